What follows belongs to an exercise in optimizing a design on an open flow for small area; a production flow would make more cautious choices.
In this exercise RTL edits were held to simulation tests only and were not proved equivalent to the original.
Runs are listed by start time; runs that overlapped did not see each other's results, and the first one shown may already differ from the original design.
Not every run is shown, and edits may drop behaviour that the tests do not exercise.
The clock port is modelled as an ideal driver; clocking choices that lean on that would not hold on a real chip.
Power is estimated from default activity; no workload was simulated.

[design/flow/config.mk]
export PLATFORM = sky130hd
export DESIGN_NAME = bpu_entry_buffer
export DESIGN_NICKNAME = bpu_entry_buffer
export VERILOG_FILES = /design/flow/design.v
export SDC_FILE = /design/flow/constraint.sdc
export NUM_CORES = 4
export LEC_CHECK = 0
export ABC_AREA = 1
export CAP_MARGIN = 20
export CORE_MARGIN = 2
export CORE_UTILIZATION = 60
export PLACE_DENSITY = 0.7
export SLEW_MARGIN = 20
[design/flow/constraint.sdc]
create_clock -name core_clock -period 5.0 [get_ports {clk}]
set_input_delay 1.0000 -clock core_clock [delete_from_list [all_inputs] [get_ports {clk}]]
set_output_delay 1.0000 -clock core_clock [all_outputs]
set_load 0.01 [all_outputs]
[design/flow/design.v]
`timescale 1ns/1ps
package bpu_entry_pkg;
    localparam int pc_width   = 32;
    localparam int ctr_width  = 2;
    localparam int btb_ways   = 4;
    localparam int plru_width = btb_ways - 1;
    typedef struct packed {
        logic [pc_width-1:0]   pred_pc;
        logic [ctr_width-1:0]  ctr;
        logic [btb_ways-1:0]   way_valid;
        logic [btb_ways-1:0]   way_hit;
        logic [plru_width-1:0] plru;
    } bp_entry_t;
endpackage
`timescale 1ns/1ps
import bpu_entry_pkg::*;
module bpu_entry_buffer
#(
    parameter int depth = 8
) (
    input  logic                  clk,
    input  logic                  rst_n,
    input  logic                  flush,
    input  logic                  in_vld,
    output logic                  in_rdy,
    input  logic [pc_width-1:0]   in_pc,
    input  logic [ctr_width-1:0]  in_ctr,
    input  logic [btb_ways-1:0]   in_way_valid,
    input  logic [btb_ways-1:0]   in_way_hit,
    input  logic [plru_width-1:0] in_plru,
    input  logic                  commit_vld,
    input  logic                  commit_taken,
    output logic                  out_vld,
    input  logic                  out_rdy,
    output logic [pc_width-1:0]   out_pc,
    output logic [ctr_width-1:0]  out_ctr,
    output logic [btb_ways-1:0]   out_way_valid,
    output logic [btb_ways-1:0]   out_way_hit,
    output logic [plru_width-1:0] out_plru
);
    localparam int idx_w = $clog2(depth);
    localparam int ptr_w = idx_w + 1;
    logic [ptr_w-1:0] wr_ptr;
    logic [ptr_w-1:0] cmt_ptr;
    logic [ptr_w-1:0] rd_ptr;
    logic [ptr_w-1:0] cmt_ptr_nxt;
    logic             wr_fire;
    logic             rd_fire;
    assign in_rdy  = !((wr_ptr[idx_w-1:0] == rd_ptr[idx_w-1:0]) && (wr_ptr[idx_w] != rd_ptr[idx_w]));
    assign out_vld = cmt_ptr != rd_ptr;
    assign wr_fire = in_vld && in_rdy && !flush;
    assign rd_fire = out_vld && out_rdy;
    assign cmt_ptr_nxt = commit_vld ? cmt_ptr + ptr_w'(1) : cmt_ptr;
    always_ff @(posedge clk or negedge rst_n) begin
        if (!rst_n) begin
            wr_ptr <= '0;
        end else if (flush) begin
            wr_ptr <= cmt_ptr_nxt;
        end else if (wr_fire) begin
            wr_ptr <= wr_ptr + ptr_w'(1);
        end
    end
    always_ff @(posedge clk or negedge rst_n) begin
        if (!rst_n) begin
            cmt_ptr <= '0;
            rd_ptr  <= '0;
        end else begin
            cmt_ptr <= cmt_ptr_nxt;
            if (rd_fire) begin
                rd_ptr <= rd_ptr + ptr_w'(1);
            end
        end
    end
    logic                  in_left;
    logic                  in_right;
    logic [plru_width-1:0] wr_plru;
    logic                  wr_hit;
    assign in_left  = in_way_hit[0] | in_way_hit[1];
    assign in_right = in_way_hit[2] | in_way_hit[3];
    assign wr_hit   = in_left | in_right;
    always_comb begin
        wr_plru = in_plru;
        if (in_left) begin
            wr_plru[0] = 1'b1;
            wr_plru[1] = in_way_hit[0];
        end else if (in_right) begin
            wr_plru[0] = 1'b0;
            wr_plru[2] = in_way_hit[2];
        end
    end
    logic [pc_width-1:0]   m_pc   [depth];
    logic [ctr_width-1:0]  m_ctr  [depth];
    logic [btb_ways-1:0]   m_wv   [depth];
    logic                  m_hit  [depth];
    logic [plru_width-1:0] m_plru [depth];
    logic                  m_tk   [depth];
    for (genvar i = 0; i < depth; i++) begin : g_slot
        always_ff @(posedge clk) begin
            if (wr_fire && wr_ptr[idx_w-1:0] == idx_w'(i)) begin
                m_pc[i]   <= in_pc;
                m_ctr[i]  <= in_ctr;
                m_wv[i]   <= in_way_valid;
                m_hit[i]  <= wr_hit;
                m_plru[i] <= wr_plru;
            end
        end
        always_ff @(posedge clk) begin
            if (commit_vld && cmt_ptr[idx_w-1:0] == idx_w'(i)) begin
                m_tk[i] <= commit_taken;
            end
        end
    end
    logic [idx_w-1:0]      ri;
    logic [ctr_width-1:0]  r_ctr;
    logic [btb_ways-1:0]   r_wv;
    logic                  r_hit;
    logic [plru_width-1:0] r_plru;
    logic                  r_tk;
    logic [btb_ways-1:0]   r_hway;
    logic [btb_ways-1:0]   r_inv;
    logic [btb_ways-1:0]   r_first_inv;
    logic [btb_ways-1:0]   r_victim;
    logic [btb_ways-1:0]   r_alloc;
    assign ri     = rd_ptr[idx_w-1:0];
    assign out_pc = m_pc[ri];
    assign r_ctr  = m_ctr[ri];
    assign r_wv   = m_wv[ri];
    assign r_hit  = m_hit[ri];
    assign r_plru = m_plru[ri];
    assign r_tk   = m_tk[ri];
    assign r_hway[0] = r_hit &  r_plru[0] &  r_plru[1];
    assign r_hway[1] = r_hit &  r_plru[0] & ~r_plru[1];
    assign r_hway[2] = r_hit & ~r_plru[0] &  r_plru[2];
    assign r_hway[3] = r_hit & ~r_plru[0] & ~r_plru[2];
    assign r_victim[0] = ~r_plru[0] & ~r_plru[1];
    assign r_victim[1] = ~r_plru[0] &  r_plru[1];
    assign r_victim[2] =  r_plru[0] & ~r_plru[2];
    assign r_victim[3] =  r_plru[0] &  r_plru[2];
    assign r_inv       = ~r_wv;
    assign r_first_inv = r_inv & (~r_inv + btb_ways'(1));
    always_comb begin
        if (r_hit) begin
            r_alloc = r_hway;
        end else if (|r_inv) begin
            r_alloc = r_first_inv;
        end else begin
            r_alloc = r_victim;
        end
    end
    always_comb begin
        out_ctr       = r_ctr;
        out_way_valid = r_wv;
        out_way_hit   = r_hway;
        out_plru      = r_plru;
        if (r_tk) begin
            if (r_ctr != 2'b11) out_ctr = r_ctr + 2'd1;
            out_way_valid = r_wv | r_alloc;
            out_way_hit   = r_alloc;
            if (r_alloc[0] | r_alloc[1]) begin
                out_plru[0] = 1'b1;
                out_plru[1] = r_alloc[0];
            end else begin
                out_plru[0] = 1'b0;
                out_plru[2] = r_alloc[2];
            end
        end else begin
            if (r_ctr != 2'b00) out_ctr = r_ctr - 2'd1;
        end
    end
endmodule
[design/flow/run.sh]
#!/bin/bash
# synth_recipe.tcl (not shown) runs the flow's synth.tcl, then flattens the netlist and writes it again
# the make line also repeats each setting of config.mk as NAME=value (left out here)
make -C /OpenROAD-flow-scripts/flow DESIGN_CONFIG=/design/flow/config.mk WORK_HOME=/design/flow/orfs CLKGATE_MAP_FILE= SYNTH_SCRIPT=/design/flow/synth_recipe.tcl finish
==> qor.csv, run 1 <==
stage,metric,value,unit
status,status,no timing/DRC/antenna violations,
sta,period_needed,4.66,ns
logic_synthesis,syn_inst,922,
layout,area_growth,18.1,%
die,num_io_pins,99,
logic_synthesis,ys_ff_latch,356,
power,p_leak,5.77,nW
clock_tree,cts.clk_slew.worst_paths,0.06,ns
logic_synthesis,syn_area,0.0140,sq mm
global_routing,grt_overflow,0,
sta,final_max_slew_viol_count,0,
place,place_ws,0.768,ns
die,coreArea,0.0227,sq mm
sta,finalCritPeriodShare,0.933,
sta,rsz0062_at_grt,false,
critical_path,crit_arrival,3.66,ns
clock_tree,tritoncts,done,
layout,final_area,0.0165,sq mm
die,die_w,157,um
clock_tree,cts.sinks,356,
critical_path,reg2reg_depth,7,
worst_hold_path,holdPathStages,1,
run,cap_violations,0,
drt,via_count,8106,
critical_path,r2r_end,m_pc[3][20],
die,fp-row-count,55,
logic_synthesis,synth-main-ff-cell,edfxtp_1,
drt,ant_nets,0,
logic_synthesis,ys_seq_area_frac,0.762,
critical_path,start_kind,flip-flop,
critical_path,end_kind,primary output,
place,place_congestion,0.866,
clock_tree,clk_latency,0.52,ns
layout,fin_nets,1114,
worst_hold_path,hold_path_end,cmt_ptr[3],
drt,drt_wl_total,28.9,mm
clock_tree,clockBufferDepth,3,
clock_tree,root_buffer,clkbuf_16,
global_routing,grt_max_degree,44,
drt,avgRoutedWirePerCell,21.3,um
drt,viasPerCell,5.99,
drt,drc,0,
power,powerDensity,629,mW/mm^2
logic_synthesis,synth_nets,992,
global_routing,antenna_found_initial,0,
critical_path,worst-path-max-fanout,20,
sta,maxSlewHeadroom,0.458,
sta,setup_slack,0.337,ns
place,place_hpwl,16.8,mm
sta,tns,0,ns
critical_path,cpPeakStageDelay,0.60,ns
sta,max_freq,214,MHz
drt,drt-initial-drc-count,717,
drt,firstDrtPassIters,5,
logic_synthesis,synth_edf_count,344,
critical_path,cp_data_required_time,4.00,ns
die,initial_core_util,0.615,
logic_synthesis,async_reset_ff_frac,0.0337,
place,placement.cell_area,0.0153,sq mm
clock_tree,cts-htree-levels,2,
critical_path,crit_type,flip-flop to primary output,
power,vdd_drop_max,0.385,mV
sta,final-setup-viol-count,0,
layout,fin_cells,1353,
sta,worst_pin_slew,0.811,ns
global_routing,first_global_vias,8021,
worst_hold_path,hp-class,flip-flop to flip-flop,
sta,finalHoldViolCount,0,
sta,fin_skew,0.0248,ns
layout,antenna_cells,0,
global_routing,grt_usage,0.246,
critical_path,cp_slowest_cell,clkdlybuf4s50_1,
layout,fillerInstances,1473,
place,dp_cells,1288,
die,die_y,157,um
critical_path,timing.rr.start,rd_ptr[2],
global_routing,grt_pass1_wl,44.9,mm
layout,drive_above_1_share,0.128,
worst_hold_path,worstHoldStart,cmt_ptr[3],
logic_synthesis,syn_avg_cell_area,15.1,sq um
clock_tree,cts_hold_buf,0,
critical_path,rrSetupSlack,2.29,ns
die,die-area,0.0245,sq mm
critical_path,crit_path_cell_trace,inv_1 -> ha_2 -> nand2_1 -> inv_2 -> buf_4 -> nand2_1 -> nand2_1 -> nor2_1 -> nand3_2 -> a21oi_1 -> o31ai_1 -> clkdlybuf4s50_1,
place,io_buffers,98,
power,power,0.0104,W
logic_synthesis,yosys_warnings,7,
logic_synthesis,ys_types,46,
clock_tree,cts_made_buffers,36,
critical_path,path_common_cell,nand2_1,
[cell families (layout without fill, tap and decap cells)]
| kind of cell | Yosys count | in the layout | synth area share |
|---|---|---|---|
| and+or+nand+nor | 304 | 304 | 0.102 |
| DFF | 356 | 356 | 0.762 |
| buffers and inverters | 78 | 224 | 0.0276 |
| AOI/OAI and AO/OA | 155 | 155 | 0.0856 |
| xor gates and xnor gates | 11 | 11 | 0.00690 |
| adders and majority gates | 18 | 18 | 0.0161 |
[layout make-up]
| class | count | area (sq um) | area share |
|---|---|---|---|
| Timing Repair Buffer | 124 | 1190 | 0.0721 |
| Inverter | 38 | 148 | 0.00896 |
| Multi-Input combinational cell | 488 | 3000 | 0.182 |
| Sequential cell | 356 | 10600 | 0.645 |
| Clock inverter | 19 | 205 | 0.0125 |
| Tap cell | 285 | 357 | 0.0216 |
| Clock buffer | 43 | 948 | 0.0576 |
[cell usage after synthesis, types with 7 or more instances]
cell type  number  area (sq um)
edfxtp_1      344         10300
nand2_1       157           589
a22o_1         60           526
nand3_1        58           290
a21oi_1        38           190
nor2_1         38           143
a221oi_1       32           280
inv_1          28           105
clkbuf_1       22          82.6
ha_1           18           225
dfrtp_1        12           300
nand3_2        10           100
buf_6           8          90.1
inv_2           8          30.0
nor3_1          8          40.0
a32o_1          7          70.1
nor2_2          7          43.8
[worst max path at each step]
stage / from / to / slack [ns]
2_1_floorplan: rd_ptr[2] / m_ctr[4][0] / 0.26
5_1_grt: rd_ptr[2] / out_way_hit[0] / 0.09
3_5_place_dp: rd_ptr[0] / out_way_hit[3] / 0.77
6_report: rd_ptr[0] / out_way_hit[3] / 0.34
3_3_place_gp: rd_ptr[0] / out_way_hit[3] / 0.82
4_1_cts: rd_ptr[0] / out_way_valid[2] / 0.21
[registers in the layout, summed over array words and instances (netlist names)]
| signal | count |
|---|---|
| wr_ptr | 4 |
| m_hit | 8 |
| m_ctr | 16 |
| cmt_ptr | 4 |
| m_pc | 256 |
| m_plru | 24 |
| m_tk | 8 |
| rd_ptr | 4 |
| m_wv | 32 |
[report_power, final]
group / switching (W) / leakage (nW) / total (W) / internal, W
clock network: 0.00105 / 0.560 / 0.00261 / 0.00156
registers: 0.000133 / 3.25 / 0.00367 / 0.00354
logic: 0.00235 / 1.96 / 0.00408 / 0.00173
total: 0.00353 / 5.77 / 0.0104 / 0.00684
[cell usage in the layout, fill, tap and decap left out, types with 5 or more instances in the layout]
cell type        instances
clkinv_1                 5
nor2_4                   7
inv_2                    8
nand2_2                  6
edfxtp_1               344
a221oi_1                32
nand3_2                 10
clkbuf_1                 6
nand4_1                  5
dfrtp_1                 12
a32o_1                   7
nor3_2                   6
nand3_1                 58
o21ai_0                  6
ha_1                    14
clkdlybuf4s50_1         98
clkinv_2                 5
inv_1                   28
clkbuf_16               37
nor2_1                  36
a22o_1                  60
a21oi_1                 38
buf_4                   25
nor2_2                   6
xnor2_1                  6
nand2_1                157
xor2_1                   5
[stage by stage]
step / hold slack, ns / utilization
floorplan: 0.478 / -
global route: 0.555 / 0.726
CTS: 0.524 / 0.724
finish: 0.517 / 0.726
global placement: 0.505 / 0.674
detailed placement: 0.513 / 0.674
[critical path, delay by kind of cell (launching register included)]
kind,cells,cell delay (ns)
AO/OA/AOI/OAI,2,0.41
buffers and inverters,4,1.50
flip-flops,1,0.46
adder cells (fa/ha/maj),1,0.35
AND/OR/NAND/NOR,5,0.43
[what timing repair did]
item                                    in CTS  in global routing
resized for setup                            0                  3
setup buffers                                0                  3
hold endpoints to repair                     0                  0
endpoints found under the setup margin       0                  3
[metal layers]
layer,track usage,vias to the layer above,part of all wire
met4,0.0699,0,0.019
met5,0,-,0
met1,0.337,4037,0.42
li1,-,3729,-
met3,0.0424,51,0.069
met2,0.411,289,0.49
==> run 2, diff against run 1 <==
--- a/design/flow/design.v
+++ b/design/flow/design.v
@@ -12,6 +12,15 @@
         logic [plru_width-1:0] plru;
     } bp_entry_t;
 endpackage
+`timescale 1ns/1ps
+module sel8
+(
+    input  logic [7:0] s,
+    input  logic [7:0] d,
+    output logic       y
+);
+    assign y = |(s & d);
+endmodule
 `timescale 1ns/1ps
 import bpu_entry_pkg::*;
 module bpu_entry_buffer
@@ -50,25 +59,16 @@
     assign out_vld = cmt_ptr != rd_ptr;
     assign wr_fire = in_vld && in_rdy && !flush;
     assign rd_fire = out_vld && out_rdy;
-    assign cmt_ptr_nxt = commit_vld ? cmt_ptr + ptr_w'(1) : cmt_ptr;
+    assign cmt_ptr_nxt = cmt_ptr + ptr_w'(commit_vld);
     always_ff @(posedge clk or negedge rst_n) begin
         if (!rst_n) begin
-            wr_ptr <= '0;
-        end else if (flush) begin
-            wr_ptr <= cmt_ptr_nxt;
-        end else if (wr_fire) begin
-            wr_ptr <= wr_ptr + ptr_w'(1);
-        end
-    end
-    always_ff @(posedge clk or negedge rst_n) begin
-        if (!rst_n) begin
+            wr_ptr  <= '0;
             cmt_ptr <= '0;
             rd_ptr  <= '0;
         end else begin
+            wr_ptr  <= flush ? cmt_ptr_nxt : wr_ptr + ptr_w'(wr_fire);
             cmt_ptr <= cmt_ptr_nxt;
-            if (rd_fire) begin
-                rd_ptr <= rd_ptr + ptr_w'(1);
-            end
+            rd_ptr  <= rd_ptr + ptr_w'(rd_fire);
         end
     end
     logic                  in_left;
@@ -94,7 +94,9 @@
     logic                  m_hit  [depth];
     logic [plru_width-1:0] m_plru [depth];
     logic                  m_tk   [depth];
+    logic [pc_width+ctr_width+btb_ways+1+plru_width:0] m_rec [depth];
     for (genvar i = 0; i < depth; i++) begin : g_slot
+        assign m_rec[i] = {m_pc[i], m_ctr[i], m_wv[i], m_hit[i], m_plru[i], m_tk[i]};
         always_ff @(posedge clk) begin
             if (wr_fire && wr_ptr[idx_w-1:0] == idx_w'(i)) begin
                 m_pc[i]   <= in_pc;
@@ -122,12 +124,20 @@
     logic [btb_ways-1:0]   r_victim;
     logic [btb_ways-1:0]   r_alloc;
     assign ri     = rd_ptr[idx_w-1:0];
-    assign out_pc = m_pc[ri];
-    assign r_ctr  = m_ctr[ri];
-    assign r_wv   = m_wv[ri];
-    assign r_hit  = m_hit[ri];
-    assign r_plru = m_plru[ri];
-    assign r_tk   = m_tk[ri];
+    localparam int rec_w = pc_width + ctr_width + btb_ways + 1 + plru_width + 1;
+    logic [depth-1:0] rsel;
+    logic [rec_w-1:0] r_rec;
+    for (genvar i = 0; i < depth; i++) begin : g_rsel
+        assign rsel[i] = (ri == idx_w'(i));
+    end
+    for (genvar b = 0; b < rec_w; b++) begin : g_rbit
+        logic [depth-1:0] col;
+        for (genvar i = 0; i < depth; i++) begin : g_col
+            assign col[i] = m_rec[i][b];
+        end
+        sel8 i_sel (.s(rsel), .d(col), .y(r_rec[b]));
+    end
+    assign {out_pc, r_ctr, r_wv, r_hit, r_plru, r_tk} = r_rec;
     assign r_hway[0] = r_hit &  r_plru[0] &  r_plru[1];
     assign r_hway[1] = r_hit &  r_plru[0] & ~r_plru[1];
     assign r_hway[2] = r_hit & ~r_plru[0] &  r_plru[2];
@@ -136,8 +146,11 @@
     assign r_victim[1] = ~r_plru[0] &  r_plru[1];
     assign r_victim[2] =  r_plru[0] & ~r_plru[2];
     assign r_victim[3] =  r_plru[0] &  r_plru[2];
-    assign r_inv       = ~r_wv;
-    assign r_first_inv = r_inv & (~r_inv + btb_ways'(1));
+    assign r_inv          = ~r_wv;
+    assign r_first_inv[0] = r_inv[0];
+    assign r_first_inv[1] = r_inv[1] & r_wv[0];
+    assign r_first_inv[2] = r_inv[2] & r_wv[0] & r_wv[1];
+    assign r_first_inv[3] = r_inv[3] & r_wv[0] & r_wv[1] & r_wv[2];
     always_comb begin
         if (r_hit) begin
             r_alloc = r_hway;
@@ -153,7 +166,7 @@
         out_way_hit   = r_hway;
         out_plru      = r_plru;
         if (r_tk) begin
-            if (r_ctr != 2'b11) out_ctr = r_ctr + 2'd1;
+            out_ctr = {r_ctr[1] | r_ctr[0], r_ctr[1] | ~r_ctr[0]};
             out_way_valid = r_wv | r_alloc;
             out_way_hit   = r_alloc;
             if (r_alloc[0] | r_alloc[1]) begin
@@ -164,7 +177,7 @@
                 out_plru[2] = r_alloc[2];
             end
         end else begin
-            if (r_ctr != 2'b00) out_ctr = r_ctr - 2'd1;
+            out_ctr = {r_ctr[1] & r_ctr[0], r_ctr[1] & ~r_ctr[0]};
         end
     end
 endmodule
==> design/flow/flow/run.sh (new file) <==
#!/bin/bash
# Standard ORFS layout (standard.sh, unchanged synthesis) with two layout settings changed:
#  - port buffers use the smallest buffer, sky130_fd_sc_hd__buf_1
#  - clock tree built from clkbuf_4 with larger sink clusters and no dummy loads
set -euo pipefail
bash standard.sh \
  'BUFFER_PORTS_ARGS=-buffer_cell sky130_fd_sc_hd__buf_1' \
  'CTS_ARGS=-sink_clustering_enable -repair_clock_nets -dont_use_dummy_load -buf_list sky130_fd_sc_hd__clkbuf_4 -sink_clustering_size 10 -sink_clustering_max_diameter 100 -sink_buffer_max_cap_derate 1.0' \
  finish > standard_flow.log 2>&1
==> design/flow/standard.sh (new file) <==
#!/bin/bash
# synth_recipe.tcl (not shown) runs the flow's synth.tcl, then flattens the netlist and writes it again
# the make line also repeats each setting of config.mk as NAME=value (left out here)
make -C /OpenROAD-flow-scripts/flow DESIGN_CONFIG=/design/flow/config.mk WORK_HOME=/design/flow/orfs CLKGATE_MAP_FILE= SYNTH_SCRIPT=/design/flow/synth_recipe.tcl "${@:-finish}"
--- a/design/flow/config.mk
+++ b/design/flow/config.mk
@@ -5,9 +5,10 @@
 export SDC_FILE = /design/flow/constraint.sdc
 export NUM_CORES = 4
 export LEC_CHECK = 0
-export ABC_AREA = 1
 export CAP_MARGIN = 20
 export CORE_MARGIN = 2
 export CORE_UTILIZATION = 60
 export PLACE_DENSITY = 0.7
 export SLEW_MARGIN = 20
+export SYNTH_HIERARCHICAL = 1
+export SYNTH_MINIMUM_KEEP_SIZE = 0
removed: design/flow/run.sh
==> qor.csv, run 2 <==
stage,metric,value,unit,change
status,status,no timing/DRC/antenna violations,,
drt,drt_wl_total,28.0,mm,-2.9%
logic_synthesis,synthMuxAreaShare,0.00255,,+0.00255
sta,max_freq,216,MHz,+0.90%
sta,period_needed,4.62,ns,-0.0417 ns
logic_synthesis,yosysTopAreaCell,edfxtp_1,,
sta,final_max_slew_viol_count,0,,unchanged
clock_tree,cts_hold_buf,0,,unchanged
sta,worst_pin_slew,1.00,ns,+0.190 ns
global_routing,grt_pass1_wl,42.9,mm,-4.5%
sta,final-setup-viol-count,0,,unchanged
clock_tree,post_cts_buffers,0,,unchanged
layout,utilization,0.658,,-0.0680
logic_synthesis,synth_compound_area_frac,0.107,,+0.0216
logic_synthesis,synth_nets,787,,-21%
logic_synthesis,yosys_warnings,14,,+7
logic_synthesis,async_reset_ff_frac,0.0337,,unchanged
global_routing,grt_max_degree,44,,unchanged
sta,finalHoldViolCount,0,,unchanged
layout,layout_commonest_cell,edfxtp_1,,
power,vdd_drop_max,0.328,mV,-15%
power,pwr-share-clk,0.161,,-0.091
drt,ant_nets,0,,unchanged
run,cap_violations,0,,unchanged
critical_path,r2r_end,m_pc[4][16],,
die,initial_core_util,0.609,,-0.00556
logic_synthesis,yosys.area_share.simple,0.0491,,-0.0531
sta,finalCritPeriodShare,0.924,,-0.00835
sta,fin_skew,0.0364,ns,+0.0116 ns
layout,area_growth,7.97,%,
global_routing,antenna_found_initial,2,,+2
layout,fillerInstances,1506,,+2.2%
drt,firstDrtPassIters,5,,unchanged
logic_synthesis,synth_top_area_frac,0.780,,+0.0395
critical_path,end_kind,primary output,,
sta,hold_slack,0.314,ns,-0.202 ns
logic_synthesis,syn_area,0.0133,sq mm,-5.1%
layout,drive_above_1_share,0.0988,,-0.0295
logic_synthesis,yosysMostFrequentCell,edfxtp_1,,
logic_synthesis,synth-main-ff-cell,edfxtp_1,,
power,p_leak,4.36,nW,-24%
power,intPower,0.00479,W,-30%
clock_tree,cts.sinks,356,,unchanged
critical_path,worst-path-max-fanout,18,,-10%
drt,avgRoutedWirePerCell,24.8,um,+16%
logic_synthesis,synth_fa_ha_area_frac,0.00718,,-0.00896
clock_tree,cts_made_buffers,41,,+14%
power,pwr-share-seq,0.498,,+0.144
critical_path,crit_arrival,3.62,ns,-0.04 ns
clock_tree,clockBufferDepth,3,,unchanged
layout,reg_top3,"m_pc x256, m_wv x32, m_plru x24",,
sta,maxSlewHeadroom,0.332,,-0.126
place,io_buffers,98,,unchanged
clock_tree,root_buffer,clkbuf_4,,
critical_path,rrSetupSlack,2.23,ns,-0.06 ns
logic_synthesis,ys_ff_latch,356,,unchanged
place,place_congestion,0.763,,-12%
layout,largest_reg_flops,256,,unchanged
power,switching_share,0.363,,+0.0220
logic_synthesis,synth_edf_count,344,,unchanged
drt,drc,0,,unchanged
critical_path,start_kind,flip-flop,,
layout,fin_nets,910,,-18%
global_routing,grt_usage,0.242,,-0.00325
power,switchingPower,0.00273,W,-23%
logic_synthesis,ys_types,37,,-20%
drt,via_count,7301,,-9.9%
logic_synthesis,synth_comb_area_leader,compound AO/OA/AOI/OAI gates,,
die,fp-row-count,54,,-1.8%
logic_synthesis,synth_xor_area_frac,0.00925,,+0.00235
place,place_hpwl,15.6,mm,-7.1%
drt,drt-initial-drc-count,774,,+7.9%
drt,viasPerCell,6.45,,+7.7%
die,coreArea,0.0218,sq mm,-4.2%
clock_tree,tritoncts,done,,
critical_path,reg2reg_depth,4,,-3
worst_hold_path,hp-class,input pin to asynchronous set/reset pin,,
logic_synthesis,syn_inst,729,,-21%
layout,layout_common_cells,"344 x edfxtp_1, 172 x a22oi_1, 98 x buf_1, 45 x nand4_1, 41 x clkbuf_4",,
die,die_y,153,um,-2.5%
global_routing,first_global_vias,7560,,-5.7%
critical_path,cp_data_required_time,4.00,ns,about the same
logic_synthesis,syn_avg_cell_area,18.2,sq um,+20%
clock_tree,clk_latency,0.68,ns,+0.16 ns
sta,tns,0,ns,unchanged
logic_synthesis,yosys-top-cells-count,"344 x edfxtp_1, 172 x a22oi_1, 45 x nand4_1",,
die,num_io_pins,99,,unchanged
logic_synthesis,ys_seq_area_frac,0.802,,+0.0406
critical_path,timing.rr.start,rd_ptr[2],,
layout,max_flop_register,m_pc,,
logic_synthesis,synth.area.top_cells,"edfxtp_1 78%, a22oi_1 9.7%, dfrtp_1 2.3%",,
die,die-area,0.0233,sq mm,-4.9%
power,combPwrFrac,0.341,,-0.053
sta,rsz0062_at_grt,false,,
die,die_w,153,um,-2.5%
clock_tree,cts_resized,0,,unchanged
power,powerDensity,525,mW/mm^2,-17%
critical_path,crit_type,flip-flop to primary output,,
global_routing,grt_overflow,0,,unchanged
clock_tree,cts-htree-levels,2,,unchanged
clock_tree,cts.clk_slew.worst_paths,0.11,ns,+0.05 ns
run 2: area by class of cell:
cell class | instances | area, sq um | area share
flip-flops and latches | 356 | 10600 | 0.743
multi-input cells | 327 | 2460 | 0.172
repair buffers | 120 | 533 | 0.0373
well taps | 280 | 350 | 0.0245
clock buffers | 41 | 308 | 0.0215
inverters | 6 | 22.5 | 0.00157
diodes | 2 | 5.00 | 0.000350
run 2: cells by family after synthesis:
logic type               count (synthesis)
adder cells (fa/ha/maj)                  8
AND/OR/NAND/NOR                        111
flip-flops                             356
multiplexers                             3
XOR/XNOR                                14
buffers and inverters                   46
AO/OA/AOI/OAI                          191
run 2: power groups by stage:
stage | Sequential [W] | Combinational [W] | Clock, W
5_1_grt | 0.00377 | 0.00278 | 0.00134
6_report | 0.00374 | 0.00256 | 0.00121
3_5_place_dp | 0.00381 | 0.00256 | 0
3_3_place_gp | 0.00379 | 0.00250 | 0
2_1_floorplan | 0.00372 | 0.00197 | 0
4_1_cts | 0.00374 | 0.00257 | 0.00124
run 2: worst max-delay path by stage:
| stage | start | endpoint | slack [ns] |
|---|---|---|---|
| floorplan | in_vld | m_ctr[0][0] | -1.01 |
| detailed placement | rd_ptr[2] | out_way_hit[3] | 1.12 |
| finish | rd_ptr[0] | out_way_hit[3] | 0.38 |
| global route | rd_ptr[0] | out_plru[1] | 0.04 |
| global placement | rd_ptr[0] | out_plru[1] | 1.28 |
| CTS | rd_ptr[2] | out_way_hit[3] | 0.39 |
run 2: stage by stage:
step	instance area [sq um]	worst slack [ns]	cells	power [W]
2_1_floorplan	13300	-1.01	729	0.00569
3_3_place_gp	14000	1.28	1089	0.00629
3_5_place_dp	14000	1.12	1089	0.00638
4_1_cts	14300	0.390	1130	0.00755
5_1_grt	14300	0.0389	1131	0.00789
6_report	14300	0.379	1132	0.00752
run 2: critical path, stage by stage (launching register included):
cell and delay (ns):
dfrtp_1 0.73, nor3b_4 0.92, a22oi_1 0.16, nand4_1 0.35
nor2b_1 0.31, nand4_1 0.17, o2bb2ai_1 0.17, buf_1 0.17
run 2: per-module statistics from Yosys, one instance, submodules excluded:
module,cell area [sq um],copies in the design
sel8,36.3,43
bpu_entry_buffer,11700,1
run 2: metal layers:
layer,GRT usage,vias up,routed length (um)
met1,0.328,3661,10900
met2,0.404,326,14300
met5,0,-,0
met4,0.0772,0,557
met3,0.0481,46,2320
li1,-,3268,-
==> run 3, diff against run 2 <==
--- a/design/flow/design.v
+++ b/design/flow/design.v
@@ -19,7 +19,25 @@
     input  logic [7:0] d,
     output logic       y
 );
-    assign y = |(s & d);
+    logic n0;
+    logic n1;
+    aoi222 i_g0 (.a(s[0]), .b(d[0]), .c(s[1]), .d(d[1]), .e(s[2]), .f(d[2]), .y(n0));
+    aoi222 i_g1 (.a(s[3]), .b(d[3]), .c(s[4]), .d(d[4]), .e(s[5]), .f(d[5]), .y(n1));
+    or_aoi22 i_g2 (.n0(n0), .n1(n1), .a(s[6]), .b(d[6]), .c(s[7]), .d(d[7]), .y(y));
+endmodule
+module or_aoi22
+(
+    input  logic n0, n1, a, b, c, d,
+    output logic y
+);
+    assign y = ~n0 | ~n1 | (a & b) | (c & d);
+endmodule
+module aoi222
+(
+    input  logic a, b, c, d, e, f,
+    output logic y
+);
+    assign y = ~((a & b) | (c & d) | (e & f));
 endmodule
 `timescale 1ns/1ps
 import bpu_entry_pkg::*;
==> qor.csv, run 3 <==
stage,metric,value,unit,change
status,status,no timing/DRC/antenna violations,,
logic_synthesis,ys_types,38,,+2.7%
place,place_hpwl,15.4,mm,-1.5%
critical_path,reg2reg_depth,4,,unchanged
die,initial_core_util,0.605,,-0.00366
layout,reg_top3,"m_pc x256, m_wv x32, m_plru x24",,
run,cap_violations,0,,unchanged
global_routing,grt_pass1_wl,41.0,mm,-4.5%
logic_synthesis,syn_area,0.0131,sq mm,-1.2%
critical_path,crit_path_cell_trace,and3b_4 -> a222oi_1 -> nand3_1 -> nor2b_1 -> o21ai_0 -> a21boi_0 -> buf_1,,
logic_synthesis,synth_edf_count,344,,unchanged
layout,area_growth,8.14,%,
sta,maxSlewHeadroom,0.360,,+0.0280
logic_synthesis,synth_top_area_frac,0.789,,+0.00961
sta,max_freq,219,MHz,+1.4%
drt,via_count,7260,,-0.56%
drt,drt_wl_total,27.4,mm,-2.4%
logic_synthesis,synth-main-ff-cell,edfxtp_1,,
sta,hold_slack,0.371,ns,+0.0567 ns
die,fp-row-count,54,,unchanged
logic_synthesis,yosysTopAreaCell,edfxtp_1,,
layout,final_area,0.0142,sq mm,-1.1%
sta,period_needed,4.56,ns,-0.0626 ns
logic_synthesis,ys_seq_area_frac,0.812,,+0.00989
place,io_buffers,98,,unchanged
logic_synthesis,synth_xor_area_frac,0.00937,,+0.000114
critical_path,worst-path-max-fanout,43,,+25
global_routing,grt_max_degree,44,,unchanged
die,num_io_pins,99,,unchanged
critical_path,cp_data_required_time,4.00,ns,about the same
clock_tree,cts-htree-levels,2,,unchanged
logic_synthesis,yosys.area_share.simple,0.0456,,-0.00350
critical_path,critical-path-top-delay-family,simple AND/OR/NAND/NOR gates,,
logic_synthesis,ys_ff_latch,356,,unchanged
sta,rsz0062_at_grt,false,,
logic_synthesis,synth_comb_area_leader,compound AO/OA/AOI/OAI gates,,
sta,finalHoldViolCount,0,,unchanged
logic_synthesis,synth_compound_area_frac,0.100,,-0.00690
logic_synthesis,syn_avg_cell_area,19.1,sq um,+5.0%
layout,fin_nets,868,,-4.6%
sta,final_max_slew_viol_count,0,,unchanged
critical_path,r2r_end,m_pc[4][23],,
layout,largest_reg_flops,256,,unchanged
layout,layout_commonest_cell,edfxtp_1,,
critical_path,cp_slowest_cell,and3b_4,,
worst_hold_path,hp-class,input pin to asynchronous set/reset pin,,
power,p_leak,4.39,nW,+0.63%
clock_tree,root_buffer,clkbuf_4,,
critical_path,end_kind,primary output,,
place,place_congestion,0.754,,-1.1%
critical_path,cpPeakStageDelay,0.78,ns,-0.14 ns
global_routing,antenna_found_initial,2,,unchanged
power,powerDensity,533,mW/mm^2,+1.4%
logic_synthesis,synth.area.top_cells,"edfxtp_1 79%, a222oi_1 6.6%, a22oi_1 2.5%",,
critical_path,crit_arrival,3.56,ns,-0.06 ns
place,placement.cell_area,0.0138,sq mm,-1.1%
logic_synthesis,synth_fa_ha_area_frac,0.00726,,+0.0000885
power,vdd_drop_max,0.330,mV,+0.62%
die,die_w,152,um,-0.59%
drt,firstDrtPassIters,6,,+1
drt,avgRoutedWirePerCell,25.1,um,+1.3%
die,coreArea,0.0216,sq mm,-0.62%
sta,finalCritPeriodShare,0.912,,-0.0125
logic_synthesis,yosys_warnings,14,,unchanged
logic_synthesis,async_reset_ff_frac,0.0337,,unchanged
clock_tree,tritoncts,done,,
sta,worst_pin_slew,0.953,ns,-0.0480 ns
clock_tree,cts_resized,0,,unchanged
drt,viasPerCell,6.66,,+3.3%
clock_tree,cts.clk_slew.worst_paths,0.10,ns,about the same
logic_synthesis,syn_inst,686,,-5.9%
die,die_y,152,um,-0.59%
power,power,0.00754,W,+0.33%
layout,max_flop_register,m_pc,,
critical_path,start_kind,flip-flop,,
clock_tree,cts_made_buffers,41,,unchanged
critical_path,rrSetupSlack,2.17,ns,-0.06 ns
clock_tree,post_cts_buffers,0,,unchanged
layout,utilization,0.655,,-0.00289
logic_synthesis,yosysMostFrequentCell,edfxtp_1,,
critical_path,timing.rr.start,rd_ptr[2],,
drt,drc,0,,unchanged
die,die-area,0.0230,sq mm,-1.2%
critical_path,path_buf_inv,1,,unchanged
clock_tree,clk_latency,0.67,ns,about the same
place,place_ws,0.854,ns,-0.268 ns
critical_path,crit_type,flip-flop to primary output,,
drt,drt-initial-drc-count,901,,+16%
logic_synthesis,yosys-top-cells-count,"344 x edfxtp_1, 86 x a222oi_1, 47 x nand3_1",,
global_routing,grt_overflow,0,,unchanged
clock_tree,cts_hold_buf,0,,unchanged
layout,drive_above_1_share,0.105,,+0.00637
global_routing,first_global_vias,7315,,-3.2%
sta,fin_skew,0.0613,ns,+0.0249 ns
layout,layout_common_cells,"344 x edfxtp_1, 98 x buf_1, 86 x a222oi_1, 47 x nand3_1, 43 x a22oi_1",,
clock_tree,clockBufferDepth,3,,unchanged
clock_tree,cts.sinks,356,,unchanged
sta,final-setup-viol-count,0,,unchanged
global_routing,grt_usage,0.242,,-0.000364
logic_synthesis,synth_nets,744,,-5.5%
logic_synthesis,synthMuxAreaShare,0.00258,,+0.0000314
sta,setup_slack,0.441,ns,+0.0626 ns
drt,ant_nets,0,,unchanged
==> run 3: layout make-up <==
type	instances	area, sq um
antenna	2	5.00
clock buffer	41	308
fill	1476	7460
inverter	6	22.5
multi-input combinational	284	2300
sequential	356	10600
tap	280	350
timing repair buffer	121	541
==> run 3: how the worst max path moves through the flow <==
| stage | endpoint | cells after the start | from |
|---|---|---|---|
| detailed placement | out_plru[1] | 7 | rd_ptr[2] |
| global placement | out_plru[1] | 7 | rd_ptr[2] |
| CTS | out_plru[1] | 7 | rd_ptr[2] |
| global route | out_way_hit[3] | 7 | rd_ptr[2] |
| floorplan | m_ctr[0][0] | 2 | in_vld |
| finish | out_plru[1] | 7 | rd_ptr[2] |
==> run 3: layer usage <==
metal  vias up  GRT usage  part of all wire
met3        55     0.0515             0.086
met2       333      0.412              0.51
met1      3678      0.319              0.38
met4         0     0.0708             0.020
li1       3194          -                 -
met5         -          0                 0
==> run 3: report_power, final <==
group          switching [W]  internal (W)
clock               0.000809      0.000379
sequential          0.000182       0.00356
combinational        0.00172      0.000895
total                0.00271       0.00483
==> run 3: metrics by stage <==
| stage | instances | setup TNS [ns] |
|---|---|---|
| CTS | 1088 | 0 |
| detailed placement | 1047 | 0 |
| global route | 1089 | 0 |
| floorplan | 686 | -42.21 |
| finish | 1090 | 0 |
| global placement | 1047 | 0 |
==> run 3: kinds of logic (layout without fill, tap and decap cells) <==
kind of cell	Yosys count	count (layout)
buffers and inverters	46	168
DFF	356	356
AOI/OAI and AO/OA	148	148
adders and majority gates	8	8
and+or+nand+nor	111	111
muxes	3	3
xor gates and xnor gates	14	14
other	0	2
==> run 3: per-module statistics from Yosys (local to each module, per instance), excerpt <==
module,area (sq um),cells inside
bpu_entry_buffer,11700,514
or_aoi22,12.5,2
aoi222,10.0,1
==> run 4, diff against run 3 <==
--- a/design/flow/design.v
+++ b/design/flow/design.v
@@ -38,6 +38,26 @@
     output logic y
 );
     assign y = ~((a & b) | (c & d) | (e & f));
+endmodule
+`timescale 1ns/1ps
+module dec8
+(
+    input  logic       en,
+    input  logic [2:0] a,
+    output logic [7:0] y
+);
+    for (genvar i = 0; i < 8; i++) begin : g_out
+        assign y[i] = en && (a == 3'(i));
+    end
+endmodule
+module dec8n
+(
+    input  logic [2:0] a,
+    output logic [7:0] y
+);
+    for (genvar i = 0; i < 8; i++) begin : g_out
+        assign y[i] = (a == 3'(i));
+    end
 endmodule
 `timescale 1ns/1ps
 import bpu_entry_pkg::*;
@@ -113,10 +133,14 @@
     logic [plru_width-1:0] m_plru [depth];
     logic                  m_tk   [depth];
     logic [pc_width+ctr_width+btb_ways+1+plru_width:0] m_rec [depth];
+    logic [depth-1:0] wsel;
+    logic [depth-1:0] csel;
+    dec8 i_wdec (.en(wr_fire),    .a(wr_ptr[idx_w-1:0]),  .y(wsel));
+    dec8 i_cdec (.en(commit_vld), .a(cmt_ptr[idx_w-1:0]), .y(csel));
     for (genvar i = 0; i < depth; i++) begin : g_slot
         assign m_rec[i] = {m_pc[i], m_ctr[i], m_wv[i], m_hit[i], m_plru[i], m_tk[i]};
         always_ff @(posedge clk) begin
-            if (wr_fire && wr_ptr[idx_w-1:0] == idx_w'(i)) begin
+            if (wsel[i]) begin
                 m_pc[i]   <= in_pc;
                 m_ctr[i]  <= in_ctr;
                 m_wv[i]   <= in_way_valid;
@@ -125,7 +149,7 @@
             end
         end
         always_ff @(posedge clk) begin
-            if (commit_vld && cmt_ptr[idx_w-1:0] == idx_w'(i)) begin
+            if (csel[i]) begin
                 m_tk[i] <= commit_taken;
             end
         end
@@ -145,9 +169,7 @@
     localparam int rec_w = pc_width + ctr_width + btb_ways + 1 + plru_width + 1;
     logic [depth-1:0] rsel;
     logic [rec_w-1:0] r_rec;
-    for (genvar i = 0; i < depth; i++) begin : g_rsel
-        assign rsel[i] = (ri == idx_w'(i));
-    end
+    dec8n i_rdec (.a(ri), .y(rsel));
     for (genvar b = 0; b < rec_w; b++) begin : g_rbit
         logic [depth-1:0] col;
         for (genvar i = 0; i < depth; i++) begin : g_col
==> design/flow/flow/run.sh (replaced) <==
#!/bin/bash
# Standard ORFS layout (standard.sh, unchanged synthesis) with these layout settings changed:
#  - port buffers use the smallest buffer, sky130_fd_sc_hd__buf_1
#  - clock tree built from clkbuf_4 with sink clusters of 10 and no dummy loads
#  - power recovery (downsizing of non-critical gates) after global routing
set -euo pipefail
bash standard.sh \
  'BUFFER_PORTS_ARGS=-buffer_cell sky130_fd_sc_hd__buf_1' \
  'CTS_ARGS=-sink_clustering_enable -repair_clock_nets -dont_use_dummy_load -buf_list sky130_fd_sc_hd__clkbuf_4 -sink_clustering_size 10 -sink_clustering_max_diameter 100 -sink_buffer_max_cap_derate 1.0' \
  RECOVER_POWER=100 \
  finish > standard_flow.log 2>&1
==> qor.csv, run 4 <==
stage,metric,value,unit,change
critical_path,end_kind,primary output,,
drt,avgRoutedWirePerCell,25.1,um,+0.18%
logic_synthesis,yosysTopAreaCell,edfxtp_1,,
critical_path,startpoint,rd_ptr[2],,
logic_synthesis,ys_seq_area_frac,0.809,,-0.00302
place,place_congestion,0.810,,+7.4%
critical_path,rrSetupSlack,0.95,ns,-1.22 ns
critical_path,cpPeakStageDelay,0.96,ns,+0.18 ns
clock_tree,cts.clk_slew.worst_paths,0.11,ns,about the same
clock_tree,cts_hold_buf,0,,unchanged
die,initial_core_util,0.606,,about the same
logic_synthesis,synth_top_area_frac,0.786,,-0.00293
clock_tree,post_cts_buffers,0,,unchanged
critical_path,cp_slowest_cell,nor3b_1,,
drt,drt-initial-drc-count,898,,-0.33%
sta,period_needed,4.72,ns,+0.159 ns
global_routing,antenna_found_initial,1,,-1
clock_tree,clockBufferDepth,3,,unchanged
layout,reg_top3,"m_pc x256, m_wv x32, m_plru x24",,
die,die-area,0.0231,sq mm,+0.36%
critical_path,critPathCapture,out_pc[15],,
global_routing,grt_max_degree,44,,unchanged
critical_path,reg2reg_depth,5,,+1
clock_tree,cts_made_buffers,41,,unchanged
die,die_y,152,um,+0.18%
place,place_hpwl,15.4,mm,about the same
sta,final-setup-viol-count,0,,unchanged
die,coreArea,0.0217,sq mm,+0.31%
place,dp_cells,1032,,-1.4%
logic_synthesis,synth_nets,726,,-2.4%
sta,setup_slack,0.282,ns,-0.159 ns
critical_path,crit_path_cell_trace,nor3b_1 -> clkbuf_4 -> clkbuf_2 -> a222oi_1 -> nand3_1 -> buf_1,,
place,io_buffers,98,,unchanged
logic_synthesis,yosys_warnings,14,,unchanged
drt,ant_nets,0,,unchanged
die,fp-row-count,54,,unchanged
sta,rsz0062_at_grt,false,,
logic_synthesis,async_reset_ff_frac,0.0337,,unchanged
critical_path,crit_type,flip-flop to primary output,,
critical_path,timing.rr.start,rd_ptr[2],,
power,powerDensity,533,mW/mm^2,about the same
sta,tns,0,ns,unchanged
die,die_w,152,um,+0.18%
sta,finalHoldViolCount,0,,unchanged
status,violations,"max-capacitance violations, max-slew violations",,
power,vdd_drop_max,0.287,mV,-13%
logic_synthesis,yosys-top-cells-count,"344 x edfxtp_1, 86 x a222oi_1, 46 x nand3_1",,
logic_synthesis,ys_ff_latch,356,,unchanged
global_routing,first_global_vias,7280,,-0.48%
global_routing,grt_overflow,0,,unchanged
die,num_io_pins,99,,unchanged
power,p_leak,4.38,nW,-0.17%
layout,fin_nets,853,,-1.7%
sta,maxSlewHeadroom,-0.207,,-0.567
critical_path,crit_arrival,3.72,ns,+0.16 ns
layout,fin_cells,1074,,-1.5%
sta,fin_skew,0.0532,ns,-0.00809 ns
logic_synthesis,yosysMostFrequentCell,edfxtp_1,,
worst_hold_path,hp-class,input pin to asynchronous set/reset pin,,
logic_synthesis,synth_edf_count,344,,unchanged
logic_synthesis,syn_inst,668,,-2.6%
critical_path,cp_data_required_time,4.00,ns,about the same
layout,layout_common_cells,"344 x edfxtp_1, 86 x a222oi_1, 57 x buf_1, 48 x clkbuf_1, 46 x nand3_1",,
sta,worst_pin_slew,1.81,ns,+0.858 ns
global_routing,grt_pass1_wl,41.4,mm,+0.99%
clock_tree,cts-htree-levels,2,,unchanged
critical_path,start_kind,flip-flop,,
sta,hold_slack,0.347,ns,-0.0241 ns
run,cap_violations,7,,+7
clock_tree,cts.sinks,356,,unchanged
status,status,finished with violations,,
sta,final_max_slew_viol_count,197,,+197
clock_tree,clk_latency,0.67,ns,about the same
drt,viasPerCell,6.71,,+0.78%
critical_path,r2r_end,m_pc[1][1],,
layout,drive_above_1_share,0.0933,,-0.0119
layout,area_growth,6.79,%,
layout,layout_commonest_cell,edfxtp_1,,
logic_synthesis,ys_types,41,,+7.9%
logic_synthesis,synth.area.top_cells,"edfxtp_1 79%, a222oi_1 6.6%, a22oi_1 2.5%",,
drt,via_count,7209,,-0.70%
logic_synthesis,syn_avg_cell_area,19.7,sq um,+3.1%
sta,max_freq,212,MHz,-3.4%
clock_tree,cts_resized,0,,unchanged
layout,largest_reg_flops,256,,unchanged
sta,finalCritPeriodShare,0.944,,+0.0319
drt,drt_wl_total,27.0,mm,-1.3%
logic_synthesis,syn_area,0.0131,sq mm,+0.37%
clock_tree,root_buffer,clkbuf_4,,
place,place_ws,1.08,ns,+0.228 ns
layout,max_flop_register,m_pc,,
drt,firstDrtPassIters,6,,unchanged
critical_path,worst-path-max-fanout,27,,-37%
layout,fillerInstances,1516,,+2.7%
logic_synthesis,synth-main-ff-cell,edfxtp_1,,
drt,drc,0,,unchanged
global_routing,grt_usage,0.233,,-0.00891
clock_tree,tritoncts,done,,
run 4: critical path, delay by kind of cell (launching register included):
| kind | cells | cell delay, ns |
|---|---|---|
| AND/OR/NAND/NOR | 2 | 1.12 |
| buffers and inverters | 3 | 1.12 |
| flip-flops | 1 | 0.64 |
| AO/OA/AOI/OAI | 1 | 0.17 |
run 4: worst min path at each step:
stage	from	endpoint	cells past startpoint	slack [ns]
floorplan	cmt_ptr[3]	cmt_ptr[3]	1	0.48
CTS	rst_n	cmt_ptr[2]	1	0.31
global route	rst_n	cmt_ptr[2]	1	0.35
finish	rst_n	cmt_ptr[2]	1	0.35
detailed placement	rd_ptr[3]	rd_ptr[3]	1	0.53
global placement	cmt_ptr[3]	cmt_ptr[3]	1	0.51
run 4: power breakdown:
part	internal (W)	switching (W)
Combinational	0.000907	0.00164
Clock	0.000379	0.000815
Sequential	0.00357	0.000172
Total	0.00485	0.00263
run 4: kinds of logic (layout without fill, tap and decap cells):
group,after synthesis,after routing,share of synthesized area
DFF,356,356,0.809
AOI/OAI and AO/OA,147,147,0.0996
and+or+nand+nor,100,100,0.0494
buffers and inverters,38,163,0.0211
xor gates and xnor gates,14,14,0.00933
adders and majority gates,8,8,0.00724
muxes,5,5,0.00419
other,0,1,0
run 4: layer usage:
| layer | part of all wire | vias to the layer above | GRT usage | wire length [um] |
|---|---|---|---|---|
| li1 | - | 3170 | - | - |
| met1 | 0.39 | 3620 | 0.306 | 10600 |
| met2 | 0.50 | 371 | 0.400 | 13500 |
| met3 | 0.087 | 48 | 0.0448 | 2350 |
| met4 | 0.022 | 0 | 0.0717 | 592 |
| met5 | 0 | - | 0 | 0 |
run 4: metrics by stage:
| step | utilization | power [W] | area, sq um |
|---|---|---|---|
| after floorplan | - | 0.00573 | 13100 |
| after global placement | 0.636 | 0.00628 | 13800 |
| after detailed placement | 0.636 | 0.00636 | 13800 |
| after CTS | 0.650 | 0.00754 | 14100 |
| after global routing | 0.647 | 0.00786 | 14000 |
| final | 0.647 | 0.00748 | 14000 |
run 4: per-module statistics from Yosys, one instance, submodules excluded, a selection:
module            times used  area (sq um)  flops+latches  cells
dec8n                      1          65.1              0      8
or_aoi22                  43          12.5              0      2
bpu_entry_buffer           1         11500            356    472
aoi222                    86          10.0              0      1
dec8                       2          96.3              0      8
run 4: cell type report:
| type | instances | area [sq um] | area share |
|---|---|---|---|
| Sequential cell | 356 | 10600 | 0.758 |
| Multi-Input combinational cell | 274 | 2230 | 0.159 |
| Inverter | 3 | 11.3 | 0.000803 |
| Clock buffer | 41 | 308 | 0.0219 |
| Timing Repair Buffer | 119 | 494 | 0.0352 |
| Tap cell | 280 | 350 | 0.0250 |
| Antenna cell | 1 | 2.50 | 0.000178 |
==> run 5, diff against run 4 <==
--- a/design/flow/design.v
+++ b/design/flow/design.v
@@ -160,11 +160,6 @@
     logic                  r_hit;
     logic [plru_width-1:0] r_plru;
     logic                  r_tk;
-    logic [btb_ways-1:0]   r_hway;
-    logic [btb_ways-1:0]   r_inv;
-    logic [btb_ways-1:0]   r_first_inv;
-    logic [btb_ways-1:0]   r_victim;
-    logic [btb_ways-1:0]   r_alloc;
     assign ri     = rd_ptr[idx_w-1:0];
     localparam int rec_w = pc_width + ctr_width + btb_ways + 1 + plru_width + 1;
     logic [depth-1:0] rsel;
@@ -178,46 +173,34 @@
         sel8 i_sel (.s(rsel), .d(col), .y(r_rec[b]));
     end
     assign {out_pc, r_ctr, r_wv, r_hit, r_plru, r_tk} = r_rec;
-    assign r_hway[0] = r_hit &  r_plru[0] &  r_plru[1];
-    assign r_hway[1] = r_hit &  r_plru[0] & ~r_plru[1];
-    assign r_hway[2] = r_hit & ~r_plru[0] &  r_plru[2];
-    assign r_hway[3] = r_hit & ~r_plru[0] & ~r_plru[2];
-    assign r_victim[0] = ~r_plru[0] & ~r_plru[1];
-    assign r_victim[1] = ~r_plru[0] &  r_plru[1];
-    assign r_victim[2] =  r_plru[0] & ~r_plru[2];
-    assign r_victim[3] =  r_plru[0] &  r_plru[2];
-    assign r_inv          = ~r_wv;
-    assign r_first_inv[0] = r_inv[0];
-    assign r_first_inv[1] = r_inv[1] & r_wv[0];
-    assign r_first_inv[2] = r_inv[2] & r_wv[0] & r_wv[1];
-    assign r_first_inv[3] = r_inv[3] & r_wv[0] & r_wv[1] & r_wv[2];
+    logic                  o_hit;
+    logic [plru_width-1:0] o_plru;
+    assign o_hit = r_hit | r_tk;
     always_comb begin
-        if (r_hit) begin
-            r_alloc = r_hway;
-        end else if (|r_inv) begin
-            r_alloc = r_first_inv;
-        end else begin
-            r_alloc = r_victim;
-        end
-    end
-    always_comb begin
-        out_ctr       = r_ctr;
-        out_way_valid = r_wv;
-        out_way_hit   = r_hway;
-        out_plru      = r_plru;
-        if (r_tk) begin
-            out_ctr = {r_ctr[1] | r_ctr[0], r_ctr[1] | ~r_ctr[0]};
-            out_way_valid = r_wv | r_alloc;
-            out_way_hit   = r_alloc;
-            if (r_alloc[0] | r_alloc[1]) begin
-                out_plru[0] = 1'b1;
-                out_plru[1] = r_alloc[0];
+        o_plru = r_plru;
+        if (r_tk && !r_hit) begin
+            if (&r_wv) begin
+                o_plru[0] = ~r_plru[0];
+                if (r_plru[0]) begin
+                    o_plru[2] = ~r_plru[2];
+                end else begin
+                    o_plru[1] = ~r_plru[1];
+                end
+            end else if (!r_wv[0] || !r_wv[1]) begin
+                o_plru[0] = 1'b1;
+                o_plru[1] = ~r_wv[0];
             end else begin
-                out_plru[0] = 1'b0;
-                out_plru[2] = r_alloc[2];
+                o_plru[0] = 1'b0;
+                o_plru[2] = ~r_wv[2];
             end
-        end else begin
-            out_ctr = {r_ctr[1] & r_ctr[0], r_ctr[1] & ~r_ctr[0]};
-        end
-    end
-endmodule
+        end
+    end
+    assign out_plru         = o_plru;
+    assign out_way_hit[0]   = o_hit &  o_plru[0] &  o_plru[1];
+    assign out_way_hit[1]   = o_hit &  o_plru[0] & ~o_plru[1];
+    assign out_way_hit[2]   = o_hit & ~o_plru[0] &  o_plru[2];
+    assign out_way_hit[3]   = o_hit & ~o_plru[0] & ~o_plru[2];
+    assign out_way_valid    = r_wv | (out_way_hit & {btb_ways{r_tk}});
+    assign out_ctr = r_tk ? {r_ctr[1] | r_ctr[0], r_ctr[1] | ~r_ctr[0]}
+                          : {r_ctr[1] & r_ctr[0], r_ctr[1] & ~r_ctr[0]};
+endmodule
==> design/flow/flow/run.sh (replaced) <==
#!/bin/bash
# Standard ORFS layout (standard.sh, unchanged synthesis) with two layout settings changed:
#  - port buffers use the smallest buffer, sky130_fd_sc_hd__buf_1
#  - clock tree built from clkbuf_4 with larger sink clusters and no dummy loads
set -euo pipefail
bash standard.sh \
  'BUFFER_PORTS_ARGS=-buffer_cell sky130_fd_sc_hd__buf_1' \
  'CTS_ARGS=-sink_clustering_enable -repair_clock_nets -dont_use_dummy_load -buf_list sky130_fd_sc_hd__clkbuf_4 -sink_clustering_size 10 -sink_clustering_max_diameter 100 -sink_buffer_max_cap_derate 1.0' \
  finish > standard_flow.log 2>&1
==> qor.csv, run 5 <==
stage,metric,value,unit,change
global_routing,grt_overflow,0,,unchanged
clock_tree,cts.sinks,356,,unchanged
critical_path,crit_arrival,3.74,ns,+0.02 ns
clock_tree,root_buffer,clkbuf_4,,
global_routing,grt_max_degree,43,,-2.3%
drt,drt_wl_total,27.5,mm,+2.0%
logic_synthesis,synth_top_area_frac,0.789,,+0.00316
sta,tns,0,ns,unchanged
clock_tree,clk_latency,0.67,ns,about the same
die,num_io_pins,99,,unchanged
drt,viasPerCell,6.73,,+0.20%
logic_synthesis,ys_types,44,,+7.3%
critical_path,end_kind,primary output,,
drt,ant_nets,0,,unchanged
critical_path,reg2reg_depth,5,,unchanged
critical_path,critPathCapture,out_way_hit[0],,
sta,rsz0062_at_grt,false,,
die,die-area,0.0230,sq mm,-0.39%
critical_path,crit_type,flip-flop to primary output,,
logic_synthesis,yosysMostFrequentCell,edfxtp_1,,
sta,fin_skew,0.0507,ns,-0.00254 ns
sta,final-setup-viol-count,0,,unchanged
critical_path,rrSetupSlack,2.00,ns,+1.05 ns
global_routing,grt_usage,0.245,,+0.0115
logic_synthesis,syn_avg_cell_area,19.9,sq um,+1.1%
logic_synthesis,syn_inst,658,,-1.5%
power,vdd_drop_max,0.370,mV,+29%
layout,register_area,0.0106,sq mm,about the same
power,powerDensity,535,mW/mm^2,+0.36%
sta,final_max_slew_viol_count,0,,-100%
place,io_buffers,98,,unchanged
clock_tree,clockBufferDepth,3,,unchanged
layout,max_flop_register,m_pc,,
critical_path,r2r_end,m_pc[6][28],,
place,place_hpwl,15.5,mm,+0.92%
die,initial_core_util,0.605,,about the same
critical_path,startpoint,rd_ptr[0],,
clock_tree,cts-htree-levels,2,,unchanged
global_routing,first_global_vias,7131,,-2.0%
run,cap_violations,0,,-7
layout,reg_top3,"m_pc x256, m_wv x32, m_plru x24",,
sta,period_needed,4.74,ns,+0.0251 ns
die,coreArea,0.0216,sq mm,-0.31%
drt,drc,0,,unchanged
logic_synthesis,synth.area.top_cells,"edfxtp_1 79%, a222oi_1 6.6%, a22oi_1 2.5%",,
logic_synthesis,synth_nets,716,,-1.4%
power,p_leak,4.37,nW,-0.21%
status,status,no timing/DRC/antenna violations,,
clock_tree,cts.clk_slew.worst_paths,0.11,ns,about the same
critical_path,critical-path-top-delay-family,simple AND/OR/NAND/NOR gates,,
layout,final_area,0.0140,sq mm,+0.12%
layout,area_growth,7.34,%,
clock_tree,tritoncts,done,,
logic_synthesis,yosysTopAreaCell,edfxtp_1,,
logic_synthesis,ys_ff_latch,356,,unchanged
place,dp_cells,1020,,-1.2%
drt,avgRoutedWirePerCell,25.9,um,+3.1%
layout,largest_reg_flops,256,,unchanged
logic_synthesis,yosys-top-cells-count,"344 x edfxtp_1, 86 x a222oi_1, 46 x nand3_1",,
place,place_congestion,0.780,,-3.7%
clock_tree,post_cts_buffers,0,,unchanged
critical_path,timing.rr.start,rd_ptr[0],,
critical_path,crit_cells,9,,+3
critical_path,path_buf_inv,2,,-1
place,placement.cell_area,0.0137,sq mm,-0.35%
logic_synthesis,async_reset_ff_frac,0.0337,,unchanged
critical_path,cpPeakStageDelay,0.68,ns,-0.28 ns
layout,layout_commonest_cell,edfxtp_1,,
worst_hold_path,hp-class,input pin to asynchronous set/reset pin,,
die,die_w,152,um,-0.19%
drt,firstDrtPassIters,5,,-1
layout,multi_input_area,0.00223,sq mm,-0.11%
logic_synthesis,yosys_warnings,14,,unchanged
global_routing,antenna_found_initial,1,,unchanged
sta,worst_pin_slew,1.10,ns,-0.715 ns
logic_synthesis,synth_edf_count,344,,unchanged
sta,finalHoldViolCount,0,,unchanged
layout,fin_cells,1062,,-1.1%
drt,drt-initial-drc-count,811,,-9.7%
layout,drive_above_1_share,0.119,,+0.0258
logic_synthesis,ys_seq_area_frac,0.812,,+0.00325
sta,maxSlewHeadroom,0.269,,+0.477
drt,via_count,7143,,-0.92%
die,die_y,152,um,-0.19%
critical_path,worst-path-max-fanout,28,,+3.7%
critical_path,crit_path_cell_trace,and3b_2 -> buf_4 -> a222oi_1 -> nand3_1 -> nand3b_1 -> o31ai_1 -> a22o_4 -> nor3b_1 -> buf_1,,
logic_synthesis,synth-main-ff-cell,edfxtp_1,,
layout,fillerInstances,1536,,+1.3%
layout,fin_nets,841,,-1.4%
die,fp-row-count,54,,unchanged
global_routing,grt_pass1_wl,41.2,mm,-0.43%
clock_tree,cts_hold_buf,0,,unchanged
layout,layout_common_cells,"344 x edfxtp_1, 98 x buf_1, 86 x a222oi_1, 46 x nand3_1, 43 x a22oi_1",,
sta,finalCritPeriodShare,0.949,,+0.00502
logic_synthesis,syn_area,0.0131,sq mm,-0.40%
sta,max_freq,211,MHz,-0.53%
clock_tree,cts_made_buffers,41,,unchanged
critical_path,start_kind,flip-flop,,
critical_path,cp_slowest_cell,dfrtp_1,,
critical_path,cp_data_required_time,4.00,ns,about the same
==> run 5: worst min path at each step <==
stage	startpoint	to	slack [ns]	depth (start not counted)
finish	rst_n	rd_ptr[0]	0.35	1
global placement	cmt_ptr[3]	cmt_ptr[3]	0.52	1
CTS	rst_n	wr_ptr[0]	0.34	1
floorplan	cmt_ptr[3]	cmt_ptr[3]	0.49	1
detailed placement	cmt_ptr[3]	cmt_ptr[3]	0.52	1
global route	rst_n	rd_ptr[0]	0.38	1
==> run 5: layout make-up <==
class                           instances  area share
Tap cell                              280      0.0249
Clock buffer                           41      0.0219
Timing Repair Buffer                  115      0.0353
Antenna cell                            1    0.000178
Inverter                                7     0.00187
Sequential cell                       356       0.757
Multi-Input combinational cell        262       0.159
==> run 5: metal layers <==
layer  vias up  share of wire  track usage
li1       3118              -            -
met1      3616           0.39        0.328
met2       367           0.50        0.417
met3        42          0.084       0.0383
met4         0          0.022       0.0778
met5         -              0            0
==> run 5: worst register-to-register path, delay by kind of cell, from the launching register on <==
| kind | cells | cell delay (ns) |
|---|---|---|
| buffers and inverters | 1 | 0.39 |
| flip-flops | 1 | 0.68 |
| AND/OR/NAND/NOR | 3 | 1.52 |
| XOR/XNOR | 1 | 0.11 |
==> run 5: where the power goes <==
group	internal [W]	switching, W
Clock	0.000380	0.000828
Combinational	0.000915	0.00164
Sequential	0.00356	0.000195
==> run 5: metrics by stage <==
step	hold slack (ns)	utilization	worst slack [ns]	total power, W
finish	0.350	0.650	0.257	0.00751
detailed placement	0.520	0.635	0.931	0.00638
CTS	0.341	0.649	0.242	0.00755
global route	0.375	0.650	0.0264	0.00791
global placement	0.516	0.635	1.11	0.00630
floorplan	0.486	-	0.759	0.00572
==> run 5: kinds of logic (layout without fill, tap and decap cells) <==
family                     Yosys count  after routing  share of synthesized area
buffers and inverters               40            163                     0.0212
AOI/OAI and AO/OA                  145            145                      0.100
and+or+nand+nor                     93             93                     0.0481
xor gates and xnor gates            14             14                    0.00937
adders and majority gates            8              8                    0.00727
DFF                                356            356                      0.812
other                                0              1                          0
muxes                                2              2                    0.00172
==> run 5: modules after synthesis (local to each module, per instance), excerpt <==
module	cell area (sq um)	times used
bpu_entry_buffer	11400	1
dec8	96.3	2
dec8n	65.1	1
or_aoi22	12.5	43
aoi222	10.0	86
==> run 5: timing repair <==
action                                  CTS  global route
gates resized for setup                   0             2
endpoints found under the hold margin     0             0
endpoints found under the setup margin    0             3
==> run 6, diff against run 5 <==
==> design/flow/flow/run.sh (replaced) <==
#!/bin/bash
# Standard ORFS layout (standard.sh, unchanged synthesis) with these layout settings changed:
#  - port buffers use the smallest buffer, sky130_fd_sc_hd__buf_1
#  - clock tree built from clkbuf_4 with sink clusters of 10 and no dummy loads
#  - after floorplan, multi-drive logic gates are swapped for their drive-1 variant
#    (flow/downsize.tcl); placement's repair and the timing repairs size up what needs it
set -euo pipefail
here=$(pwd)
bash standard.sh \
  'BUFFER_PORTS_ARGS=-buffer_cell sky130_fd_sc_hd__buf_1' \
  'CTS_ARGS=-sink_clustering_enable -repair_clock_nets -dont_use_dummy_load -buf_list sky130_fd_sc_hd__clkbuf_4 -sink_clustering_size 10 -sink_clustering_max_diameter 100 -sink_buffer_max_cap_derate 1.0' \
  "POST_FLOORPLAN_TCL=$here/flow/downsize.tcl" \
  finish > standard_flow.log 2>&1
==> design/flow/flow/downsize.tcl (new file) <==
# swap every multi-drive gate for its drive-1 variant; placement's repair_design
# and the timing repairs size back up what the limits and timing need
set db [ord::get_db]
set n 0
foreach inst [[ord::get_db_block] getInsts] {
  set m [[$inst getMaster] getName]
  if {[regexp {^(sky130_fd_sc_hd__[a-z0-9]+)_([0-9]+)$} $m -> base drive] && $drive > 1} {
    foreach d {1 0} {
      set cand "${base}_$d"
      set master [$db findMaster $cand]
      if {$master ne "NULL" && ![string match *dfrtp* $base] && ![string match *edfxtp* $base]} {
        if {[$inst swapMaster $master]} { incr n }
        break
      }
    }
  }
}
puts "downsized $n instances"
==> qor.csv, run 6 <==
stage,metric,value,unit,change
sta,setup_slack,0.300,ns,+0.0438 ns
sta,fin_skew,0.0223,ns,-0.0284 ns
global_routing,grt_pass1_wl,41.5,mm,+0.84%
logic_synthesis,ys_ff_latch,356,,unchanged
place,place_congestion,0.774,,-0.68%
place,io_buffers,98,,unchanged
critical_path,end_kind,primary output,,
power,combPwrFrac,0.335,,-0.005
drt,ant_nets,0,,unchanged
critical_path,worst-path-max-fanout,16,,-43%
layout,multi_input_area,0.00215,sq mm,-3.6%
power,vdd_drop_max,0.316,mV,-15%
drt,wl_met2,13.4,mm,-3.0%
run,cap_violations,0,,unchanged
place,place_ws,1.04,ns,+0.105 ns
sta,tns,0,ns,unchanged
clock_tree,cts-htree-levels,2,,unchanged
drt,drt_wl_total,27.5,mm,-0.25%
logic_synthesis,synthMuxAreaShare,0.00172,,unchanged
sta,finalHoldViolCount,0,,unchanged
logic_synthesis,synth_edf_count,344,,unchanged
layout,reg_top3,"m_pc x256, m_wv x32, m_plru x24",,
status,status,no timing/DRC/antenna violations,,
sta,maxSlewHeadroom,0.354,,+0.0844
sta,max_freq,213,MHz,+0.93%
power,pwr-share-seq,0.502,,+0.003
logic_synthesis,synth.area.top_cells,"edfxtp_1 79%, a222oi_1 6.6%, a22oi_1 2.5%",,
drt,met1_length,11.1,mm,+2.5%
layout,register_area,0.0106,sq mm,about the same
logic_synthesis,synth_comb_area_leader,compound AO/OA/AOI/OAI gates,,
clock_tree,cts_hold_buf,0,,unchanged
power,power,0.00743,W,-1.1%
die,fp-row-count,54,,unchanged
logic_synthesis,syn_area,0.0131,sq mm,unchanged
sta,worst_pin_slew,0.969,ns,-0.127 ns
critical_path,crit_path_cell_trace,and3b_2 -> a222oi_1 -> nand3_1 -> and2b_1 -> o22ai_1 -> o21ai_0 -> nor2b_1 -> buf_1,,
logic_synthesis,synth_fa_ha_area_frac,0.00727,,unchanged
sta,period_needed,4.70,ns,-0.0438 ns
global_routing,grt_overflow,0,,unchanged
global_routing,grt_usage,0.244,,-0.000969
critical_path,crit_type,flip-flop to primary output,,
drt,avgRoutedWirePerCell,25.7,um,-0.81%
layout,fin_nets,844,,+0.36%
die,die_y,152,um,unchanged
worst_hold_path,hp-class,input pin to asynchronous set/reset pin,,
layout,fillerInstances,1505,,-2.0%
clock_tree,root_buffer,clkbuf_4,,
logic_synthesis,yosysTopAreaCell,edfxtp_1,,
layout,largest_reg_flops,256,,unchanged
logic_synthesis,synth_top_area_frac,0.789,,unchanged
layout,drive_above_1_share,0.0982,,-0.0209
layout,layout_commonest_cell,edfxtp_1,,
drt,top_layer,met4,,
drt,firstDrtPassIters,5,,unchanged
sta,final_max_slew_viol_count,0,,unchanged
clock_tree,cts.sinks,356,,unchanged
clock_tree,post_cts_buffers,0,,unchanged
logic_synthesis,synth_nets,716,,unchanged
place,place_hpwl,15.7,mm,+1.6%
power,intPower,0.00480,W,-1.1%
drt,drt-initial-drc-count,1073,,+32%
sta,final-setup-viol-count,0,,unchanged
drt,viasPerCell,6.72,,-0.10%
critical_path,crit_arrival,3.70,ns,-0.04 ns
logic_synthesis,ys_seq_area_frac,0.812,,unchanged
die,num_io_pins,99,,unchanged
power,p_leak,4.36,nW,-0.21%
die,coreArea,0.0216,sq mm,unchanged
critical_path,reg2reg_depth,5,,unchanged
logic_synthesis,synth_compound_area_frac,0.100,,unchanged
critical_path,path_buf_inv,1,,-1
clock_tree,cts_made_buffers,41,,unchanged
logic_synthesis,synth-main-ff-cell,edfxtp_1,,
sta,rsz0062_at_grt,false,,
logic_synthesis,async_reset_ff_frac,0.0337,,unchanged
global_routing,grt_max_degree,44,,+2.3%
logic_synthesis,yosysMostFrequentCell,edfxtp_1,,
die,die_w,152,um,unchanged
clock_tree,cts_resized,0,,unchanged
sta,finalCritPeriodShare,0.940,,-0.00876
clock_tree,tritoncts,done,,
layout,max_flop_register,m_pc,,
logic_synthesis,yosys.area_share.simple,0.0481,,unchanged
power,powerDensity,531,mW/mm^2,-0.69%
die,die-area,0.0230,sq mm,unchanged
clock_tree,clockBufferDepth,3,,unchanged
clock_tree,cts.clk_slew.worst_paths,0.11,ns,about the same
die,initial_core_util,0.605,,unchanged
logic_synthesis,yosys_warnings,14,,unchanged
power,switching_share,0.354,,about the same
layout,area_growth,6.93,%,
power,pwr-share-clk,0.163,,+0.002
critical_path,critical-path-top-delay-family,simple AND/OR/NAND/NOR gates,,
drt,drc,0,,unchanged
logic_synthesis,syn_avg_cell_area,19.9,sq um,unchanged
critical_path,cp_slowest_cell,dfrtp_1,,
critical_path,cp_data_required_time,4.00,ns,about the same
global_routing,first_global_vias,7266,,+1.9%
layout,layout_common_cells,"344 x edfxtp_1, 98 x buf_1, 86 x a222oi_1, 46 x nand3_1, 43 x a22oi_1",,
drt,wl_met3,2.38,mm,+2.9%
power,switchingPower,0.00264,W,-1.1%
critical_path,cpPeakStageDelay,0.64,ns,-0.04 ns
logic_synthesis,yosys-top-cells-count,"344 x edfxtp_1, 86 x a222oi_1, 46 x nand3_1",,
critical_path,crit_cells,8,,-1
logic_synthesis,ys_types,44,,unchanged
logic_synthesis,syn_inst,658,,unchanged
global_routing,antenna_found_initial,1,,unchanged
logic_synthesis,synth_xor_area_frac,0.00937,,unchanged
critical_path,start_kind,flip-flop,,
clock_tree,clk_latency,0.64,ns,-0.03 ns
drt,via_count,7176,,+0.46%
## run 6: logic make-up after synthesis
group,after synthesis
muxes,2
DFF,356
adders and majority gates,8
xor gates and xnor gates,14
AOI/OAI and AO/OA,145
and+or+nand+nor,93
buffers and inverters,40
## run 6: cell type report
cell class	instances	area share
Tap cell	280	0.0250
Multi-Input combinational cell	262	0.154
Antenna cell	4	0.000715
Inverter	7	0.00188
Clock buffer	41	0.0220
Sequential cell	356	0.760
Timing Repair Buffer	118	0.0370
## run 6: path summary, 6_finish.rpt
| check | end | from | slack [ns] |
|---|---|---|---|
| min in group core_clock | cmt_ptr[3] | cmt_ptr[3] | 0.53 |
| setup reg to reg | m_pc[2][31] | rd_ptr[2] | 2.07 |
| max in group asynchronous | rd_ptr[2] | rst_n | 4.26 |
| hold reg to reg | cmt_ptr[3] | cmt_ptr[3] | 0.53 |
| setup / recovery | out_way_hit[2] | rd_ptr[2] | 0.30 |
| hold / removal | cmt_ptr[2] | rst_n | 0.33 |
## run 6: Yosys stat by module, one instance, submodules excluded, a selection
| module | area, sq um | cells inside | flops+latches |
|---|---|---|---|
| or_aoi22 | 12.5 | 2 | 0 |
| bpu_entry_buffer | 11400 | 462 | 356 |
| aoi222 | 10.0 | 1 | 0 |
| dec8n | 65.1 | 8 | 0 |
| dec8 | 96.3 | 8 | 0 |
## run 6: power groups by stage
stage / clock, W / sequential [W] / combinational, W
2_1_floorplan: 0 / 0.00375 / 0.00197
5_1_grt: 0.00135 / 0.00376 / 0.00272
6_report: 0.00121 / 0.00373 / 0.00249
3_5_place_dp: 0 / 0.00380 / 0.00248
4_1_cts: 0.00124 / 0.00373 / 0.00249
3_3_place_gp: 0 / 0.00377 / 0.00243
## run 6: through the flow
step	instance area, sq um	hold slack, ns	util	std cells
finish	14000	0.335	0.647	1068
global route	14000	0.371	0.647	1065
CTS	14000	0.333	0.647	1064
detailed placement	13700	0.518	0.633	1023
global placement	13700	0.522	0.633	1023
floorplan	13100	0.486	-	658
## run 6: routing by layer
layer  global-route usage  vias to the layer above
met1                0.342                     3623
met3               0.0434                       44
met2                0.393                      383
li1                     -                     3126
met4               0.0833                        0
met5                    0                        -
==> run 7, diff against run 6 <==
--- a/design/flow/config.mk
+++ b/design/flow/config.mk
@@ -8,7 +8,7 @@
 export CAP_MARGIN = 20
 export CORE_MARGIN = 2
 export CORE_UTILIZATION = 60
-export PLACE_DENSITY = 0.7
+export PLACE_DENSITY = 0.85
 export SLEW_MARGIN = 20
 export SYNTH_HIERARCHICAL = 1
 export SYNTH_MINIMUM_KEEP_SIZE = 0
==> qor.csv, run 7 <==
stage,metric,value,unit,change
place,place_ws,0.790,ns,-0.246 ns
layout,layout_commonest_cell,edfxtp_1,,
critical_path,crit_arrival,3.67,ns,-0.03 ns
global_routing,grt_overflow,0,,unchanged
worst_hold_path,hp-class,input pin to asynchronous set/reset pin,,
clock_tree,root_buffer,clkbuf_4,,
sta,finalHoldViolCount,0,,unchanged
critical_path,cp_data_required_time,4.00,ns,about the same
die,initial_core_util,0.605,,unchanged
clock_tree,post_cts_buffers,0,,unchanged
drt,drc,0,,unchanged
layout,area_growth,6.65,%,
drt,firstDrtPassIters,6,,+1
die,die-area,0.0230,sq mm,unchanged
layout,layout_common_cells,"344 x edfxtp_1, 98 x buf_1, 86 x a222oi_1, 46 x nand3_1, 43 x a22oi_1",,
power,p_leak,4.33,nW,-0.75%
clock_tree,cts.sinks,356,,unchanged
status,status,no timing/DRC/antenna violations,,
clock_tree,tritoncts,done,,
layout,drive_above_1_share,0.0924,,-0.00579
logic_synthesis,synth_top_area_frac,0.789,,unchanged
critical_path,crit_type,flip-flop to primary output,,
clock_tree,cts.clk_slew.worst_paths,0.11,ns,about the same
sta,fin_skew,0.0516,ns,+0.0293 ns
clock_tree,clockBufferDepth,3,,unchanged
logic_synthesis,syn_avg_cell_area,19.9,sq um,unchanged
logic_synthesis,synth_edf_count,344,,unchanged
layout,fin_nets,839,,-0.59%
clock_tree,cts_hold_buf,0,,unchanged
drt,wl_met2,13.4,mm,about the same
sta,worst_pin_slew,1.08,ns,+0.112 ns
sta,rsz0062_at_grt,false,,
layout,max_flop_register,m_pc,,
logic_synthesis,yosys_warnings,14,,unchanged
critical_path,end_kind,primary output,,
drt,drt_wl_total,27.2,mm,-1.1%
logic_synthesis,synth_nets,716,,unchanged
logic_synthesis,async_reset_ff_frac,0.0337,,unchanged
clock_tree,clk_latency,0.67,ns,+0.03 ns
die,fp-row-count,54,,unchanged
sta,finalCritPeriodShare,0.935,,-0.00519
logic_synthesis,synth.area.top_cells,"edfxtp_1 79%, a222oi_1 6.6%, a22oi_1 2.5%",,
drt,drt-initial-drc-count,1128,,+5.1%
global_routing,grt_pass1_wl,40.9,mm,-1.5%
global_routing,first_global_vias,7224,,-0.58%
logic_synthesis,synth-main-ff-cell,edfxtp_1,,
clock_tree,cts_made_buffers,41,,unchanged
place,place_congestion,0.859,,+11%
sta,final-setup-viol-count,0,,unchanged
place,io_buffers,98,,unchanged
die,die_y,152,um,unchanged
sta,tns,0,ns,unchanged
drt,ant_nets,0,,unchanged
drt,top_layer,met4,,
layout,largest_reg_flops,256,,unchanged
logic_synthesis,syn_inst,658,,unchanged
die,die_w,152,um,unchanged
power,powerDensity,531,mW/mm^2,about the same
power,vdd_drop_max,0.287,mV,-9.0%
layout,fin_cells,1060,,-0.75%
power,power,0.00742,W,-0.24%
clock_tree,cts-htree-levels,2,,unchanged
logic_synthesis,ys_seq_area_frac,0.812,,unchanged
logic_synthesis,yosysTopAreaCell,edfxtp_1,,
global_routing,grt_max_degree,44,,unchanged
critical_path,start_kind,flip-flop,,
sta,final_max_slew_viol_count,0,,unchanged
layout,reg_top3,"m_pc x256, m_wv x32, m_plru x24",,
drt,avgRoutedWirePerCell,25.6,um,-0.35%
global_routing,grt_usage,0.242,,-0.00194
die,coreArea,0.0216,sq mm,unchanged
logic_synthesis,yosys-top-cells-count,"344 x edfxtp_1, 86 x a222oi_1, 46 x nand3_1",,
drt,met1_length,10.1,mm,-9.1%
logic_synthesis,yosysMostFrequentCell,edfxtp_1,,
sta,max_freq,214,MHz,+0.55%
logic_synthesis,ys_ff_latch,356,,unchanged
logic_synthesis,ys_types,44,,unchanged
critical_path,worst-path-max-fanout,43,,+27
sta,period_needed,4.67,ns,-0.0259 ns
drt,wl_met3,2.81,mm,+18%
run,cap_violations,0,,unchanged
global_routing,antenna_found_initial,1,,unchanged
drt,viasPerCell,6.75,,+0.52%
logic_synthesis,syn_area,0.0131,sq mm,unchanged
place,dp_cells,1018,,-0.49%
sta,setup_slack,0.326,ns,+0.0259 ns
drt,via_count,7159,,-0.24%
sta,maxSlewHeadroom,0.279,,-0.0746
die,num_io_pins,99,,unchanged
place,place_hpwl,15.6,mm,-0.85%
-- run 7: cell counts after synthesis --
Identical to the previous run, type by type.
-- run 7: power breakdown --
group | leakage (nW) | internal [W] | switching [W]
Sequential | 3.24 | 0.00356 | 0.000177
Clock | 0.189 | 0.000379 | 0.000829
Combinational | 0.893 | 0.000857 | 0.00162
Total | 4.33 | 0.00479 | 0.00263
-- run 7: critical path, stage by stage (launching register included) --
cell,delay [ns]
dfrtp_1,0.60
and3b_4,0.44
a222oi_1,0.37
nand3_1,0.39
and2b_1,0.34
o22ai_1,0.37
o21ai_0,0.22
nor2b_1,0.15
buf_1,0.16
-- run 7: per-stage QoR --
step / cell area (sq um) / util / hold WS [ns]
floorplan: 13100 / - / 0.486
global placement: 13600 / 0.631 / 0.519
detailed placement: 13600 / 0.631 / 0.502
CTS: 13900 / 0.645 / 0.356
global route: 14000 / 0.645 / 0.381
finish: 14000 / 0.645 / 0.376
-- run 7: timing repair --
item	in CTS	in global routing
hold endpoints to repair	0	0
gates resized for setup	0	1
setup endpoints to repair	0	7
-- run 7: cells by family after synthesis --
family	count (synthesis)	share of synthesized area
flops	356	0.812
compound gates	145	0.100
simple gates	93	0.0481
buf+inv	40	0.0212
xor+xnor	14	0.00937
fa+ha+maj	8	0.00727
mux	2	0.00172
-- run 7: area by class of cell --
cell class	count	area [sq um]
well taps	280	350
diodes	1	2.50
fillers	1465	7660
repair buffers	113	480
inverters	7	26.3
flip-flops and latches	356	10600
multi-input cells	262	2160
clock buffers	41	308
-- run 7: routing by layer --
metal / track usage / vias up
met1: 0.322 / 3554
met5: 0 / -
met4: 0.0954 / 0
met3: 0.0470 / 70
met2: 0.399 / 426
li1: - / 3109
-- run 7: Yosys stat by module, one instance, submodules excluded, a selection --
module | flip-flops and latches | cells
aoi222 | 0 | 1
bpu_entry_buffer | 356 | 462
dec8 | 0 | 8
dec8n | 0 | 8
or_aoi22 | 0 | 2
-- run 7: worst paths after layout --
check | startpoint | endpoint | slack [ns] | depth (start not counted)
max in group asynchronous | rst_n | wr_ptr[2] | 4.19 | 1
min in group core_clock | cmt_ptr[3] | cmt_ptr[3] | 0.52 | 1
worst max-delay path | rd_ptr[1] | out_way_hit[2] | 0.33 | 8
worst min register to register | cmt_ptr[3] | cmt_ptr[3] | 0.52 | 1
worst min-delay path | rst_n | rd_ptr[1] | 0.38 | 1
worst max register to register | rd_ptr[2] | m_pc[1][14] | 2.02 | 5
==> run 8, diff against run 7 <==
--- a/design/flow/design.v
+++ b/design/flow/design.v
@@ -15,29 +15,29 @@
 `timescale 1ns/1ps
 module sel8
 (
-    input  logic [7:0] s,
+    input  logic [7:0] sn,
     input  logic [7:0] d,
     output logic       y
 );
-    logic n0;
-    logic n1;
-    aoi222 i_g0 (.a(s[0]), .b(d[0]), .c(s[1]), .d(d[1]), .e(s[2]), .f(d[2]), .y(n0));
-    aoi222 i_g1 (.a(s[3]), .b(d[3]), .c(s[4]), .d(d[4]), .e(s[5]), .f(d[5]), .y(n1));
-    or_aoi22 i_g2 (.n0(n0), .n1(n1), .a(s[6]), .b(d[6]), .c(s[7]), .d(d[7]), .y(y));
-endmodule
-module or_aoi22
-(
-    input  logic n0, n1, a, b, c, d,
+    logic [3:0] t;
+    for (genvar i = 0; i < 4; i++) begin : g_pair
+        oai22 i_oai (.a1(sn[2*i]), .a2(d[2*i]), .b1(sn[2*i+1]), .b2(d[2*i+1]), .y(t[i]));
+    end
+    nor4 i_nor (.a(t[0]), .b(t[1]), .c(t[2]), .d(t[3]), .y(y));
+endmodule
+module oai22
+(
+    input  logic a1, a2, b1, b2,
     output logic y
 );
-    assign y = ~n0 | ~n1 | (a & b) | (c & d);
-endmodule
-module aoi222
-(
-    input  logic a, b, c, d, e, f,
+    assign y = ~((a1 | a2) & (b1 | b2));
+endmodule
+module nor4
+(
+    input  logic a, b, c, d,
     output logic y
 );
-    assign y = ~((a & b) | (c & d) | (e & f));
+    assign y = ~(a | b | c | d);
 endmodule
 `timescale 1ns/1ps
 module dec8
@@ -53,10 +53,10 @@
 module dec8n
 (
     input  logic [2:0] a,
-    output logic [7:0] y
+    output logic [7:0] yn
 );
     for (genvar i = 0; i < 8; i++) begin : g_out
-        assign y[i] = (a == 3'(i));
+        assign yn[i] = (a != 3'(i));
     end
 endmodule
 `timescale 1ns/1ps
@@ -162,15 +162,15 @@
     logic                  r_tk;
     assign ri     = rd_ptr[idx_w-1:0];
     localparam int rec_w = pc_width + ctr_width + btb_ways + 1 + plru_width + 1;
-    logic [depth-1:0] rsel;
+    logic [depth-1:0] rsel_n;
     logic [rec_w-1:0] r_rec;
-    dec8n i_rdec (.a(ri), .y(rsel));
+    dec8n i_rdec (.a(ri), .yn(rsel_n));
     for (genvar b = 0; b < rec_w; b++) begin : g_rbit
         logic [depth-1:0] col;
         for (genvar i = 0; i < depth; i++) begin : g_col
             assign col[i] = m_rec[i][b];
         end
-        sel8 i_sel (.s(rsel), .d(col), .y(r_rec[b]));
+        sel8 i_sel (.sn(rsel_n), .d(col), .y(r_rec[b]));
     end
     assign {out_pc, r_ctr, r_wv, r_hit, r_plru, r_tk} = r_rec;
     logic                  o_hit;
==> qor.csv, run 8 <==
stage,metric,value,unit,change
logic_synthesis,yosys_warnings,14,,unchanged
logic_synthesis,async_reset_ff_frac,0.0337,,unchanged
logic_synthesis,synth_comb_area_leader,compound AO/OA/AOI/OAI gates,,
global_routing,grt_usage,0.239,,-0.00306
die,num_io_pins,99,,unchanged
sta,final-setup-viol-count,0,,unchanged
sta,fin_skew,0.0250,ns,-0.0266 ns
die,die-area,0.0234,sq mm,+1.6%
layout,fillerInstances,1469,,+0.27%
power,vdd_drop_max,0.297,mV,+3.4%
sta,worst_pin_slew,0.734,ns,-0.347 ns
sta,tns,0,ns,unchanged
place,dp_cells,1066,,+4.7%
layout,register_area,0.0106,sq mm,unchanged
critical_path,reg2reg_depth,5,,unchanged
clock_tree,cts_hold_buf,0,,unchanged
logic_synthesis,synth_edf_count,344,,unchanged
logic_synthesis,synth_compound_area_frac,0.0903,,-0.00967
place,place_congestion,0.863,,+0.42%
layout,fin_cells,1112,,+4.9%
sta,maxSlewHeadroom,0.511,,+0.232
sta,rsz0062_at_grt,false,,
global_routing,grt_pass1_wl,42.2,mm,+3.3%
drt,ant_nets,0,,unchanged
clock_tree,clk_latency,0.63,ns,-0.04 ns
die,die_y,153,um,+0.78%
critical_path,crit_type,flip-flop to primary output,,
layout,drive_above_1_share,0.0976,,+0.00516
logic_synthesis,synth_top_area_frac,0.777,,-0.0125
logic_synthesis,yosys-top-cells-count,"344 x edfxtp_1, 173 x o22ai_1, 43 x nor4_2",,
clock_tree,clockBufferDepth,3,,unchanged
critical_path,crit_path_cell_trace,or3b_2 -> buf_4 -> o22ai_1 -> nor4_1 -> nand3b_1 -> o31ai_1 -> a22o_1 -> nor3b_1 -> buf_1,,
layout,max_flop_register,m_pc,,
worst_hold_path,hp-class,input pin to asynchronous set/reset pin,,
clock_tree,root_buffer,clkbuf_4,,
sta,finalHoldViolCount,0,,unchanged
critical_path,cp_data_required_time,4.00,ns,about the same
logic_synthesis,yosys.area_share.simple,0.0712,,+0.0231
global_routing,grt_overflow,0,,unchanged
clock_tree,cts-htree-levels,2,,unchanged
global_routing,first_global_vias,7558,,+4.6%
logic_synthesis,synth_xor_area_frac,0.00922,,-0.000148
critical_path,cpPeakStageDelay,0.56,ns,-0.04 ns
layout,fin_nets,890,,+6.1%
drt,drt_wl_total,27.9,mm,+2.7%
drt,via_count,7388,,+3.2%
critical_path,rrSetupSlack,2.13,ns,+0.11 ns
logic_synthesis,ys_seq_area_frac,0.799,,-0.0128
drt,drt-initial-drc-count,686,,-39%
clock_tree,cts.sinks,356,,unchanged
logic_synthesis,synth_nets,759,,+6.0%
critical_path,cp_slowest_cell,dfrtp_1,,
sta,finalCritPeriodShare,0.946,,+0.0114
logic_synthesis,yosysTopAreaCell,edfxtp_1,,
critical_path,crit_arrival,3.73,ns,+0.06 ns
drt,drc,0,,unchanged
logic_synthesis,synth.area.top_cells,"edfxtp_1 78%, o22ai_1 8.1%, nor4_2 4.0%",,
power,p_leak,4.27,nW,-1.4%
sta,period_needed,4.73,ns,+0.0572 ns
layout,multi_input_area,0.00211,sq mm,-2.1%
logic_synthesis,ys_ff_latch,356,,unchanged
run,cap_violations,0,,unchanged
layout,layout_common_cells,"344 x edfxtp_1, 174 x o22ai_1, 98 x buf_1, 41 x clkbuf_4, 39 x nor4_1",,
drt,avgRoutedWirePerCell,25.1,um,-2.1%
clock_tree,tritoncts,done,,
global_routing,grt_max_degree,43,,-2.3%
sta,final_max_slew_viol_count,0,,unchanged
die,initial_core_util,0.611,,+0.00590
layout,largest_reg_flops,256,,unchanged
die,die_w,153,um,+0.78%
logic_synthesis,yosysMostFrequentCell,edfxtp_1,,
logic_synthesis,syn_area,0.0133,sq mm,+1.6%
logic_synthesis,synth-main-ff-cell,edfxtp_1,,
status,status,no timing/DRC/antenna violations,,
drt,firstDrtPassIters,7,,+1
sta,max_freq,211,MHz,-1.2%
logic_synthesis,syn_avg_cell_area,19.0,sq um,-4.6%
critical_path,critical-path-top-delay-family,simple AND/OR/NAND/NOR gates,,
layout,reg_top3,"m_pc x256, m_wv x32, m_plru x24",,
logic_synthesis,ys_types,43,,-2.3%
layout,layout_commonest_cell,edfxtp_1,,
critical_path,timing.rr.start,rd_ptr[2],,
critical_path,r2r_end,m_pc[3][5],,
layout,area_growth,5.08,%,
drt,viasPerCell,6.64,,-1.6%
global_routing,antenna_found_initial,1,,unchanged
power,powerDensity,537,mW/mm^2,+1.1%
clock_tree,cts_made_buffers,41,,unchanged
critical_path,path_buf_inv,2,,+1
critical_path,worst-path-max-fanout,24,,-44%
logic_synthesis,synthMuxAreaShare,0.00169,,-0.0000272
place,place_hpwl,15.9,mm,+1.7%
critical_path,end_kind,primary output,,
die,coreArea,0.0218,sq mm,+0.63%
die,fp-row-count,54,,unchanged
critical_path,start_kind,flip-flop,,
logic_synthesis,synth_fa_ha_area_frac,0.00715,,-0.000115
place,io_buffers,98,,unchanged
logic_synthesis,syn_inst,701,,+6.5%
clock_tree,cts.clk_slew.worst_paths,0.12,ns,about the same
==> run 8: cell types whose count changed after synthesis, moves of 3 or more <==
cell / previous run / this run
a22oi_1: 43 / 0
and3b_2: 3 / 0
a222oi_1: 86 / 0
nor3b_1: 4 / 1
nor4_2: 0 / 43
nand3_1: 46 / 4
o22ai_1: 1 / 173
nand3b_1: 1 / 4
or3b_1: 0 / 3
==> run 8: stage by stage <==
step	area [sq um]	worst slack [ns]	util	total power, W	hold slack (ns)
after floorplan	13300	0.865	-	0.00590	0.486
after global placement	13600	0.980	0.626	0.00623	0.512
after detailed placement	13600	0.844	0.626	0.00630	0.513
after CTS	13900	0.0961	0.640	0.00746	0.342
after global routing	14000	0.0208	0.642	0.00785	0.360
final	14000	0.269	0.642	0.00751	0.372
==> run 8: worst reg2reg max path, delay by kind of cell (launching register included) <==
kind | cells | cell delay, ns
xor gates and xnor gates | 1 | 0.19
DFF | 1 | 0.56
and+or+nand+nor | 3 | 1.29
buffers and inverters | 1 | 0.47
==> run 8: layer usage <==
layer  share of wire  wire [um]  GRT usage  up-vias
li1                -          -          -     3222
met1            0.38      10600      0.312     3622
met2            0.49      13800      0.398      460
met3           0.094       2630     0.0471       84
met4           0.033        927      0.101        0
met5               0          0          0        -
==> run 8: kinds of logic (layout without fill, tap and decap cells) <==
kind of cell | Yosys count | count (layout)
XOR/XNOR | 14 | 14
adder cells (fa/ha/maj) | 8 | 8
other | 0 | 2
AND/OR/NAND/NOR | 93 | 93
AO/OA/AOI/OAI | 188 | 188
buffers and inverters | 40 | 169
multiplexers | 2 | 2
flip-flops | 356 | 356
==> run 8: layout make-up <==
type,count,share of cell area
timing repair buffer,121,0.0387
tap,280,0.0251
sequential,356,0.761
inverter,7,0.00188
clock buffer,41,0.0220
antenna,2,0.000358
multi-input combinational,305,0.151
==> run 8: per-module statistics from Yosys, one instance, submodules excluded, a selection <==
module / area, sq um / cells inside
bpu_entry_buffer: 11400 / 462
nor4: 12.5 / 1
dec8n: 60.1 / 8
dec8: 96.3 / 8
oai22: 6.26 / 1
==> run 8: worst max-delay path by stage <==
stage / from / depth (start not counted) / endpoint
final: rd_ptr[2] / 9 / out_way_hit[0]
after global routing: rd_ptr[2] / 9 / out_way_hit[0]
after CTS: rd_ptr[2] / 8 / out_way_hit[2]
after detailed placement: rd_ptr[2] / 8 / out_way_hit[2]
after global placement: rd_ptr[2] / 8 / out_way_hit[2]
after floorplan: flush / 2 / m_ctr[0][0]
==> run 8: power by group <==
part	internal (W)	leakage [nW]	switching, W
registers	0.00355	3.24	0.000175
logic	0.000846	0.834	0.00174
clock network	0.000380	0.189	0.000820
total	0.00478	4.27	0.00273
==> run 8: repair_timing <==
action	CTS	global route
setup buffers	0	3
setup endpoints to repair	0	8
gates resized for setup	0	4
hold endpoints to repair	0	0
==> run 9, diff against run 8 <==
--- a/design/flow/config.mk
+++ b/design/flow/config.mk
@@ -8,7 +8,7 @@
 export CAP_MARGIN = 20
 export CORE_MARGIN = 2
 export CORE_UTILIZATION = 60
-export PLACE_DENSITY = 0.85
+export PLACE_DENSITY = 0.7
 export SLEW_MARGIN = 20
 export SYNTH_HIERARCHICAL = 1
 export SYNTH_MINIMUM_KEEP_SIZE = 0
==> qor.csv, run 9 <==
stage,metric,value,unit,change
global_routing,first_global_vias,7253,,-4.0%
global_routing,grt_overflow,0,,unchanged
critical_path,timing.rr.start,rd_ptr[2],,
logic_synthesis,synth.area.top_cells,"edfxtp_1 78%, o22ai_1 8.1%, nor4_2 4.0%",,
clock_tree,tritoncts,done,,
drt,avgRoutedWirePerCell,25.2,um,+0.35%
layout,layout_commonest_cell,edfxtp_1,,
logic_synthesis,synth_fa_ha_area_frac,0.00715,,unchanged
critical_path,critical-path-top-delay-family,simple AND/OR/NAND/NOR gates,,
sta,finalHoldViolCount,0,,unchanged
layout,utilization,0.642,,about the same
layout,max_flop_register,m_pc,,
clock_tree,cts.sinks,356,,unchanged
clock_tree,cts_made_buffers,41,,unchanged
die,die-area,0.0234,sq mm,unchanged
die,num_io_pins,99,,unchanged
logic_synthesis,yosysMostFrequentCell,edfxtp_1,,
sta,maxSlewHeadroom,0.393,,-0.118
drt,drc,0,,unchanged
logic_synthesis,syn_area,0.0133,sq mm,unchanged
critical_path,cpPeakStageDelay,0.71,ns,+0.15 ns
die,die_y,153,um,unchanged
clock_tree,root_buffer,clkbuf_4,,
die,fp-row-count,54,,unchanged
sta,worst_pin_slew,0.910,ns,+0.177 ns
critical_path,worst-path-max-fanout,12,,-50%
drt,viasPerCell,6.54,,-1.6%
power,power,0.00746,W,-0.67%
die,coreArea,0.0218,sq mm,unchanged
clock_tree,clk_latency,0.68,ns,+0.05 ns
logic_synthesis,yosys_warnings,14,,unchanged
critical_path,cp_data_required_time,4.00,ns,about the same
place,place_congestion,0.768,,-11%
critical_path,crit_path_cell_trace,nand3b_1 -> o22ai_1 -> nor4_1 -> and3b_1 -> o21ai_1 -> a22o_1 -> nor3_1 -> buf_1,,
power,p_leak,4.27,nW,+0.14%
global_routing,grt_usage,0.237,,-0.00174
logic_synthesis,yosys.area_share.simple,0.0712,,unchanged
logic_synthesis,ys_seq_area_frac,0.799,,unchanged
logic_synthesis,syn_inst,701,,unchanged
logic_synthesis,yosysTopAreaCell,edfxtp_1,,
sta,rsz0062_at_grt,false,,
place,io_buffers,98,,unchanged
logic_synthesis,synth_comb_area_leader,compound AO/OA/AOI/OAI gates,,
drt,drt-initial-drc-count,607,,-12%
logic_synthesis,ys_types,43,,unchanged
drt,firstDrtPassIters,5,,-2
logic_synthesis,async_reset_ff_frac,0.0337,,unchanged
place,place_hpwl,15.8,mm,-0.72%
logic_synthesis,syn_avg_cell_area,19.0,sq um,unchanged
drt,drt_wl_total,28.0,mm,+0.35%
global_routing,grt_pass1_wl,42.1,mm,-0.26%
critical_path,r2r_end,m_pc[3][26],,
logic_synthesis,synth-main-ff-cell,edfxtp_1,,
logic_synthesis,yosys-top-cells-count,"344 x edfxtp_1, 173 x o22ai_1, 43 x nor4_2",,
clock_tree,clockBufferDepth,3,,unchanged
critical_path,end_kind,primary output,,
status,status,no timing/DRC/antenna violations,,
layout,layout_common_cells,"344 x edfxtp_1, 173 x o22ai_1, 98 x buf_1, 42 x nor4_1, 41 x clkbuf_4",,
clock_tree,cts.clk_slew.worst_paths,0.11,ns,about the same
critical_path,crit_type,flip-flop to primary output,,
power,vdd_drop_max,0.274,mV,-7.6%
logic_synthesis,synthMuxAreaShare,0.00169,,unchanged
global_routing,antenna_found_initial,2,,+1
logic_synthesis,synth_compound_area_frac,0.0903,,unchanged
logic_synthesis,synth_nets,759,,unchanged
die,die_w,153,um,unchanged
critical_path,rrSetupSlack,2.17,ns,+0.04 ns
sta,period_needed,4.83,ns,+0.0945 ns
sta,tns,0,ns,unchanged
layout,reg_top3,"m_pc x256, m_wv x32, m_plru x24",,
layout,largest_reg_flops,256,,unchanged
drt,via_count,7272,,-1.6%
layout,fin_nets,890,,unchanged
sta,final-setup-viol-count,0,,unchanged
logic_synthesis,ys_ff_latch,356,,unchanged
sta,max_freq,207,MHz,-2.0%
sta,fin_skew,0.0765,ns,+0.0515 ns
critical_path,path_buf_inv,1,,-1
clock_tree,cts-htree-levels,2,,unchanged
critical_path,reg2reg_depth,5,,unchanged
logic_synthesis,synth_xor_area_frac,0.00922,,unchanged
critical_path,start_kind,flip-flop,,
logic_synthesis,synth_top_area_frac,0.777,,unchanged
global_routing,grt_max_degree,43,,unchanged
sta,finalCritPeriodShare,0.965,,+0.0189
layout,area_growth,5.10,%,about the same
logic_synthesis,synth_edf_count,344,,unchanged
worst_hold_path,hp-class,input pin to asynchronous set/reset pin,,
layout,drive_above_1_share,0.0952,,-0.00241
run,cap_violations,0,,unchanged
drt,ant_nets,0,,unchanged
critical_path,crit_arrival,3.83,ns,+0.10 ns
power,powerDensity,534,mW/mm^2,-0.69%
critical_path,cp_slowest_cell,nor4_1,,
sta,final_max_slew_viol_count,0,,unchanged
die,initial_core_util,0.611,,unchanged
## run 9: kinds of logic after synthesis
logic type      after synthesis
simple gates                 93
mux                           2
buf+inv                      40
flops                       356
fa+ha+maj                     8
compound gates              188
xor+xnor                     14
## run 9: what timing repair did
| action | in CTS | in global routing |
|---|---|---|
| hold buffers | 0 | 0 |
| gates resized for setup | 0 | 6 |
| setup endpoints to repair | 0 | 8 |
| setup buffers | 0 | 3 |
| hold endpoints to repair | 0 | 0 |
## run 9: area by class of cell
| class | count | area [sq um] |
|---|---|---|
| inverters | 7 | 26.3 |
| fillers | 1518 | 7780 |
| well taps | 280 | 350 |
| repair buffers | 121 | 553 |
| flip-flops and latches | 356 | 10600 |
| clock buffers | 41 | 308 |
| multi-input cells | 305 | 2100 |
| diodes | 2 | 5.00 |
## run 9: worst reg2reg max path, cell delays in order (launching register included)
cell     delay [ns]
dfrtp_1        0.53
xnor2_1        0.18
nand4_1        0.15
and3b_1        0.31
and4b_2        0.89
buf_4          0.42
## run 9: stage by stage
stage / cells / instance area, sq um / worst slack (ns) / hold WS [ns]
global route: 1111 / 14000 / 0.00546 / 0.359
finish: 1112 / 14000 / 0.175 / 0.336
floorplan: 701 / 13300 / 0.865 / 0.486
global placement: 1066 / 13600 / 0.972 / 0.519
CTS: 1107 / 13900 / 0.0487 / 0.325
detailed placement: 1066 / 13600 / 0.786 / 0.536
## run 9: worst max-delay path by stage
stage / slack (ns) / endpoint / startpoint / cells after the start
2_1_floorplan: 0.87 / m_ctr[0][0] / flush / 2
3_3_place_gp: 0.97 / out_way_hit[1] / rd_ptr[0] / 8
3_5_place_dp: 0.79 / out_way_hit[1] / rd_ptr[2] / 8
4_1_cts: 0.05 / out_way_hit[1] / rd_ptr[2] / 8
5_1_grt: 0.005 / out_way_hit[1] / rd_ptr[0] / 8
6_report: 0.17 / out_way_hit[1] / rd_ptr[1] / 8
## run 9: metal layers
metal  wire [um]  vias up  GRT usage
met5           0        -          0
met4         763        0     0.0864
met3        2420       58     0.0451
met2       13600      344      0.378
met1       11300     3654      0.333
li1            -     3216          -
## run 9: Yosys stat by module, one instance, submodules excluded, a selection
| module | copies in the design | cell area, sq um |
|---|---|---|
| dec8n | 1 | 60.1 |
| dec8 | 2 | 96.3 |
| oai22 | 172 | 6.26 |
| nor4 | 43 | 12.5 |
| bpu_entry_buffer | 1 | 11400 |
## run 9: power breakdown
part / switching (W) / total (W) / internal, W
Combinational: 0.00167 / 0.00253 / 0.000858
Clock: 0.000829 / 0.00121 / 0.000379
Sequential: 0.000169 / 0.00372 / 0.00355
==> run 10, diff against run 9 <==
--- a/design/flow/flow/run.sh
+++ b/design/flow/flow/run.sh
@@ -4,10 +4,13 @@
 #  - clock tree built from clkbuf_4 with sink clusters of 10 and no dummy loads
 #  - after floorplan, multi-drive logic gates are swapped for their drive-1 variant
 #    (flow/downsize.tcl); placement's repair and the timing repairs size up what needs it
+#  - after clock tree synthesis, a leaf clock buffer whose flip-flop clock pins see a
+#    high slew is swapped for the next larger clock buffer (flow/clkfix.tcl)
 set -euo pipefail
 here=$(pwd)
 bash standard.sh \
   'BUFFER_PORTS_ARGS=-buffer_cell sky130_fd_sc_hd__buf_1' \
   'CTS_ARGS=-sink_clustering_enable -repair_clock_nets -dont_use_dummy_load -buf_list sky130_fd_sc_hd__clkbuf_4 -sink_clustering_size 10 -sink_clustering_max_diameter 100 -sink_buffer_max_cap_derate 1.0' \
   "POST_FLOORPLAN_TCL=$here/flow/downsize.tcl" \
+  "POST_CTS_TCL=$here/flow/clkfix.tcl" \
   finish > standard_flow.log 2>&1
==> design/flow/flow/clkfix.tcl (new file) <==
# a clock-tree leaf buffer whose flip-flop clock pins see a slew over 110 ps
# (placement parasitics) is swapped for the next larger clock buffer
estimate_parasitics -placement
set db [ord::get_db]
set fixed {}
foreach pin [all_registers -clock_pins -edge_triggered] {
  set worst 0
  foreach edge {rise fall} {
    foreach a {min max} {
      set s [expr {[sta::time_ui_sta [get_property $pin slew_${a}_$edge]] * 1e12}]
      if {$s > $worst} { set worst $s }
    }
  }
  if {$worst > 110} {
    set net [get_nets -of_objects $pin]
    foreach drv [get_pins -of_objects $net -filter "direction == output"] {
      set inst [[sta::sta_to_db_pin $drv] getInst]
      set m [[$inst getMaster] getName]
      if {[lsearch $fixed [$inst getName]] < 0 && [regexp {^sky130_fd_sc_hd__clkbuf_(\d+)$} $m -> d] && $d < 8} {
        $inst swapMaster [$db findMaster sky130_fd_sc_hd__clkbuf_[expr {$d * 2}]]
        lappend fixed [$inst getName]
      }
    }
  }
}
puts "clock buffers upsized: [llength $fixed]"
if {[llength $fixed]} { detailed_placement }
==> qor.csv, run 10 <==
stage,metric,value,unit,change
status,status,no timing/DRC/antenna violations,,
layout,layout_commonest_cell,edfxtp_1,,
logic_synthesis,synth.area.top_cells,"edfxtp_1 78%, o22ai_1 8.1%, nor4_2 4.0%",,
critical_path,cp_slowest_cell,nor4_1,,
logic_synthesis,yosys_warnings,14,,unchanged
sta,finalCritPeriodShare,0.959,,-0.00598
sta,finalHoldViolCount,0,,unchanged
sta,tns,0,ns,unchanged
clock_tree,clk_latency,0.69,ns,about the same
critical_path,path_buf_inv,1,,unchanged
die,fp-row-count,54,,unchanged
drt,firstDrtPassIters,5,,unchanged
power,powerDensity,534,mW/mm^2,about the same
logic_synthesis,synth-main-ff-cell,edfxtp_1,,
logic_synthesis,synth_nets,759,,unchanged
global_routing,grt_pass1_wl,42.1,mm,about the same
logic_synthesis,ys_ff_latch,356,,unchanged
die,die_w,153,um,unchanged
critical_path,end_kind,primary output,,
clock_tree,tritoncts,done,,
layout,max_flop_register,m_pc,,
sta,period_needed,4.80,ns,-0.0299 ns
critical_path,crit_arrival,3.80,ns,-0.03 ns
drt,drt_wl_total,28.0,mm,about the same
logic_synthesis,yosysMostFrequentCell,edfxtp_1,,
layout,area_growth,5.15,%,about the same
drt,wl_met3,2.55,mm,+5.3%
logic_synthesis,syn_inst,701,,unchanged
sta,worst_pin_slew,0.900,ns,-0.0105 ns
layout,largest_reg_flops,256,,unchanged
drt,viasPerCell,6.57,,+0.45%
critical_path,cpPeakStageDelay,0.70,ns,about the same
critical_path,cp_data_required_time,4.00,ns,about the same
critical_path,critical-path-top-delay-family,simple AND/OR/NAND/NOR gates,,
power,power,0.00747,W,+0.13%
drt,ant_nets,0,,unchanged
logic_synthesis,syn_area,0.0133,sq mm,unchanged
drt,top_layer,met4,,
logic_synthesis,synth_edf_count,344,,unchanged
sta,final_max_slew_viol_count,0,,unchanged
power,p_leak,4.28,nW,about the same
critical_path,start_kind,flip-flop,,
drt,drt-initial-drc-count,585,,-3.6%
logic_synthesis,async_reset_ff_frac,0.0337,,unchanged
layout,fin_nets,890,,unchanged
global_routing,grt_usage,0.237,,unchanged
drt,via_count,7305,,+0.45%
logic_synthesis,yosys-top-cells-count,"344 x edfxtp_1, 173 x o22ai_1, 43 x nor4_2",,
layout,drive_above_1_share,0.0952,,unchanged
layout,multi_input_area,0.00210,sq mm,unchanged
drt,avgRoutedWirePerCell,25.2,um,about the same
layout,fillerInstances,1517,,-0.066%
clock_tree,cts.sinks,356,,unchanged
sta,fin_skew,0.0995,ns,+0.0229 ns
sta,maxSlewHeadroom,0.400,,+0.00700
drt,met1_length,11.2,mm,-0.75%
logic_synthesis,yosysTopAreaCell,edfxtp_1,,
drt,wl_met2,13.5,mm,-0.45%
critical_path,crit_path_cell_trace,nand3b_1 -> o22ai_1 -> nor4_1 -> and3b_1 -> o21ai_1 -> a22o_1 -> nor3_1 -> buf_1,,
die,die-area,0.0234,sq mm,unchanged
logic_synthesis,ys_seq_area_frac,0.799,,unchanged
run,cap_violations,0,,unchanged
drt,drc,0,,unchanged
global_routing,grt_overflow,0,,unchanged
layout,register_area,0.0106,sq mm,unchanged
place,io_buffers,98,,unchanged
die,initial_core_util,0.611,,unchanged
place,place_hpwl,15.8,mm,unchanged
sta,final-setup-viol-count,0,,unchanged
die,coreArea,0.0218,sq mm,unchanged
sta,rsz0062_at_grt,false,,
global_routing,first_global_vias,7258,,+0.069%
worst_hold_path,hp-class,input pin to asynchronous set/reset pin,,
global_routing,antenna_found_initial,2,,unchanged
place,place_congestion,0.768,,unchanged
logic_synthesis,syn_avg_cell_area,19.0,sq um,unchanged
die,die_y,153,um,unchanged
sta,max_freq,209,MHz,+0.62%
power,vdd_drop_max,0.274,mV,about the same
clock_tree,cts.clk_slew.worst_paths,0.11,ns,about the same
logic_synthesis,ys_types,43,,unchanged
critical_path,crit_type,flip-flop to primary output,,
critical_path,worst-path-max-fanout,12,,unchanged
global_routing,grt_max_degree,43,,unchanged
die,num_io_pins,99,,unchanged
layout,layout_common_cells,"344 x edfxtp_1, 173 x o22ai_1, 98 x buf_1, 42 x nor4_1, 40 x clkbuf_4",,
layout,reg_top3,"m_pc x256, m_wv x32, m_plru x24",,
logic_synthesis,synth_top_area_frac,0.777,,unchanged
-- run 10: final cells by class --
type,instances,area share
diodes,2,0.000358
clock buffers,41,0.0225
multi-input cells,305,0.150
repair buffers,121,0.0396
flip-flops and latches,356,0.760
inverters,7,0.00188
well taps,280,0.0251
-- run 10: layer usage --
metal	global-route usage	up-vias
met2	0.378	361
met3	0.0451	68
met4	0.0864	0
met1	0.333	3653
met5	0	-
li1	-	3223
-- run 10: cells by family after synthesis --
kind of cell	Yosys count	share of synthesized area
DFF	356	0.799
AOI/OAI and AO/OA	188	0.0903
and+or+nand+nor	93	0.0712
buffers and inverters	40	0.0209
xor gates and xnor gates	14	0.00922
adders and majority gates	8	0.00715
muxes	2	0.00169
-- run 10: path summary, 6_finish.rpt --
path	startpoint	to	slack (ns)	cells past startpoint
worst min register to register	cmt_ptr[3]	cmt_ptr[3]	0.55	1
worst max register to register	wr_ptr[2]	m_plru[5][0]	2.17	5
max in group asynchronous	rst_n	rd_ptr[0]	4.18	1
min in group core_clock	cmt_ptr[3]	cmt_ptr[3]	0.55	1
worst min-delay path	rst_n	wr_ptr[2]	0.34	1
worst max-delay path	rd_ptr[1]	out_way_hit[1]	0.20	8
-- run 10: modules after synthesis (local to each module, per instance), excerpt --
module,cell area (sq um),cells inside,flip-flops and latches,times used
bpu_entry_buffer,11400,462,356,1
nor4,12.5,1,0,43
dec8n,60.1,8,0,1
oai22,6.26,1,0,172
dec8,96.3,8,0,2
-- run 10: per-stage QoR --
step	instance area, sq um	util	hold slack (ns)	instances	worst slack, ns
final	14000	0.643	0.339	1112	0.205
after global placement	13600	0.625	0.519	1066	0.972
after global routing	14000	0.643	0.359	1111	0.0420
after detailed placement	13600	0.625	0.536	1066	0.786
after floorplan	13300	-	0.486	701	0.865
-- run 10: where the power goes --
| part | leakage [nW] | internal (W) | switching, W | total [W] |
|---|---|---|---|---|
| Sequential | 3.24 | 0.00355 | 0.000169 | 0.00372 |
| Clock | 0.191 | 0.000388 | 0.000831 | 0.00122 |
| Combinational | 0.840 | 0.000858 | 0.00167 | 0.00253 |

==> re-timing with driven ports <==
No port has a modelled driver above. Below, the same layouts with a new extraction and two added sets of constraints. Step 1: set_driving_cell puts a clkbuf_16 on clk and a buf_2 on each other input, an assumption about the parent block. Step 2 times the ports against the registers' clock, not the clock port: input delays grow and output delays shrink by t, the midpoint of the rising clock arrivals with the driver on. Slacks: no drivers / after step 1 / after step 2; pairs: no drivers / after step 1.
run | t, ns | setup slack, ns | worst data-port slew with drivers (ns) | cell pins on the clock port's net
run 1 | 0.561 | 0.337 / 0.286 / 0.847 | 0.06 | 1
run 2 | 0.703 | 0.379 / 0.332 / 1.034 | 0.08 | 1
run 3 | 0.671 | 0.441 / 0.402 / 1.073 | 0.07 | 1
run 4 | 0.677 | 0.282 / 0.242 / 0.602 | 0.07 | 1
run 5 | 0.691 | 0.257 / 0.213 / 0.903 | 0.06 | 1
run 6 | 0.673 | 0.300 / 0.263 / 0.937 | 0.08 | 1
run 7 | 0.681 | 0.326 / 0.288 / 0.969 | 0.07 | 1
run 8 | 0.658 | 0.269 / 0.230 / 0.888 | 0.08 | 1
run 9 | 0.683 | 0.175 / 0.136 / 0.819 | 0.07 | 1
run 10 | 0.674 | 0.205 / 0.165 / 0.840 | 0.07 | 1
